Background: an optimization exercise with open tools, aiming at small area. Do not read the settings as production practice.
Only simulation tests tie the RTL to the original design; equivalence was not proved.
Order is by start time. A run may have started before the one above it ended, and the first run may already hold edits.
Some runs may be left out. An edit can pass the tests and still lose a function that they never use.
Power and IR drop assume default switching activity.

==> flow/design.v <==
`default_nettype none
package systolic_pkg;
  typedef enum logic [1:0] {
    IDLE  = 2'd0,
    LOAD  = 2'd1,
    RUN   = 2'd2,
    DRAIN = 2'd3
  } state_t;
  function automatic int lat(input int n);
    lat = 2 * n;
  endfunction
  function automatic int cnt_w(input int n);
    cnt_w = $clog2(2 * n + 1);
  endfunction
endpackage
`default_nettype wire
`default_nettype none
module systolic_pe #(
  parameter int DATA_W = 8,
  parameter int ACC_W  = 16
) (
  input  logic              clk,
  input  logic              rst,
  input  logic              w_load,
  input  logic [DATA_W-1:0] w_in,
  input  logic [DATA_W-1:0] a_in,
  input  logic [ACC_W-1:0]  psum_in,
  output logic [DATA_W-1:0] a_out,
  output logic [ACC_W-1:0]  psum_out
);
  logic [DATA_W-1:0] weight;
  logic [ACC_W-1:0]  a_ext;
  logic [ACC_W-1:0]  w_ext;
  assign a_ext = {{(ACC_W-DATA_W){1'b0}}, a_in};
  assign w_ext = {{(ACC_W-DATA_W){1'b0}}, weight};
  always_ff @(posedge clk) begin
    if (rst) begin
      weight   <= '0;
      a_out    <= '0;
      psum_out <= '0;
    end else begin
      if (w_load) weight <= w_in;
      a_out    <= a_in;
      psum_out <= psum_in + a_ext * w_ext;
    end
  end
endmodule
`default_nettype wire
`default_nettype none
module systolic_mm_array
#(
  parameter int N      = 8,
  parameter int DATA_W = 8,
  parameter int ACC_W  = 16
) (
  input  logic                clk,
  input  logic                rst,
  input  logic                w_valid,
  output logic                w_ready,
  input  logic [N*DATA_W-1:0] w_data,
  input  logic                in_valid,
  output logic                in_ready,
  input  logic [N*DATA_W-1:0] a_in,
  output logic                out_valid,
  output logic [N*ACC_W-1:0]  y_out,
  output logic                busy
);
  localparam int LAT = systolic_pkg::lat(N);
  localparam int CW  = systolic_pkg::cnt_w(N);
  localparam int RW  = $clog2(N);
  systolic_pkg::state_t state, state_nxt;
  logic [RW-1:0]  row_cnt;
  logic [CW-1:0]  in_flight;
  logic [LAT-1:0] vpipe;
  logic           w_fire, in_fire;
  logic [N-1:0]   row_load;
  logic [DATA_W-1:0] a_link    [N][N];
  logic [DATA_W-1:0] a_unused  [N];
  logic [ACC_W-1:0]  psum_link [N+1][N];
  logic [ACC_W-1:0]  col_aligned [N];
  assign w_fire  = w_valid && w_ready;
  assign in_fire = in_valid && in_ready;
  always_ff @(posedge clk) begin
    if (rst) state <= systolic_pkg::IDLE;
    else     state <= state_nxt;
  end
  always_comb begin
    state_nxt = state;
    w_ready   = 1'b0;
    in_ready  = 1'b0;
    busy      = 1'b1;
    case (state)
      systolic_pkg::IDLE: begin
        w_ready = 1'b1;
        busy    = 1'b0;
        if (w_valid) state_nxt = systolic_pkg::LOAD;
      end
      systolic_pkg::LOAD: begin
        w_ready = 1'b1;
        if (w_valid && row_cnt == RW'(N-1)) state_nxt = systolic_pkg::RUN;
      end
      systolic_pkg::RUN: begin
        in_ready = 1'b1;
        if (w_valid) state_nxt = systolic_pkg::DRAIN;
      end
      systolic_pkg::DRAIN: begin
        if (in_flight == '0) state_nxt = systolic_pkg::IDLE;
      end
      default: state_nxt = systolic_pkg::IDLE;
    endcase
  end
  always_ff @(posedge clk) begin
    if (rst) begin
      row_cnt <= '0;
    end else if (w_fire) begin
      row_cnt <= (row_cnt == RW'(N-1)) ? '0 : row_cnt + RW'(1);
    end
  end
  always_ff @(posedge clk) begin
    if (rst) begin
      in_flight <= '0;
    end else begin
      case ({in_fire, vpipe[LAT-1]})
        2'b10:   in_flight <= in_flight + CW'(1);
        2'b01:   in_flight <= in_flight - CW'(1);
        default: in_flight <= in_flight;
      endcase
    end
  end
  always_ff @(posedge clk) begin
    if (rst) begin
      vpipe     <= '0;
      out_valid <= 1'b0;
    end else begin
      vpipe     <= {vpipe[LAT-2:0], in_fire};
      out_valid <= vpipe[LAT-1];
    end
  end
  for (genvar i = 0; i < N; i++) begin : g_row
    logic [DATA_W-1:0] skew [i+1];
    assign row_load[i] = w_fire && (row_cnt == RW'(i));
    always_ff @(posedge clk) begin
      if (rst) begin
        for (int k = 0; k <= i; k++) skew[k] <= '0;
      end else begin
        skew[0] <= in_fire ? a_in[i*DATA_W +: DATA_W] : '0;
        for (int k = 1; k <= i; k++) skew[k] <= skew[k-1];
      end
    end
    assign a_link[i][0] = skew[i];
  end
  for (genvar j = 0; j < N; j++) begin : g_top
    assign psum_link[0][j] = '0;
  end
  for (genvar i = 0; i < N; i++) begin : g_pe_row
    for (genvar j = 0; j < N; j++) begin : g_pe_col
      if (j == N-1) begin : g_last
        systolic_pe #(.DATA_W(DATA_W), .ACC_W(ACC_W)) u_pe (
          .clk      (clk),
          .rst      (rst),
          .w_load   (row_load[i]),
          .w_in     (w_data[j*DATA_W +: DATA_W]),
          .a_in     (a_link[i][j]),
          .psum_in  (psum_link[i][j]),
          .a_out    (a_unused[i]),
          .psum_out (psum_link[i+1][j])
        );
      end else begin : g_mid
        systolic_pe #(.DATA_W(DATA_W), .ACC_W(ACC_W)) u_pe (
          .clk      (clk),
          .rst      (rst),
          .w_load   (row_load[i]),
          .w_in     (w_data[j*DATA_W +: DATA_W]),
          .a_in     (a_link[i][j]),
          .psum_in  (psum_link[i][j]),
          .a_out    (a_link[i][j+1]),
          .psum_out (psum_link[i+1][j])
        );
      end
    end
  end
  for (genvar j = 0; j < N; j++) begin : g_col
    if (j == N-1) begin : g_direct
      assign col_aligned[j] = psum_link[N][j];
    end else begin : g_delay
      localparam int D = N - 1 - j;
      logic [ACC_W-1:0] dly [D];
      always_ff @(posedge clk) begin
        if (rst) begin
          for (int k = 0; k < D; k++) dly[k] <= '0;
        end else begin
          dly[0] <= psum_link[N][j];
          for (int k = 1; k < D; k++) dly[k] <= dly[k-1];
        end
      end
      assign col_aligned[j] = dly[D-1];
    end
  end
  always_ff @(posedge clk) begin
    if (rst) begin
      y_out <= '0;
    end else if (vpipe[LAT-1]) begin
      for (int j = 0; j < N; j++) y_out[j*ACC_W +: ACC_W] <= col_aligned[j];
    end
  end
endmodule
`default_nettype wire
==> flow/run.sh <==
#!/bin/bash
# synth_recipe.tcl (not shown) runs the flow's synth.tcl, then flattens the netlist and writes it again
# the make line also repeats each setting of config.mk as NAME=value (left out here)
make -C /OpenROAD-flow-scripts/flow DESIGN_CONFIG=/design/flow/config.mk WORK_HOME=/design/flow/orfs CLKGATE_MAP_FILE= SYNTH_SCRIPT=/design/flow/synth_recipe.tcl finish
==> flow/config.mk <==
export PLATFORM = sky130hd
export DESIGN_NAME = systolic_mm_array
export DESIGN_NICKNAME = systolic_mm_array
export VERILOG_FILES = /design/flow/design.v
export SDC_FILE = /design/flow/constraint.sdc
export NUM_CORES = 4
export LEC_CHECK = 0
export CAP_MARGIN = 20
export CORE_MARGIN = 2
export CORE_UTILIZATION = 40
export SLEW_MARGIN = 20
==> flow/constraint.sdc <==
create_clock -name core_clock -period 7.0 [get_ports {clk}]
set_input_delay 1.4000 -clock core_clock [delete_from_list [all_inputs] [get_ports {clk}]]
set_output_delay 1.4000 -clock core_clock [all_outputs]
set_load 0.01 [all_outputs]
==> results.yml, run 1 <==
detailed_routing:
  first_pass_iters: 6
  avgRoutedWirePerCell_um: 14.90
  drt_iter0_markers: 7981
  antenna_left: 0
  routed-via-count: 158300
  post_drt_via_cell_ratio: 4.591
  drc: 0
  detail_route.wirelength_um: 513700
synth:
  synth.largest_area_cell: "fa_1"
  synth_async_sr_flop_share: 0
  ys_top_cells_by_area: "fa_1 26%, dfxtp_1 24%, ha_1 12%"
  netlist_top_cells_count: "5829 x inv_1, 3175 x nand2_1, 3089 x fa_1"
  syn_area_per_cell_um2: 8.932
  synth_top_area_share: 0.2605
  synth_cell_type_count: 81
  synthesized_flop_and_latch_total: 2875
  yosysMostFrequentCell: "inv_1"
  seq_area_frac_synth: 0.2424
  netlist_instances: 26580
  synthesis.nets: 32060
  edff_count_synth: 0
  post_synth_instance_area_um2: 237400
  synth-main-ff-cell: "dfxtp_1"
  yosysWarnings: 39
setup_path:
  timing.critical_path.cells: "nand2_1 > fa_1 > fa_1 > inv_1 > fa_1 > inv_1 > fa_1 > inv_1 > ha_1 > a21oi_2 > nor2b_1 > o41ai_2 > or4b_1 > and3_1 > o21a_1"
  critical_path.max_fanout: 9
  crit_path_frequent_cell: "fa_1"
  arrival_time_at_the_worst_endpoint_ps: 5510
  critPathCaptureType: "register"
  critical_path_class: "reg -> reg"
  critPathLaunchType: "register"
  timing.critical_path.slowest_cell_delay_ps: 550
  worstPathRequired_ps: 7830
  critPathBufInv: 3
  critical-path-slowest-cell: "fa_1"
  cp_top_family: "adder cells"
flow_run:
  number_of_max_capacitance_violations_reported: 0
cts:
  h-tree-depth: 5
  clk-insertion-delay-late_ps: 980
  ctsRootBufferMaster: "clkbuf_16"
  clock_sinks: 2875
  worst_setup_hold_path_clk_slew_ps: 60
  holdBufCountCts: 0
  clock_tree_from_tritoncts: "done"
  clock_tree_buffer_depth: 4
  numCtsBuffers: 334
  post-cts-setup-buffer-count: 0
  cts-resized-gates: 0
global_route:
  grt_use_total: 0.1715
  grt_antenna_before_repair: 42
  grt_overflow_total: 0
  grt_start_max_net_pins: 184
  grt_pass1_wl_um: 854500
  grt_pass1_vias: 161600
floorplan:
  design.die.area_um2: 599700
  core-area_um2: 590700
  initial_utilization: 0.4019
  fp-row-count: 282
  fp.dieW_um: 774.4
  pin_count: 264
  floorplan_die_height_um: 774.4
timing:
  post-route-min-period_ps: 4684
  final_min_period_over_clock_period: 0.6691
  finalSetupViolations: 0
  drv_slew: 0
  finalClockSkew_ps: 86.29
  max_clock_freq_mhz: 213.5
  rsz0062_at_grt: "false"
  timing.final.hold_violations: 0
  slew_headroom: 0.2055
  finalSetupTns_ps: 0
  tightest_slew_ps: 1188
pwr:
  leakage_nw: 126.7
  vdd_ir_drop_max_v: 0.0001852
  power_density_nw_per_um2: 142.5
finish:
  area_growth_syn_to_layout_pct: 8.955
  drive_above_1_share: 0.02753
  final_core_util: 0.4379
  filler_cell_count: 58020
  final_net_count: 31880
status:
  result_of_the_run: "complete, no violations"
place:
  gp_congestion: 0.8552
  dp_hpwl_um: 415800
  portBuffers: 263
worst_hold_path:
  hold_class: "reg -> reg"
cell type report:
class	count	area [µm²]	share of cell area
clock buffer	452	9584	0.03705
sequential	2875	57560	0.2225
antenna	9	22.52	0.00008707
clock inverter	157	2076	0.008025
timing repair buffer	334	3318	0.01283
tap	7810	9772	0.03778
inverter	5829	21880	0.08461
multi-input combinational	17020	154400	0.5971
layer usage:
metal | routed length, µm | up-vias | track usage
li1 | - | 79370 | -
met1 | 256000 | 76080 | 0.2478
met2 | 228200 | 2255 | 0.2791
met3 | 18170 | 622 | 0.01647
met4 | 11350 | 4 | 0.03713
met5 | 25 | - | 0
flip-flops by register name, indices dropped and copies added (netlist names):
register	count
g_col.g_delay.dly	448
g_pe_row.g_pe_col.g_last.u_pe.psum_out	128
g_pe_row.g_pe_col.g_last.u_pe.weight	64
g_pe_row.g_pe_col.g_mid.u_pe.a_out	448
g_pe_row.g_pe_col.g_mid.u_pe.psum_out	896
g_pe_row.g_pe_col.g_mid.u_pe.weight	448
g_row.skew	288
in_flight	5
out_valid	1
row_cnt	3
state	2
vpipe	16
y_out	128
cells by family (layout without fill, tap and decap cells):
group | Yosys count | after routing | synth area share
muxes | 165 | 165 | 0.007142
xor gates and xnor gates | 586 | 586 | 0.02162
buffers and inverters | 6684 | 6772 | 0.1074
AOI/OAI and AO/OA | 2247 | 2247 | 0.05881
and+or+nand+nor | 8668 | 8668 | 0.1828
other | 0 | 9 | 0
adders and majority gates | 5352 | 5352 | 0.3798
DFF | 2875 | 2875 | 0.2424
report_power, final:
part	total (W)	internal, W	switching, W
clock network	0.0183	0.0110	0.00732
registers	0.0171	0.0166	0.000504
logic	0.00146	0.000390	0.00107
total	0.0369	0.0280	0.00889
worst reg2reg max path, cell delays in order, from the launching register on:
cell     delay, ps
dfxtp_1        510
nand2_1        120
fa_1           510
fa_1           550
inv_1           50
fa_1           470
inv_1           50
fa_1           470
inv_1           50
ha_1           360
a21oi_2        150
nor2b_1         80
o41ai_2        310
or4b_1         490
and3_1         190
o21a_1         170
placed cells by master (no fill, tap or decap), drive strengths merged, types with 19 or more instances in the layout:
cell           count
nand2b            62
o21bai            43
fa              3089
a221oi            19
o31a              30
o2111ai           19
o22ai             21
xnor2            334
clkdlybuf4s50    254
dfxtp           2875
clkinv            80
mux2i            130
nor2            1044
inv             5846
nand4             39
a41oi             33
o211ai            27
a21o             205
nand2           3175
a31oi             53
o21a             185
or2               21
clkbuf           452
nor2b           1555
o31ai             45
nor3             219
nor3b             30
nand3            104
and3              55
and2            2308
a21oi            857
bufinv            35
buf               80
ha              2263
xor2             252
o21ai            413
mux2              35
a211oi           193
clkinvlp          25
final timing paths:
| kind | from | to | slack (ps) | cells after the start |
|---|---|---|---|---|
| worst max-delay path | g_pe_row[5].g_pe_col[4].g_mid.u_pe.weight[3] | g_pe_row[5].g_pe_col[4].g_mid.u_pe.psum_out[15] | 2320 | 15 |
| worst min-delay path | g_row[5].skew[0][7] | g_row[5].skew[1][7] | 380 | 1 |
| worst max register to register | g_pe_row[5].g_pe_col[4].g_mid.u_pe.weight[3] | g_pe_row[5].g_pe_col[4].g_mid.u_pe.psum_out[15] | 2320 | 15 |
| worst min register to register | g_row[5].skew[0][7] | g_row[5].skew[1][7] | 380 | 1 |
per-stage QoR:
stage / area (µm²) / hold slack (ps) / std cells / total power (W) / worst slack [ps]
2_1_floorplan: 237400 / 413.8 / 26580 / 0.01819 / 2592
3_3_place_gp: 247000 / 416.3 / 33870 / 0.01890 / 2350
3_5_place_dp: 247000 / 420.4 / 33870 / 0.01894 / 2356
4_1_cts: 258700 / 372.4 / 34480 / 0.03745 / 2303
5_1_grt: 258700 / 383.1 / 34480 / 0.03826 / 2062
6_report: 258700 / 381.2 / 34480 / 0.03686 / 2316
==> run 2, diff against run 1 <==
==> flow/design.v (replaced) <==
`default_nettype none
package systolic_pkg;
  typedef enum logic [1:0] {
    IDLE  = 2'd0,
    LOAD  = 2'd1,
    RUN   = 2'd2,
    DRAIN = 2'd3
  } state_t;
  function automatic int lat(input int n);
    lat = 2 * n;
  endfunction
  function automatic int cnt_w(input int n);
    cnt_w = $clog2(2 * n + 1);
  endfunction
endpackage
`default_nettype wire
`default_nettype none
module systolic_pe_lo (
  input  wire [31:0] a,       
  input  wire [17:0] as,      
  input  wire [47:0] sel,     
  output wire [15:0] y
);
  wire [63:0] g0;
  systolic_sel u_sel0 (.sel(sel[23:0]), .x(a[7:0]), .y(a[15:8]), .g(g0));
  wire [63:0] g1;
  systolic_sel u_sel1 (.sel(sel[47:24]), .x(a[23:16]), .y(a[31:24]), .g(g1));
  wire p1 = ~(~((sel[2] | as[0]) & g0[0]));
  wire p2 = ~(~((sel[2] | as[1]) & g0[1]));
  wire p3 = ~(~((sel[2] | as[2]) & g0[2]));
  wire p4 = ~(~((sel[2] | as[3]) & g0[3]));
  wire p5 = ~(~((sel[2] | as[4]) & g0[4]));
  wire p6 = ~(~((sel[2] | as[5]) & g0[5]));
  wire p7 = ~(~((sel[2] | as[6]) & g0[6]));
  wire p8 = ~(~((sel[2] | as[7]) & g0[7]));
  wire p9 = ~(~(sel[2] | as[8]));
  wire p10 = ~(~((sel[5] | as[0]) & g0[8]));
  wire p11 = ~(~((sel[5] | as[1]) & g0[9]));
  wire p12 = ~(~((sel[5] | as[2]) & g0[10]));
  wire p13 = ~(~((sel[5] | as[3]) & g0[11]));
  wire p14 = ~(~((sel[5] | as[4]) & g0[12]));
  wire p15 = ~(~((sel[5] | as[5]) & g0[13]));
  wire p16 = ~(~((sel[5] | as[6]) & g0[14]));
  wire p17 = ~(~((sel[5] | as[7]) & g0[15]));
  wire p18 = ~(~(sel[5] | as[8]));
  wire p19 = ~(~((sel[8] | as[0]) & g0[16]));
  wire p20 = ~(~((sel[8] | as[1]) & g0[17]));
  wire p21 = ~(~((sel[8] | as[2]) & g0[18]));
  wire p22 = ~(~((sel[8] | as[3]) & g0[19]));
  wire p23 = ~(~((sel[8] | as[4]) & g0[20]));
  wire p24 = ~(~((sel[8] | as[5]) & g0[21]));
  wire p25 = ~(~((sel[8] | as[6]) & g0[22]));
  wire p26 = ~(~((sel[8] | as[7]) & g0[23]));
  wire p27 = ~(~(sel[8] | as[8]));
  wire p28 = ~(~((sel[11] | as[0]) & g0[24]));
  wire p29 = ~(~((sel[11] | as[1]) & g0[25]));
  wire p30 = ~(~((sel[11] | as[2]) & g0[26]));
  wire p31 = ~(~((sel[11] | as[3]) & g0[27]));
  wire p32 = ~(~((sel[11] | as[4]) & g0[28]));
  wire p33 = ~(~((sel[11] | as[5]) & g0[29]));
  wire p34 = ~(~((sel[11] | as[6]) & g0[30]));
  wire p35 = ~(~((sel[11] | as[7]) & g0[31]));
  wire p36 = ~(~(sel[11] | as[8]));
  wire p37 = ~(~((sel[14] | as[0]) & g0[32]));
  wire p38 = ~(~((sel[14] | as[1]) & g0[33]));
  wire p39 = ~(~((sel[14] | as[2]) & g0[34]));
  wire p40 = ~(~((sel[14] | as[3]) & g0[35]));
  wire p41 = ~(~((sel[14] | as[4]) & g0[36]));
  wire p42 = ~(~((sel[14] | as[5]) & g0[37]));
  wire p43 = ~(~((sel[14] | as[6]) & g0[38]));
  wire p44 = ~(~((sel[14] | as[7]) & g0[39]));
  wire p45 = ~(~(sel[14] | as[8]));
  wire p46 = ~(~((sel[17] | as[0]) & g0[40]));
  wire p47 = ~(~((sel[17] | as[1]) & g0[41]));
  wire p48 = ~(~((sel[17] | as[2]) & g0[42]));
  wire p49 = ~(~((sel[17] | as[3]) & g0[43]));
  wire p50 = ~(~((sel[17] | as[4]) & g0[44]));
  wire p51 = ~(~((sel[17] | as[5]) & g0[45]));
  wire p52 = ~(~((sel[17] | as[6]) & g0[46]));
  wire p53 = ~(~((sel[17] | as[7]) & g0[47]));
  wire p54 = ~(~(sel[17] | as[8]));
  wire p55 = ~(~((sel[20] | as[0]) & g0[48]));
  wire p56 = ~(~((sel[20] | as[1]) & g0[49]));
  wire p57 = ~(~((sel[20] | as[2]) & g0[50]));
  wire p58 = ~(~((sel[20] | as[3]) & g0[51]));
  wire p59 = ~(~((sel[20] | as[4]) & g0[52]));
  wire p60 = ~(~((sel[20] | as[5]) & g0[53]));
  wire p61 = ~(~((sel[20] | as[6]) & g0[54]));
  wire p62 = ~(~((sel[20] | as[7]) & g0[55]));
  wire p63 = ~(~(sel[20] | as[8]));
  wire p64 = ~(~((sel[23] | as[0]) & g0[56]));
  wire p65 = ~(~((sel[23] | as[1]) & g0[57]));
  wire p66 = ~(~((sel[23] | as[2]) & g0[58]));
  wire p67 = ~(~((sel[23] | as[3]) & g0[59]));
  wire p68 = ~(~((sel[23] | as[4]) & g0[60]));
  wire p69 = ~(~((sel[23] | as[5]) & g0[61]));
  wire p70 = ~(~((sel[23] | as[6]) & g0[62]));
  wire p71 = ~(~((sel[23] | as[7]) & g0[63]));
  wire p72 = ~(~(sel[23] | as[8]));
  wire p73 = ~(~((sel[26] | as[9]) & g1[0]));
  wire p74 = ~(~((sel[26] | as[10]) & g1[1]));
  wire p75 = ~(~((sel[26] | as[11]) & g1[2]));
  wire p76 = ~(~((sel[26] | as[12]) & g1[3]));
  wire p77 = ~(~((sel[26] | as[13]) & g1[4]));
  wire p78 = ~(~((sel[26] | as[14]) & g1[5]));
  wire p79 = ~(~((sel[26] | as[15]) & g1[6]));
  wire p80 = ~(~((sel[26] | as[16]) & g1[7]));
  wire p81 = ~(~(sel[26] | as[17]));
  wire p82 = ~(~((sel[29] | as[9]) & g1[8]));
  wire p83 = ~(~((sel[29] | as[10]) & g1[9]));
  wire p84 = ~(~((sel[29] | as[11]) & g1[10]));
  wire p85 = ~(~((sel[29] | as[12]) & g1[11]));
  wire p86 = ~(~((sel[29] | as[13]) & g1[12]));
  wire p87 = ~(~((sel[29] | as[14]) & g1[13]));
  wire p88 = ~(~((sel[29] | as[15]) & g1[14]));
  wire p89 = ~(~((sel[29] | as[16]) & g1[15]));
  wire p90 = ~(~(sel[29] | as[17]));
  wire p91 = ~(~((sel[32] | as[9]) & g1[16]));
  wire p92 = ~(~((sel[32] | as[10]) & g1[17]));
  wire p93 = ~(~((sel[32] | as[11]) & g1[18]));
  wire p94 = ~(~((sel[32] | as[12]) & g1[19]));
  wire p95 = ~(~((sel[32] | as[13]) & g1[20]));
  wire p96 = ~(~((sel[32] | as[14]) & g1[21]));
  wire p97 = ~(~((sel[32] | as[15]) & g1[22]));
  wire p98 = ~(~((sel[32] | as[16]) & g1[23]));
  wire p99 = ~(~(sel[32] | as[17]));
  wire p100 = ~(~((sel[35] | as[9]) & g1[24]));
  wire p101 = ~(~((sel[35] | as[10]) & g1[25]));
  wire p102 = ~(~((sel[35] | as[11]) & g1[26]));
  wire p103 = ~(~((sel[35] | as[12]) & g1[27]));
  wire p104 = ~(~((sel[35] | as[13]) & g1[28]));
  wire p105 = ~(~((sel[35] | as[14]) & g1[29]));
  wire p106 = ~(~((sel[35] | as[15]) & g1[30]));
  wire p107 = ~(~((sel[35] | as[16]) & g1[31]));
  wire p108 = ~(~(sel[35] | as[17]));
  wire p109 = ~(~((sel[38] | as[9]) & g1[32]));
  wire p110 = ~(~((sel[38] | as[10]) & g1[33]));
  wire p111 = ~(~((sel[38] | as[11]) & g1[34]));
  wire p112 = ~(~((sel[38] | as[12]) & g1[35]));
  wire p113 = ~(~((sel[38] | as[13]) & g1[36]));
  wire p114 = ~(~((sel[38] | as[14]) & g1[37]));
  wire p115 = ~(~((sel[38] | as[15]) & g1[38]));
  wire p116 = ~(~((sel[38] | as[16]) & g1[39]));
  wire p117 = ~(~(sel[38] | as[17]));
  wire p118 = ~(~((sel[41] | as[9]) & g1[40]));
  wire p119 = ~(~((sel[41] | as[10]) & g1[41]));
  wire p120 = ~(~((sel[41] | as[11]) & g1[42]));
  wire p121 = ~(~((sel[41] | as[12]) & g1[43]));
  wire p122 = ~(~((sel[41] | as[13]) & g1[44]));
  wire p123 = ~(~((sel[41] | as[14]) & g1[45]));
  wire p124 = ~(~((sel[41] | as[15]) & g1[46]));
  wire p125 = ~(~((sel[41] | as[16]) & g1[47]));
  wire p126 = ~(~(sel[41] | as[17]));
  wire p127 = ~(~((sel[44] | as[9]) & g1[48]));
  wire p128 = ~(~((sel[44] | as[10]) & g1[49]));
  wire p129 = ~(~((sel[44] | as[11]) & g1[50]));
  wire p130 = ~(~((sel[44] | as[12]) & g1[51]));
  wire p131 = ~(~((sel[44] | as[13]) & g1[52]));
  wire p132 = ~(~((sel[44] | as[14]) & g1[53]));
  wire p133 = ~(~((sel[44] | as[15]) & g1[54]));
  wire p134 = ~(~((sel[44] | as[16]) & g1[55]));
  wire p135 = ~(~(sel[44] | as[17]));
  wire p136 = ~(~((sel[47] | as[9]) & g1[56]));
  wire p137 = ~(~((sel[47] | as[10]) & g1[57]));
  wire p138 = ~(~((sel[47] | as[11]) & g1[58]));
  wire p139 = ~(~((sel[47] | as[12]) & g1[59]));
  wire p140 = ~(~((sel[47] | as[13]) & g1[60]));
  wire p141 = ~(~((sel[47] | as[14]) & g1[61]));
  wire p142 = ~(~((sel[47] | as[15]) & g1[62]));
  wire p143 = ~(~((sel[47] | as[16]) & g1[63]));
  wire p144 = ~(~(sel[47] | as[17]));
  wire s145, c145;
  assign {c145, s145} = p2 + p10 + p74;
  wire s146, c146;
  assign {c146, s146} = p3 + p11 + p19;
  wire s147, c147;
  assign {c147, s147} = p75 + p83 + p91;
  wire s148, c148;
  assign {c148, s148} = c145 + s146 + s147;
  wire s149, c149;
  assign {c149, s149} = p4 + p12 + p20;
  wire s150, c150;
  assign {c150, s150} = p28 + p76 + p84;
  wire s151, c151;
  assign {c151, s151} = p92 + p100 + c146;
  wire s152, c152;
  assign {c152, s152} = c147 + s149 + s150;
  wire s153, c153;
  assign {c153, s153} = c148 + s151 + s152;
  wire s154, c154;
  assign {c154, s154} = p5 + p13 + p21;
  wire s155, c155;
  assign {c155, s155} = p29 + p37 + p77;
  wire s156, c156;
  assign {c156, s156} = p85 + p93 + p101;
  wire s157, c157;
  assign {c157, s157} = p109 + c149 + c150;
  wire s158, c158;
  assign {c158, s158} = s154 + s155 + s156;
  wire s159, c159;
  assign {c159, s159} = c151 + c152 + s157;
  wire s160, c160;
  assign {c160, s160} = s158 + s159 + c153;
  wire s161, c161;
  assign {c161, s161} = p6 + p14 + p22;
  wire s162, c162;
  assign {c162, s162} = p30 + p38 + p46;
  wire s163, c163;
  assign {c163, s163} = p78 + p86 + p94;
  wire s164, c164;
  assign {c164, s164} = p102 + p110 + p118;
  wire s165, c165;
  assign {c165, s165} = c154 + c155 + c156;
  wire s166, c166;
  assign {c166, s166} = s161 + s162 + s163;
  wire s167, c167;
  assign {c167, s167} = s164 + c157 + c158;
  wire s168, c168;
  assign {c168, s168} = s165 + s166 + c159;
  wire s169, c169;
  assign {c169, s169} = s167 + s168 + c160;
  wire s170, c170;
  assign {c170, s170} = p7 + p15 + p23;
  wire s171, c171;
  assign {c171, s171} = p31 + p39 + p47;
  wire s172, c172;
  assign {c172, s172} = p55 + p79 + p87;
  wire s173, c173;
  assign {c173, s173} = p95 + p103 + p111;
  wire s174, c174;
  assign {c174, s174} = p119 + p127 + c161;
  wire s175, c175;
  assign {c175, s175} = c162 + c163 + c164;
  wire s176, c176;
  assign {c176, s176} = s170 + s171 + s172;
  wire s177, c177;
  assign {c177, s177} = s173 + c165 + c166;
  wire s178, c178;
  assign {c178, s178} = s175 + s174 + s176;
  wire s179, c179;
  assign {c179, s179} = c167 + s177 + s178;
  wire s180, c180;
  assign {c180, s180} = c168 + s179 + c169;
  wire s181, c181;
  assign {c181, s181} = p8 + p16 + p24;
  wire s182, c182;
  assign {c182, s182} = p32 + p40 + p48;
  wire s183, c183;
  assign {c183, s183} = p56 + p64 + p80;
  wire s184, c184;
  assign {c184, s184} = p88 + p96 + p104;
  wire s185, c185;
  assign {c185, s185} = p112 + p120 + p128;
  wire s186, c186;
  assign {c186, s186} = p136 + c170 + c171;
  wire s187, c187;
  assign {c187, s187} = c172 + c173 + s181;
  wire s188, c188;
  assign {c188, s188} = s182 + s183 + s184;
  wire s189, c189;
  assign {c189, s189} = s185 + c175 + c174;
  wire s190, c190;
  assign {c190, s190} = c176 + s186 + s188;
  wire s191, c191;
  assign {c191, s191} = s187 + c177 + s189;
  wire s192, c192;
  assign {c192, s192} = c178 + s190 + s191;
  wire s193, c193;
  assign {c193, s193} = c179 + s192 + c180;
  wire s194, c194;
  assign {c194, s194} = p9 + p17 + p25;
  wire s195, c195;
  assign {c195, s195} = p33 + p41 + p49;
  wire s196, c196;
  assign {c196, s196} = p57 + p65 + p81;
  wire s197, c197;
  assign {c197, s197} = p89 + p97 + p105;
  wire s198, c198;
  assign {c198, s198} = p113 + p121 + p129;
  wire s199, c199;
  assign {c199, s199} = p137 + c181 + c182;
  wire s200, c200;
  assign {c200, s200} = c183 + c184 + c185;
  wire s201, c201;
  assign {c201, s201} = s194 + s195 + s196;
  wire s202, c202;
  assign {c202, s202} = s197 + s198 + c186;
  wire s203, c203;
  assign {c203, s203} = c188 + c187 + s200;
  wire s204, c204;
  assign {c204, s204} = s199 + s201 + c189;
  wire s205, c205;
  assign {c205, s205} = s202 + s203 + c190;
  wire s206, c206;
  assign {c206, s206} = c191 + s204 + s205;
  wire s207, c207;
  assign {c207, s207} = c192 + s206 + c193;
  wire s208, c208;
  assign {c208, s208} = p18 + p26 + p34;
  wire s209, c209;
  assign {c209, s209} = p42 + p50 + p58;
  wire s210, c210;
  assign {c210, s210} = p66 + p90 + p98;
  wire s211, c211;
  assign {c211, s211} = p106 + p114 + p122;
  wire s212, c212;
  assign {c212, s212} = p130 + p138 + c194;
  wire s213, c213;
  assign {c213, s213} = c195 + c196 + c197;
  wire s214, c214;
  assign {c214, s214} = c198 + s208 + s209;
  wire s215, c215;
  assign {c215, s215} = s210 + s211 + c200;
  wire s216, c216;
  assign {c216, s216} = c199 + c201 + s213;
  wire s217, c217;
  assign {c217, s217} = s212 + s214 + c202;
  wire s218, c218;
  assign {c218, s218} = c203 + s215 + s216;
  wire s219, c219;
  assign {c219, s219} = c204 + s217 + c205;
  wire s220, c220;
  assign {c220, s220} = s218 + c206 + s219;
  wire s221, c221;
  assign {c221, s221} = p27 + p35 + p43;
  wire s222, c222;
  assign {c222, s222} = p51 + p59 + p67;
  wire s223, c223;
  assign {c223, s223} = p99 + p107 + p115;
  wire s224, c224;
  assign {c224, s224} = p123 + p131 + p139;
  wire s225, c225;
  assign {c225, s225} = c208 + c209 + c210;
  wire s226, c226;
  assign {c226, s226} = c211 + s221 + s222;
  wire s227, c227;
  assign {c227, s227} = s223 + s224 + c213;
  wire s228, c228;
  assign {c228, s228} = c212 + s225 + c214;
  wire s229, c229;
  assign {c229, s229} = s226 + c215 + s227;
  wire s230, c230;
  assign {c230, s230} = c216 + s228 + c217;
  wire s231, c231;
  assign {c231, s231} = c218 + s229 + s230;
  wire s232, c232;
  assign {c232, s232} = c219 + s231 + c220;
  wire s233, c233;
  assign {c233, s233} = p36 + p44 + p52;
  wire s234, c234;
  assign {c234, s234} = p60 + p68 + p108;
  wire s235, c235;
  assign {c235, s235} = p116 + p124 + p132;
  wire s236, c236;
  assign {c236, s236} = p140 + c221 + c222;
  wire s237, c237;
  assign {c237, s237} = c223 + c224 + s233;
  wire s238, c238;
  assign {c238, s238} = s234 + s235 + c225;
  wire s239, c239;
  assign {c239, s239} = c226 + s236 + s237;
  wire s240, c240;
  assign {c240, s240} = c227 + s238 + c228;
  wire s241, c241;
  assign {c241, s241} = s239 + c229 + s240;
  wire s242, c242;
  assign {c242, s242} = c230 + s241 + c231;
  wire s243, c243;
  assign {c243, s243} = p45 + p53 + p61;
  wire s244, c244;
  assign {c244, s244} = p69 + p117 + p125;
  wire s245, c245;
  assign {c245, s245} = p133 + p141 + c233;
  wire s246, c246;
  assign {c246, s246} = c234 + c235 + s243;
  wire s247, c247;
  assign {c247, s247} = s244 + c236 + c237;
  wire s248, c248;
  assign {c248, s248} = s245 + s246 + c238;
  wire s249, c249;
  assign {c249, s249} = s247 + c239 + c240;
  wire s250, c250;
  assign {c250, s250} = s248 + s249 + c241;
  wire s251, c251;
  assign {c251, s251} = p54 + p62 + p70;
  wire s252, c252;
  assign {c252, s252} = p126 + p134 + p142;
  wire s253, c253;
  assign {c253, s253} = c243 + c244 + s251;
  wire s254, c254;
  assign {c254, s254} = s252 + c245 + c246;
  wire s255, c255;
  assign {c255, s255} = s253 + c247 + s254;
  wire s256, c256;
  assign {c256, s256} = c248 + s255 + c249;
  wire s257, c257;
  assign {c257, s257} = p63 + p71 + p135;
  wire s258, c258;
  assign {c258, s258} = p143 + c251 + c252;
  wire s259, c259;
  assign {c259, s259} = s257 + c253 + s258;
  wire s260, c260;
  assign {c260, s260} = c254 + s259 + c255;
  wire s261 = p72 ^ p144 ^ c257;
  wire s262 = c258 ^ s261 ^ c259;
  wire [15:0] hi = {~s262, ~s260, ~c250, ~s250, ~s242, ~s232, ~s220, ~s207, ~s193, ~s180, ~s169, ~s160, ~s153, ~s148, ~p82, ~p1} + {~c260, ~c256, ~s256, ~c242, ~c232, 1'b0, ~c207, 1'b0, 1'b0, 1'b0, 1'b0, 1'b0, 1'b0, 1'b0, ~s145, ~p73};
  assign y = {hi};
endmodule
module systolic_pe (
  input  wire [31:0] a,       
  input  wire [17:0] as,      
  input  wire [47:0] sel,     
  input  wire [15:0] addend,
  output wire [15:0] y
);
  wire n1 = ~addend[0];
  wire n2 = ~addend[1];
  wire n3 = ~addend[2];
  wire n4 = ~addend[3];
  wire n5 = ~addend[4];
  wire n6 = ~addend[5];
  wire n7 = ~addend[6];
  wire n8 = ~addend[7];
  wire n9 = ~addend[8];
  wire n10 = ~addend[9];
  wire n11 = ~addend[10];
  wire n12 = ~addend[11];
  wire n13 = ~addend[12];
  wire n14 = ~addend[13];
  wire n15 = ~addend[14];
  wire n16 = ~addend[15];
  wire [63:0] g0;
  systolic_sel u_sel0 (.sel(sel[23:0]), .x(a[7:0]), .y(a[15:8]), .g(g0));
  wire [63:0] g1;
  systolic_sel u_sel1 (.sel(sel[47:24]), .x(a[23:16]), .y(a[31:24]), .g(g1));
  wire p17 = ~(~((sel[2] | as[0]) & g0[0]));
  wire p18 = ~(~((sel[2] | as[1]) & g0[1]));
  wire p19 = ~(~((sel[2] | as[2]) & g0[2]));
  wire p20 = ~(~((sel[2] | as[3]) & g0[3]));
  wire p21 = ~(~((sel[2] | as[4]) & g0[4]));
  wire p22 = ~(~((sel[2] | as[5]) & g0[5]));
  wire p23 = ~(~((sel[2] | as[6]) & g0[6]));
  wire p24 = ~(~((sel[2] | as[7]) & g0[7]));
  wire p25 = ~(~(sel[2] | as[8]));
  wire p26 = ~(~((sel[5] | as[0]) & g0[8]));
  wire p27 = ~(~((sel[5] | as[1]) & g0[9]));
  wire p28 = ~(~((sel[5] | as[2]) & g0[10]));
  wire p29 = ~(~((sel[5] | as[3]) & g0[11]));
  wire p30 = ~(~((sel[5] | as[4]) & g0[12]));
  wire p31 = ~(~((sel[5] | as[5]) & g0[13]));
  wire p32 = ~(~((sel[5] | as[6]) & g0[14]));
  wire p33 = ~(~((sel[5] | as[7]) & g0[15]));
  wire p34 = ~(~(sel[5] | as[8]));
  wire p35 = ~(~((sel[8] | as[0]) & g0[16]));
  wire p36 = ~(~((sel[8] | as[1]) & g0[17]));
  wire p37 = ~(~((sel[8] | as[2]) & g0[18]));
  wire p38 = ~(~((sel[8] | as[3]) & g0[19]));
  wire p39 = ~(~((sel[8] | as[4]) & g0[20]));
  wire p40 = ~(~((sel[8] | as[5]) & g0[21]));
  wire p41 = ~(~((sel[8] | as[6]) & g0[22]));
  wire p42 = ~(~((sel[8] | as[7]) & g0[23]));
  wire p43 = ~(~(sel[8] | as[8]));
  wire p44 = ~(~((sel[11] | as[0]) & g0[24]));
  wire p45 = ~(~((sel[11] | as[1]) & g0[25]));
  wire p46 = ~(~((sel[11] | as[2]) & g0[26]));
  wire p47 = ~(~((sel[11] | as[3]) & g0[27]));
  wire p48 = ~(~((sel[11] | as[4]) & g0[28]));
  wire p49 = ~(~((sel[11] | as[5]) & g0[29]));
  wire p50 = ~(~((sel[11] | as[6]) & g0[30]));
  wire p51 = ~(~((sel[11] | as[7]) & g0[31]));
  wire p52 = ~(~(sel[11] | as[8]));
  wire p53 = ~(~((sel[14] | as[0]) & g0[32]));
  wire p54 = ~(~((sel[14] | as[1]) & g0[33]));
  wire p55 = ~(~((sel[14] | as[2]) & g0[34]));
  wire p56 = ~(~((sel[14] | as[3]) & g0[35]));
  wire p57 = ~(~((sel[14] | as[4]) & g0[36]));
  wire p58 = ~(~((sel[14] | as[5]) & g0[37]));
  wire p59 = ~(~((sel[14] | as[6]) & g0[38]));
  wire p60 = ~(~((sel[14] | as[7]) & g0[39]));
  wire p61 = ~(~(sel[14] | as[8]));
  wire p62 = ~(~((sel[17] | as[0]) & g0[40]));
  wire p63 = ~(~((sel[17] | as[1]) & g0[41]));
  wire p64 = ~(~((sel[17] | as[2]) & g0[42]));
  wire p65 = ~(~((sel[17] | as[3]) & g0[43]));
  wire p66 = ~(~((sel[17] | as[4]) & g0[44]));
  wire p67 = ~(~((sel[17] | as[5]) & g0[45]));
  wire p68 = ~(~((sel[17] | as[6]) & g0[46]));
  wire p69 = ~(~((sel[17] | as[7]) & g0[47]));
  wire p70 = ~(~(sel[17] | as[8]));
  wire p71 = ~(~((sel[20] | as[0]) & g0[48]));
  wire p72 = ~(~((sel[20] | as[1]) & g0[49]));
  wire p73 = ~(~((sel[20] | as[2]) & g0[50]));
  wire p74 = ~(~((sel[20] | as[3]) & g0[51]));
  wire p75 = ~(~((sel[20] | as[4]) & g0[52]));
  wire p76 = ~(~((sel[20] | as[5]) & g0[53]));
  wire p77 = ~(~((sel[20] | as[6]) & g0[54]));
  wire p78 = ~(~((sel[20] | as[7]) & g0[55]));
  wire p79 = ~(~(sel[20] | as[8]));
  wire p80 = ~(~((sel[23] | as[0]) & g0[56]));
  wire p81 = ~(~((sel[23] | as[1]) & g0[57]));
  wire p82 = ~(~((sel[23] | as[2]) & g0[58]));
  wire p83 = ~(~((sel[23] | as[3]) & g0[59]));
  wire p84 = ~(~((sel[23] | as[4]) & g0[60]));
  wire p85 = ~(~((sel[23] | as[5]) & g0[61]));
  wire p86 = ~(~((sel[23] | as[6]) & g0[62]));
  wire p87 = ~(~((sel[23] | as[7]) & g0[63]));
  wire p88 = ~(~(sel[23] | as[8]));
  wire p89 = ~(~((sel[26] | as[9]) & g1[0]));
  wire p90 = ~(~((sel[26] | as[10]) & g1[1]));
  wire p91 = ~(~((sel[26] | as[11]) & g1[2]));
  wire p92 = ~(~((sel[26] | as[12]) & g1[3]));
  wire p93 = ~(~((sel[26] | as[13]) & g1[4]));
  wire p94 = ~(~((sel[26] | as[14]) & g1[5]));
  wire p95 = ~(~((sel[26] | as[15]) & g1[6]));
  wire p96 = ~(~((sel[26] | as[16]) & g1[7]));
  wire p97 = ~(~(sel[26] | as[17]));
  wire p98 = ~(~((sel[29] | as[9]) & g1[8]));
  wire p99 = ~(~((sel[29] | as[10]) & g1[9]));
  wire p100 = ~(~((sel[29] | as[11]) & g1[10]));
  wire p101 = ~(~((sel[29] | as[12]) & g1[11]));
  wire p102 = ~(~((sel[29] | as[13]) & g1[12]));
  wire p103 = ~(~((sel[29] | as[14]) & g1[13]));
  wire p104 = ~(~((sel[29] | as[15]) & g1[14]));
  wire p105 = ~(~((sel[29] | as[16]) & g1[15]));
  wire p106 = ~(~(sel[29] | as[17]));
  wire p107 = ~(~((sel[32] | as[9]) & g1[16]));
  wire p108 = ~(~((sel[32] | as[10]) & g1[17]));
  wire p109 = ~(~((sel[32] | as[11]) & g1[18]));
  wire p110 = ~(~((sel[32] | as[12]) & g1[19]));
  wire p111 = ~(~((sel[32] | as[13]) & g1[20]));
  wire p112 = ~(~((sel[32] | as[14]) & g1[21]));
  wire p113 = ~(~((sel[32] | as[15]) & g1[22]));
  wire p114 = ~(~((sel[32] | as[16]) & g1[23]));
  wire p115 = ~(~(sel[32] | as[17]));
  wire p116 = ~(~((sel[35] | as[9]) & g1[24]));
  wire p117 = ~(~((sel[35] | as[10]) & g1[25]));
  wire p118 = ~(~((sel[35] | as[11]) & g1[26]));
  wire p119 = ~(~((sel[35] | as[12]) & g1[27]));
  wire p120 = ~(~((sel[35] | as[13]) & g1[28]));
  wire p121 = ~(~((sel[35] | as[14]) & g1[29]));
  wire p122 = ~(~((sel[35] | as[15]) & g1[30]));
  wire p123 = ~(~((sel[35] | as[16]) & g1[31]));
  wire p124 = ~(~(sel[35] | as[17]));
  wire p125 = ~(~((sel[38] | as[9]) & g1[32]));
  wire p126 = ~(~((sel[38] | as[10]) & g1[33]));
  wire p127 = ~(~((sel[38] | as[11]) & g1[34]));
  wire p128 = ~(~((sel[38] | as[12]) & g1[35]));
  wire p129 = ~(~((sel[38] | as[13]) & g1[36]));
  wire p130 = ~(~((sel[38] | as[14]) & g1[37]));
  wire p131 = ~(~((sel[38] | as[15]) & g1[38]));
  wire p132 = ~(~((sel[38] | as[16]) & g1[39]));
  wire p133 = ~(~(sel[38] | as[17]));
  wire p134 = ~(~((sel[41] | as[9]) & g1[40]));
  wire p135 = ~(~((sel[41] | as[10]) & g1[41]));
  wire p136 = ~(~((sel[41] | as[11]) & g1[42]));
  wire p137 = ~(~((sel[41] | as[12]) & g1[43]));
  wire p138 = ~(~((sel[41] | as[13]) & g1[44]));
  wire p139 = ~(~((sel[41] | as[14]) & g1[45]));
  wire p140 = ~(~((sel[41] | as[15]) & g1[46]));
  wire p141 = ~(~((sel[41] | as[16]) & g1[47]));
  wire p142 = ~(~(sel[41] | as[17]));
  wire p143 = ~(~((sel[44] | as[9]) & g1[48]));
  wire p144 = ~(~((sel[44] | as[10]) & g1[49]));
  wire p145 = ~(~((sel[44] | as[11]) & g1[50]));
  wire p146 = ~(~((sel[44] | as[12]) & g1[51]));
  wire p147 = ~(~((sel[44] | as[13]) & g1[52]));
  wire p148 = ~(~((sel[44] | as[14]) & g1[53]));
  wire p149 = ~(~((sel[44] | as[15]) & g1[54]));
  wire p150 = ~(~((sel[44] | as[16]) & g1[55]));
  wire p151 = ~(~(sel[44] | as[17]));
  wire p152 = ~(~((sel[47] | as[9]) & g1[56]));
  wire p153 = ~(~((sel[47] | as[10]) & g1[57]));
  wire p154 = ~(~((sel[47] | as[11]) & g1[58]));
  wire p155 = ~(~((sel[47] | as[12]) & g1[59]));
  wire p156 = ~(~((sel[47] | as[13]) & g1[60]));
  wire p157 = ~(~((sel[47] | as[14]) & g1[61]));
  wire p158 = ~(~((sel[47] | as[15]) & g1[62]));
  wire p159 = ~(~((sel[47] | as[16]) & g1[63]));
  wire p160 = ~(~(sel[47] | as[17]));
  wire s161, c161;
  assign {c161, s161} = n1 + p17 + p89;
  wire s162, c162;
  assign {c162, s162} = n2 + p18 + p26;
  wire s163, c163;
  assign {c163, s163} = p90 + p98 + c161;
  wire s164, c164;
  assign {c164, s164} = n3 + p19 + p27;
  wire s165, c165;
  assign {c165, s165} = p35 + p91 + p99;
  wire s166, c166;
  assign {c166, s166} = p107 + c162 + s164;
  wire s167, c167;
  assign {c167, s167} = s165 + c163 + s166;
  wire s168, c168;
  assign {c168, s168} = n4 + p20 + p28;
  wire s169, c169;
  assign {c169, s169} = p36 + p44 + p92;
  wire s170, c170;
  assign {c170, s170} = p100 + p108 + p116;
  wire s171, c171;
  assign {c171, s171} = c164 + c165 + s168;
  wire s172, c172;
  assign {c172, s172} = s169 + s170 + c166;
  wire s173, c173;
  assign {c173, s173} = s171 + s172 + c167;
  wire s174, c174;
  assign {c174, s174} = n5 + p21 + p29;
  wire s175, c175;
  assign {c175, s175} = p37 + p45 + p53;
  wire s176, c176;
  assign {c176, s176} = p93 + p101 + p109;
  wire s177, c177;
  assign {c177, s177} = p117 + p125 + c168;
  wire s178, c178;
  assign {c178, s178} = c169 + c170 + s174;
  wire s179, c179;
  assign {c179, s179} = s175 + s176 + c171;
  wire s180, c180;
  assign {c180, s180} = s177 + s178 + c172;
  wire s181, c181;
  assign {c181, s181} = s179 + s180 + c173;
  wire s182, c182;
  assign {c182, s182} = n6 + p22 + p30;
  wire s183, c183;
  assign {c183, s183} = p38 + p46 + p54;
  wire s184, c184;
  assign {c184, s184} = p62 + p94 + p102;
  wire s185, c185;
  assign {c185, s185} = p110 + p118 + p126;
  wire s186, c186;
  assign {c186, s186} = p134 + c174 + c175;
  wire s187, c187;
  assign {c187, s187} = c176 + s182 + s183;
  wire s188, c188;
  assign {c188, s188} = s184 + s185 + c177;
  wire s189, c189;
  assign {c189, s189} = c178 + s186 + s187;
  wire s190, c190;
  assign {c190, s190} = c179 + s188 + s189;
  wire s191, c191;
  assign {c191, s191} = c180 + s190 + c181;
  wire s192, c192;
  assign {c192, s192} = n7 + p23 + p31;
  wire s193, c193;
  assign {c193, s193} = p39 + p47 + p55;
  wire s194, c194;
  assign {c194, s194} = p63 + p71 + p95;
  wire s195, c195;
  assign {c195, s195} = p103 + p111 + p119;
  wire s196, c196;
  assign {c196, s196} = p127 + p135 + p143;
  wire s197, c197;
  assign {c197, s197} = c182 + c183 + c184;
  wire s198, c198;
  assign {c198, s198} = c185 + s192 + s193;
  wire s199, c199;
  assign {c199, s199} = s194 + s195 + s196;
  wire s200, c200;
  assign {c200, s200} = c186 + s197 + c187;
  wire s201, c201;
  assign {c201, s201} = s199 + s198 + c188;
  wire s202, c202;
  assign {c202, s202} = s200 + c189 + s201;
  wire s203, c203;
  assign {c203, s203} = c190 + s202 + c191;
  wire s204, c204;
  assign {c204, s204} = n8 + p24 + p32;
  wire s205, c205;
  assign {c205, s205} = p40 + p48 + p56;
  wire s206, c206;
  assign {c206, s206} = p64 + p72 + p80;
  wire s207, c207;
  assign {c207, s207} = p96 + p104 + p112;
  wire s208, c208;
  assign {c208, s208} = p120 + p128 + p136;
  wire s209, c209;
  assign {c209, s209} = p144 + p152 + c192;
  wire s210, c210;
  assign {c210, s210} = c193 + c194 + c195;
  wire s211, c211;
  assign {c211, s211} = c196 + s204 + s205;
  wire s212, c212;
  assign {c212, s212} = s206 + s207 + s208;
  wire s213, c213;
  assign {c213, s213} = c197 + s210 + c199;
  wire s214, c214;
  assign {c214, s214} = c198 + s209 + s212;
  wire s215, c215;
  assign {c215, s215} = s211 + c200 + s213;
  wire s216, c216;
  assign {c216, s216} = s214 + c201 + s215;
  wire s217, c217;
  assign {c217, s217} = c202 + s216 + c203;
  wire s218, c218;
  assign {c218, s218} = n9 + p25 + p33;
  wire s219, c219;
  assign {c219, s219} = p41 + p49 + p57;
  wire s220, c220;
  assign {c220, s220} = p65 + p73 + p81;
  wire s221, c221;
  assign {c221, s221} = p97 + p105 + p113;
  wire s222, c222;
  assign {c222, s222} = p121 + p129 + p137;
  wire s223, c223;
  assign {c223, s223} = p145 + p153 + c204;
  wire s224, c224;
  assign {c224, s224} = c205 + c206 + c207;
  wire s225, c225;
  assign {c225, s225} = c208 + s218 + s219;
  wire s226, c226;
  assign {c226, s226} = s220 + s221 + s222;
  wire s227, c227;
  assign {c227, s227} = c210 + c209 + s224;
  wire s228, c228;
  assign {c228, s228} = c212 + c211 + s223;
  wire s229, c229;
  assign {c229, s229} = s226 + s225 + c213;
  wire s230, c230;
  assign {c230, s230} = s227 + s228 + c214;
  wire s231, c231;
  assign {c231, s231} = s229 + c215 + s230;
  wire s232, c232;
  assign {c232, s232} = c216 + s231 + c217;
  wire s233, c233;
  assign {c233, s233} = n10 + p34 + p42;
  wire s234, c234;
  assign {c234, s234} = p50 + p58 + p66;
  wire s235, c235;
  assign {c235, s235} = p74 + p82 + p106;
  wire s236, c236;
  assign {c236, s236} = p114 + p122 + p130;
  wire s237, c237;
  assign {c237, s237} = p138 + p146 + p154;
  wire s238, c238;
  assign {c238, s238} = c218 + c219 + c220;
  wire s239, c239;
  assign {c239, s239} = c221 + c222 + s233;
  wire s240, c240;
  assign {c240, s240} = s234 + s235 + s236;
  wire s241, c241;
  assign {c241, s241} = s237 + c224 + c223;
  wire s242, c242;
  assign {c242, s242} = s238 + c226 + c225;
  wire s243, c243;
  assign {c243, s243} = s240 + s239 + c227;
  wire s244, c244;
  assign {c244, s244} = c228 + s241 + s242;
  wire s245, c245;
  assign {c245, s245} = c229 + s243 + c230;
  wire s246, c246;
  assign {c246, s246} = s244 + c231 + s245;
  wire s247, c247;
  assign {c247, s247} = n11 + p43 + p51;
  wire s248, c248;
  assign {c248, s248} = p59 + p67 + p75;
  wire s249, c249;
  assign {c249, s249} = p83 + p115 + p123;
  wire s250, c250;
  assign {c250, s250} = p131 + p139 + p147;
  wire s251, c251;
  assign {c251, s251} = p155 + c233 + c234;
  wire s252, c252;
  assign {c252, s252} = c235 + c236 + c237;
  wire s253, c253;
  assign {c253, s253} = s247 + s248 + s249;
  wire s254, c254;
  assign {c254, s254} = s250 + c238 + c240;
  wire s255, c255;
  assign {c255, s255} = s252 + c239 + s251;
  wire s256, c256;
  assign {c256, s256} = s253 + c241 + c242;
  wire s257, c257;
  assign {c257, s257} = s255 + s254 + c243;
  wire s258, c258;
  assign {c258, s258} = s256 + c244 + s257;
  wire s259, c259;
  assign {c259, s259} = c245 + s258 + c246;
  wire s260, c260;
  assign {c260, s260} = n12 + p52 + p60;
  wire s261, c261;
  assign {c261, s261} = p68 + p76 + p84;
  wire s262, c262;
  assign {c262, s262} = p124 + p132 + p140;
  wire s263, c263;
  assign {c263, s263} = p148 + p156 + c247;
  wire s264, c264;
  assign {c264, s264} = c248 + c249 + c250;
  wire s265, c265;
  assign {c265, s265} = s260 + s261 + s262;
  wire s266, c266;
  assign {c266, s266} = c252 + c251 + c253;
  wire s267, c267;
  assign {c267, s267} = s264 + s263 + s265;
  wire s268, c268;
  assign {c268, s268} = c255 + c254 + s266;
  wire s269, c269;
  assign {c269, s269} = s267 + c256 + s268;
  wire s270, c270;
  assign {c270, s270} = c257 + s269 + c258;
  wire s271, c271;
  assign {c271, s271} = n13 + p61 + p69;
  wire s272, c272;
  assign {c272, s272} = p77 + p85 + p133;
  wire s273, c273;
  assign {c273, s273} = p141 + p149 + p157;
  wire s274, c274;
  assign {c274, s274} = c260 + c261 + c262;
  wire s275, c275;
  assign {c275, s275} = s271 + s272 + s273;
  wire s276, c276;
  assign {c276, s276} = c264 + c263 + c265;
  wire s277, c277;
  assign {c277, s277} = s274 + s275 + c266;
  wire s278, c278;
  assign {c278, s278} = s276 + c267 + s277;
  wire s279, c279;
  assign {c279, s279} = c268 + c269 + s278;
  wire s280, c280;
  assign {c280, s280} = n14 + p70 + p78;
  wire s281, c281;
  assign {c281, s281} = p86 + p142 + p150;
  wire s282, c282;
  assign {c282, s282} = p158 + c271 + c272;
  wire s283, c283;
  assign {c283, s283} = c273 + s280 + s281;
  wire s284, c284;
  assign {c284, s284} = c274 + c275 + s282;
  wire s285, c285;
  assign {c285, s285} = s283 + c276 + s284;
  wire s286, c286;
  assign {c286, s286} = c277 + s285 + c278;
  wire s287, c287;
  assign {c287, s287} = n15 + p79 + p87;
  wire s288, c288;
  assign {c288, s288} = p151 + p159 + c280;
  wire s289, c289;
  assign {c289, s289} = c281 + s287 + c282;
  wire s290, c290;
  assign {c290, s290} = c283 + s288 + c284;
  wire s291, c291;
  assign {c291, s291} = s289 + c285 + s290;
  wire s292 = n16 ^ p88 ^ p160;
  wire s293 = c287 ^ s292 ^ c288;
  wire s294 = c289 ^ s293 ^ c290;
  wire [15:0] hi = {~c291, ~s291, ~s286, ~s279, ~s270, ~s259, ~s246, ~s232, ~s217, ~s203, ~s191, ~s181, ~s173, ~s167, ~s162, ~s161} + {~s294, ~c286, ~c279, ~c270, ~c259, 1'b0, ~c232, 1'b0, 1'b0, 1'b0, 1'b0, 1'b0, 1'b0, 1'b0, ~s163, 1'b0};
  assign y = {hi};
endmodule
module systolic_sel (
  input  wire [23:0] sel,     
  input  wire [7:0]  x,       
  input  wire [7:0]  y,       
  output wire [63:0] g        
);
  for (genvar c = 0; c < 8; c++) begin : g_c
    for (genvar b = 0; b < 8; b++) begin : g_b
      assign g[8*c+b] = ~((x[b] & sel[3*c]) | (y[b] & sel[3*c+1]));
    end
  end
endmodule
`default_nettype wire
`default_nettype none
module systolic_mm_array
#(
  parameter int N      = 8,
  parameter int DATA_W = 8,
  parameter int ACC_W  = 16
) (
  input  logic                clk,
  input  logic                rst,
  input  logic                w_valid,
  output logic                w_ready,
  input  logic [N*DATA_W-1:0] w_data,
  input  logic                in_valid,
  output logic                in_ready,
  input  logic [N*DATA_W-1:0] a_in,
  output logic                out_valid,
  output logic [N*ACC_W-1:0]  y_out,
  output logic                busy
);
  localparam int LAT = systolic_pkg::lat(N);
  localparam int RW  = $clog2(N);
  systolic_pkg::state_t state, state_nxt;
  logic [RW-1:0]  row_cnt;
  logic [LAT-1:0] vpipe;
  logic           w_fire, in_fire;
  assign w_fire  = w_valid && w_ready;
  assign in_fire = in_valid && in_ready;
  always_ff @(posedge clk) begin
    if (rst) state <= systolic_pkg::IDLE;
    else     state <= state_nxt;
  end
  always_comb begin
    state_nxt = state;
    w_ready   = 1'b0;
    in_ready  = 1'b0;
    busy      = 1'b1;
    case (state)
      systolic_pkg::IDLE: begin
        w_ready = 1'b1;
        busy    = 1'b0;
        if (w_valid) state_nxt = systolic_pkg::LOAD;
      end
      systolic_pkg::LOAD: begin
        w_ready = 1'b1;
        if (w_valid && row_cnt == RW'(N-1)) state_nxt = systolic_pkg::RUN;
      end
      systolic_pkg::RUN: begin
        in_ready = 1'b1;
        if (w_valid) state_nxt = systolic_pkg::DRAIN;
      end
      systolic_pkg::DRAIN: begin
        if (vpipe == '0) state_nxt = systolic_pkg::IDLE;
      end
      default: state_nxt = systolic_pkg::IDLE;
    endcase
  end
  always_ff @(posedge clk) begin
    if (rst)         row_cnt <= '0;
    else if (w_fire) row_cnt <= row_cnt + RW'(1);
  end
  always_ff @(posedge clk) begin
    if (rst) begin
      vpipe     <= '0;
      out_valid <= 1'b0;
    end else begin
      vpipe     <= {vpipe[LAT-2:0], in_fire};
      out_valid <= vpipe[LAT-1];
    end
  end
  logic [N*DATA_W-1:0] w_q [N];
  for (genvar r = 0; r < N; r++) begin : g_w
    always_ff @(posedge clk)
      if (w_fire && row_cnt == RW'(r)) w_q[r] <= w_data;
  end
  logic [N*DATA_W-1:0] a_d [LAT-1];
  logic [2*(DATA_W+1)-1:0] a_s_lo, a_s_hi;
  logic [N/2*DATA_W-1:0]   a_hi;
  logic [N*ACC_W-1:0]      p_lo;
  always_ff @(posedge clk) begin
    a_d[0] <= a_in;
    for (int k = 1; k < LAT-1; k++) a_d[k] <= a_d[k-1];
    for (int p = 0; p < 2; p++) begin
      a_s_lo[p*(DATA_W+1) +: DATA_W+1] <= ~((DATA_W+1)'(a_d[LAT-3][(2*p)*DATA_W +: DATA_W])
                                        + (DATA_W+1)'(a_d[LAT-3][(2*p+1)*DATA_W +: DATA_W]));
      a_s_hi[p*(DATA_W+1) +: DATA_W+1] <= ~((DATA_W+1)'(a_d[LAT-2][(2*p+4)*DATA_W +: DATA_W])
                                        + (DATA_W+1)'(a_d[LAT-2][(2*p+5)*DATA_W +: DATA_W]));
    end
    a_hi <= a_d[LAT-2][N*DATA_W-1 : N/2*DATA_W];
  end
  logic [N*ACC_W-1:0] y_nxt, p_nxt;
  for (genvar j = 0; j < N; j++) begin : g_col
    logic [3*N*DATA_W/2-1:0] sel;
    for (genvar p = 0; p < N/2; p++) begin : g_p
      for (genvar c = 0; c < DATA_W; c++) begin : g_c
        logic u, v;
        assign u = w_q[2*p][j*DATA_W + c];
        assign v = w_q[2*p+1][j*DATA_W + c];
        assign sel[(p*DATA_W+c)*3 + 0] = u & ~v;
        assign sel[(p*DATA_W+c)*3 + 1] = ~u & v;
        assign sel[(p*DATA_W+c)*3 + 2] = ~(u & v);
      end
    end
    systolic_pe_lo u_lo (
      .a   (a_d[LAT-2][N/2*DATA_W-1:0]),
      .as  (a_s_lo),
      .sel (sel[3*N*DATA_W/4-1:0]),
      .y   (p_nxt[j*ACC_W +: ACC_W])
    );
    systolic_pe u_hi (
      .a      (a_hi),
      .as     (a_s_hi),
      .sel    (sel[3*N*DATA_W/2-1:3*N*DATA_W/4]),
      .addend (p_lo[j*ACC_W +: ACC_W]),
      .y      (y_nxt[j*ACC_W +: ACC_W])
    );
  end
  always_ff @(posedge clk) p_lo <= p_nxt;
  always_ff @(posedge clk) y_out <= y_nxt;
endmodule
`default_nettype wire
--- a/flow/config.mk
+++ b/flow/config.mk
@@ -9,3 +9,5 @@
 export CORE_MARGIN = 2
-export CORE_UTILIZATION = 40
+export CORE_UTILIZATION = 28
+export PLACE_DENSITY = 0.38
 export SLEW_MARGIN = 20
+export SYNTH_HIERARCHICAL = 1
==> run 2 against run 1 <==
Global-route usage up 5.3 points. Count of clock-buffer cells in the layout is 162 lower. Still clean on timing, DRC and antenna. Maximum frequency decreased by 30%. Register-to-register slack got worse by 2000 ps. Sequential cell count is 1057 lower. Non-clock buffer count increased by 480. Largest cell class unchanged. Synthesized cell count decreased by 56%. Worst setup slack worse by 2000 ps. Critical endpoint is now y_out[61].
==> results.yml, run 2 <==
synth:
  post_synth_instance_area_um2: 134400
  synthesis.nets: 13980
  yosysWarnings: 11
  syn_area_per_cell_um2: 11.49
  synth-main-ff-cell: "dfxtp_1"
  netlist_top_cells_count: "1988 x fa_1, 1792 x a22oi_1, 1668 x o21ai_0"
  ys_top_cells_by_area: "fa_1 30%, dfxtp_1 19%, edfxtp_1 11%"
  synth.largest_area_cell: "fa_1"
  edff_count_synth: 512
  netlist_instances: 11700
  synthesized_flop_and_latch_total: 1818
  synth_async_sr_flop_share: 0
  synth_top_area_share: 0.2961
  yosysMostFrequentCell: "fa_1"
  seq_area_frac_synth: 0.3089
  synth_cell_type_count: 55
place:
  dp_hpwl_um: 419900
  portBuffers: 263
  gp_congestion: 0.9296
setup_path:
  critical_register_to_register_path_endpoint: "y_out[61]"
  rrSetupSlack_ps: 300
  timing.critical_path.cells: "buf_12 > a22oi_1 > o21ai_0 > fa_1 > fa_1 > fa_1 > fa_1 > fa_1 > fa_1 > fa_1 > fa_1 > ha_1 > and3_1 > a41oi_2 > xnor2_1"
  critical_path.max_fanout: 26
  arrival_time_at_the_worst_endpoint_ps: 7510
  worst_r2r_path_depth: 15
  critPathLaunchType: "register"
  critPathCaptureType: "register"
  r2r-start: "a_hi[16]"
  worstPathRequired_ps: 7800
  critical_path_class: "reg -> reg"
  crit_path_frequent_cell: "fa_1"
  critical-path-slowest-cell: "dfxtp_2"
  cp_top_family: "adder cells"
  timing.critical_path.slowest_cell_delay_ps: 1000
  critPathBufInv: 1
cts:
  ctsRootBufferMaster: "clkbuf_16"
  worst_setup_hold_path_clk_slew_ps: 60
  h-tree-depth: 4
  clock_tree_from_tritoncts: "done"
  numCtsBuffers: 218
  holdBufCountCts: 0
  clock_sinks: 1818
  post-cts-setup-buffer-count: 0
  cts-resized-gates: 0
  clock_tree_buffer_depth: 4
  clk-insertion-delay-late_ps: 960
timing:
  finalClockSkew_ps: 94.66
  slew_headroom: 0.2442
  tightest_slew_ps: 1130
  timing.final.hold_violations: 0
  drv_slew: 0
  finalSetupViolations: 0
  finalSetupTns_ps: 0
  max_clock_freq_mhz: 149.2
  final_min_period_over_clock_period: 0.9577
  rsz0062_at_grt: "false"
  post-route-min-period_ps: 6704
finish:
  biggestRegsByFlops: "a_d: 960 flops, w_q: 512 flops"
  registers.top_by_ff_count: "a_d"
  layout.cells.most_common: "fa_1"
  drive_above_1_share: 0.1225
  filler_cell_count: 48490
  largest_register_ffs: 960
  area_growth_syn_to_layout_pct: 11.50
  final_cell_mix: "1988 x fa_1, 1792 x a22oi_1, 1668 x o21ai_0"
  final_net_count: 13960
detailed_routing:
  first_pass_iters: 7
  detail_route.wirelength_um: 555100
  drc: 0
  post_drt_via_cell_ratio: 5.394
  antenna_left: 0
  routed-via-count: 98710
  drt_iter0_markers: 11130
  avgRoutedWirePerCell_um: 30.33
floorplan:
  floorplan_die_height_um: 696.8
  initial_utilization: 0.2810
  design.die.area_um2: 485600
  fp-row-count: 254
  pin_count: 264
  fp.dieW_um: 696.8
  core-area_um2: 478300
worst_hold_path:
  whs_path_depth: 0
  worst_hold_path.endpoint: "a_d[12][12]"
  hold_class: "reg -> reg"
  worst_hold_startpoint: "a_d[11][12]"
global_route:
  grt_pass1_wl_um: 788400
  use_met1: 0.3049
  grt_util_met3: 0.05230
  grt_antenna_before_repair: 76
  grt_use_total: 0.2244
  grt_pass1_vias: 104100
  grt_use_met2: 0.3452
  grt_busiest_layer: "met2"
  grt_overflow_total: 0
  grt_start_max_net_pins: 65
flow_run:
  number_of_max_capacitance_violations_reported: 0
status:
  result_of_the_run: "complete, no violations"
run 2: metal layers:
metal  part of all wire  vias up
li1                   -    41120
met1               0.43    50850
met2               0.44     5594
met3              0.090     1135
met4              0.042       16
met5            0.00017        -
run 2: area by class of cell:
type	instances	area, µm²	area share
Antenna cell	29	72.57	0.0004842
Clock buffer	290	6291	0.04198
Clock inverter	115	1246	0.008316
Inverter	713	2676	0.01786
Multi-Input combinational cell	8120	81740	0.5454
Sequential cell	1818	41680	0.2781
Tap cell	6400	8008	0.05343
Timing Repair Buffer	814	8145	0.05435
run 2: worst max-delay path by stage:
stage	from	cells after the start	to
floorplan	w_valid	2	w_q[7][0]
global placement	w_q[5][8]	17	y_out[31]
global route	w_q[4][0]	17	y_out[15]
detailed placement	w_q[5][8]	17	y_out[30]
CTS	w_q[5][8]	17	y_out[30]
finish	a_hi[16]	15	y_out[61]
run 2: per-stage QoR:
| step | utilization | hold slack (ps) | area (µm²) | setup WS [ps] | cells |
|---|---|---|---|---|---|
| final | 0.3133 | 282.4 | 149900 | 296.0 | 18300 |
| after global routing | 0.3133 | 292.8 | 149800 | 109.6 | 18290 |
| after CTS | 0.3132 | 277.8 | 149800 | 339.8 | 18270 |
| after detailed placement | 0.2974 | 312.1 | 142300 | 360.4 | 17870 |
| after global placement | 0.2975 | 309.7 | 142300 | 297.7 | 17870 |
| after floorplan | - | 309.6 | 134400 | 635.9 | 11700 |
run 2: per-module statistics from Yosys (local to each module, per instance):
module	times used	cells	cell area, µm²
systolic_mm_array	1	2814	47410
systolic_pe	8	367	3990
systolic_pe_lo	8	360	3751
systolic_sel	32	96	783.3
run 2: cells by family after synthesis:
kind of cell	count (synthesis)	synth area share
AOI/OAI and AO/OA	4302	0.2204
xor gates and xnor gates	329	0.02144
adders and majority gates	2144	0.3106
buffers and inverters	1764	0.08323
DFF	1818	0.3089
muxes	1	0.00007447
and+or+nand+nor	1344	0.05528
Power of run 2 is left out: the tool's default activity adds up to more than one toggle a clock period on the data nets, which glitch-free logic cannot reach.
==> run 3, diff against run 2 <==
--- a/flow/config.mk
+++ b/flow/config.mk
@@ -7,7 +7,9 @@
 export LEC_CHECK = 0
-export CAP_MARGIN = 20
+export CAP_MARGIN = 10
 export CORE_MARGIN = 2
 export CORE_UTILIZATION = 28
+export CTS_BUF_LIST = sky130_fd_sc_hd__clkbuf_4 sky130_fd_sc_hd__clkbuf_8
+export CTS_CLUSTER_SIZE = 20
 export PLACE_DENSITY = 0.38
-export SLEW_MARGIN = 20
+export SLEW_MARGIN = 10
 export SYNTH_HIERARCHICAL = 1
==> run 3 against run 2 <==
Still clean. Clock skew is 58 ps higher. First-iteration DRC count rose by 3.3%. Global-route usage grew 0.059 points. Final area is 0.18% higher. Via count is 0.78% higher. Core utilization up 0.057 points. Non-clock buffer count unchanged. Register-to-register slack is essentially flat. Sequential share of layout area fell by 0.051 points. Synthesized cell count stayed put. Largest cell class unchanged. Highest routed layer unchanged.
==> results.yml, run 3 <==
synth:
  synth.largest_area_cell: "fa_1"
  synth_async_sr_flop_share: 0
  synth-main-ff-cell: "dfxtp_1"
  netlist_top_cells_count: "1988 x fa_1, 1792 x a22oi_1, 1668 x o21ai_0"
  syn_area_per_cell_um2: 11.49
  dominant_combinational_cell_family_by_area_after_synthesis: "adder cells"
  ys_top_cells_by_area: "fa_1 30%, dfxtp_1 19%, edfxtp_1 11%"
  synth_compound_area_frac: 0.2204
  yosysWarnings: 11
  synth_top_area_share: 0.2961
  post_synth_and_or_nand_nor_area_fraction: 0.05528
  synth-xor-area-share: 0.02144
  post_synth_fa_ha_maj_area_fraction: 0.3106
  synthMuxAreaShare: 0.00007447
  netlist_instances: 11700
  synthesized_flop_and_latch_total: 1818
  edff_count_synth: 512
  post_synth_instance_area_um2: 134400
  synthesis.nets: 13980
  yosysMostFrequentCell: "fa_1"
  synth_cell_type_count: 55
  seq_area_frac_synth: 0.3089
global_route:
  grt_overflow_total: 0
  grt_pass1_vias: 104900
  grt_antenna_before_repair: 78
  grt_pass1_wl_um: 790900
  grt_use_total: 0.2250
  grt_start_max_net_pins: 65
finish:
  filler_cell_count: 48570
  drive_above_1_share: 0.1395
  area_growth_syn_to_layout_pct: 11.70
  final_net_count: 14080
  design_area_um2: 150100
  largest_register_ffs: 960
  biggestRegsByFlops: "a_d: 960 flops, w_q: 512 flops"
  registers.top_by_ff_count: "a_d"
  final_cell_mix: "1988 x fa_1, 1792 x a22oi_1, 1668 x o21ai_0"
  layout.cells.most_common: "fa_1"
cts:
  clock_tree_buffer_depth: 4
  holdBufCountCts: 0
  clock_tree_from_tritoncts: "done"
  ctsRootBufferMaster: "clkbuf_8"
  numCtsBuffers: 338
  clk-insertion-delay-late_ps: 1200
  post-cts-setup-buffer-count: 0
  cts-resized-gates: 0
  h-tree-depth: 5
  worst_setup_hold_path_clk_slew_ps: 60
  clock_sinks: 1818
setup_path:
  crit_path_frequent_cell: "fa_1"
  timing.critical_path.cells: "nor2b_1 > a22oi_2 > o21ai_0 > fa_1 > fa_1 > fa_1 > fa_1 > fa_1 > fa_1 > fa_1 > fa_1 > fa_1 > ha_1 > and3_1 > a21o_1 > a21oi_1 > xnor2_1"
  critical_path.max_fanout: 8
  arrival_time_at_the_worst_endpoint_ps: 7720
  critPathLaunchType: "register"
  critPathCaptureType: "register"
  worstPathRequired_ps: 8010
  timing.critical_path.slowest_cell_delay_ps: 660
  critical-path-slowest-cell: "nor2b_1"
  critical_path_class: "reg -> reg"
timing:
  hold_slack_ps: 228.5
  final_min_period_over_clock_period: 0.9589
  tightest_slew_ps: 1348
  max_clock_freq_mhz: 149.0
  timing.final.hold_violations: 0
  drv_slew: 0
  slew_headroom: 0.09861
  finalSetupTns_ps: 0
  finalSetupViolations: 0
  post-route-min-period_ps: 6713
  rsz0062_at_grt: "false"
  finalClockSkew_ps: 152.4
  final.setup.worst_slack_ps: 287.4
detailed_routing:
  antenna_left: 0
  first_pass_iters: 7
  routed-via-count: 99480
  drc: 0
  avgRoutedWirePerCell_um: 30.09
  drt_iter0_markers: 11510
  post_drt_via_cell_ratio: 5.374
  detail_route.wirelength_um: 557000
worst_hold_path:
  hold_class: "reg -> reg"
place:
  dp_hpwl_um: 419900
  gp_congestion: 0.9296
  pre_cts_slack_ps: 368.5
  portBuffers: 263
  placed_cell_area_um2: 142300
flow_run:
  number_of_max_capacitance_violations_reported: 0
floorplan:
  core-area_um2: 478300
  floorplan_die_height_um: 696.8
  initial_utilization: 0.2810
  pin_count: 264
  design.die.area_um2: 485600
  fp.dieW_um: 696.8
  fp-row-count: 254
status:
  result_of_the_run: "complete, no violations"
-- run 3: cell counts after synthesis --
No cell type changed its count.
-- run 3: per-module statistics from Yosys, one instance, submodules excluded --
module	copies in the design	cells inside	flip-flops and latches	area (µm²)
systolic_mm_array	1	2814	1818	47410
systolic_pe	8	367	0	3990
systolic_sel	32	96	0	783.3
systolic_pe_lo	8	360	0	3751
-- run 3: cell families (layout without fill, tap and decap cells) --
group / after synthesis / after routing
AOI/OAI and AO/OA: 4302 / 4302
xor gates and xnor gates: 329 / 329
adders and majority gates: 2144 / 2144
buffers and inverters: 1764 / 2147
DFF: 1818 / 1818
muxes: 1 / 1
other: 0 / 27
and+or+nand+nor: 1344 / 1344
-- run 3: per-stage QoR --
step | cells | util
floorplan | 11700 | -
global placement | 17870 | 0.2975
detailed placement | 17870 | 0.2975
CTS | 18490 | 0.3138
global route | 18500 | 0.3138
finish | 18510 | 0.3139
-- run 3: worst max-delay path: cells and delay by family, from the launching register on --
family                     cells  cell delay (ps)
AOI/OAI and AO/OA              4              690
adders and majority gates     10             4480
and+or+nand+nor                2              870
DFF                            1              360
xor gates and xnor gates       1              130
-- run 3: area by class of cell --
| cell class | instances | area, µm² | share of cell area |
|---|---|---|---|
| well taps | 6400 | 8008 | 0.05334 |
| repair buffers | 814 | 8170 | 0.05442 |
| multi-input cells | 8120 | 81740 | 0.5444 |
| inverters | 713 | 2676 | 0.01783 |
| clock buffers | 501 | 6276 | 0.04180 |
| clock inverters | 119 | 1514 | 0.01008 |
| diodes | 27 | 67.56 | 0.0004500 |
| flip-flops and latches | 1818 | 41680 | 0.2776 |
-- run 3: final timing paths --
path	slack (ps)	endpoint	cells past startpoint	from
worst max-delay path	290	y_out[28]	17	w_q[4][8]
worst min-delay path	230	a_d[6][45]	0	a_d[5][45]
worst max register to register	290	y_out[28]	17	w_q[4][8]
worst min register to register	230	a_d[6][45]	0	a_d[5][45]
-- run 3: layer usage --
| layer | global-route usage | up-vias | part of all wire |
|---|---|---|---|
| met5 | 0 | - | 0.00022 |
| met4 | 0.08785 | 18 | 0.043 |
| met3 | 0.05304 | 1207 | 0.090 |
| met2 | 0.3466 | 5665 | 0.44 |
| met1 | 0.3047 | 51160 | 0.43 |
| li1 | - | 41430 | - |
Power of run 3 is left out for the same reason.
==> run 4, diff against run 3 <==
==> flow/config.mk (replaced) <==
export PLATFORM = sky130hd
export DESIGN_NAME = systolic_mm_array
export DESIGN_NICKNAME = systolic_mm_array
export VERILOG_FILES = /design/flow/design.v
export SDC_FILE = /design/flow/constraint.sdc
export NUM_CORES = 4
export LEC_CHECK = 0
export CAP_MARGIN = 20
export CORE_MARGIN = 2
export CORE_UTILIZATION = 33
export PLACE_DENSITY = 0.45
export SLEW_MARGIN = 20
export SYNTH_HIERARCHICAL = 1
==> run 4 against run 3 <==
Maximum frequency increased by 0.74%. Still clean. Critical endpoint is now y_out[31]. Wire length fell by 3.2%. Worst setup slack improved by 49 ps. Final area down 1.1%. Clock skew shrank 65 ps. Via count about the same. Sequential cell count did not move. Final cell count is 6.4% lower. Sequential share of layout area is 0.33 points higher. First-iteration DRC count up 7.9%. Global-route usage up 3.0 points. Synthesized cell count is the same.
==> results.yml, run 4 <==
setup_path:
  critical-path-slowest-cell: "dfxtp_2"
  timing.critical_path.cells: "buf_4 > a22oi_1 > o21a_1 > fa_1 > inv_1 > fa_1 > fa_1 > fa_1 > fa_1 > fa_1 > fa_1 > fa_1 > fa_1 > ha_1 > and3_1 > a41oi_2 > o21ai_2 > xnor2_1"
  crit_path_frequent_cell: "fa_1"
  arrival_time_at_the_worst_endpoint_ps: 7470
  critical_path_class: "reg -> reg"
  timing.critical_path.slowest_cell_delay_ps: 920
  worstPathRequired_ps: 7810
  critical_path.max_fanout: 16
  critPathCaptureType: "register"
  critPathLaunchType: "register"
  rrSetupSlack_ps: 340
synth:
  synth.largest_area_cell: "fa_1"
  seq_area_frac_synth: 0.3089
  syn_area_per_cell_um2: 11.49
  netlist_top_cells_count: "1988 x fa_1, 1792 x a22oi_1, 1668 x o21ai_0"
  synth-main-ff-cell: "dfxtp_1"
  synth_cell_type_count: 55
  post_synth_instance_area_um2: 134400
  yosysWarnings: 11
  edff_count_synth: 512
  synth_async_sr_flop_share: 0
  synthesized_flop_and_latch_total: 1818
  ys_top_cells_by_area: "fa_1 30%, dfxtp_1 19%, edfxtp_1 11%"
  synth_top_area_share: 0.2961
  yosysMostFrequentCell: "fa_1"
  netlist_instances: 11700
  synthesis.nets: 13980
timing:
  slew_headroom: 0.1712
  tightest_slew_ps: 1239
  timing.final.hold_violations: 0
  drv_slew: 0
  max_clock_freq_mhz: 150.1
  final_min_period_over_clock_period: 0.9519
  rsz0062_at_grt: "false"
  finalSetupViolations: 0
  finalSetupTns_ps: 0
  post-route-min-period_ps: 6663
  finalClockSkew_ps: 86.91
floorplan:
  initial_utilization: 0.3312
  fp-row-count: 234
  fp.dieW_um: 642.2
  pin_count: 264
  core-area_um2: 405800
  floorplan_die_height_um: 642.2
  design.die.area_um2: 412400
detailed_routing:
  antenna_left: 0
  detail_route.wirelength_um: 539000
  avgRoutedWirePerCell_um: 31.09
  drt_iter0_markers: 12410
  drc: 0
  first_pass_iters: 7
  post_drt_via_cell_ratio: 5.744
  routed-via-count: 99570
flow_run:
  number_of_max_capacitance_violations_reported: 0
worst_hold_path:
  hold_class: "reg -> reg"
status:
  result_of_the_run: "complete, no violations"
cts:
  holdBufCountCts: 0
  clock_tree_buffer_depth: 4
  clock_tree_from_tritoncts: "done"
  numCtsBuffers: 215
  ctsRootBufferMaster: "clkbuf_16"
  post-cts-setup-buffer-count: 0
  clk-insertion-delay-late_ps: 970
  h-tree-depth: 4
  worst_setup_hold_path_clk_slew_ps: 70
  clock_sinks: 1818
  cts-resized-gates: 0
global_route:
  grt_use_total: 0.2552
  grt_antenna_before_repair: 64
  grt_start_max_net_pins: 65
  grt_pass1_vias: 102700
  grt_pass1_wl_um: 768500
  grt_overflow_total: 0
finish:
  final_net_count: 13970
  largest_register_ffs: 960
  area_growth_syn_to_layout_pct: 10.46
  layout.cells.most_common: "fa_1"
  registers.top_by_ff_count: "a_d"
  drive_above_1_share: 0.1228
  final_cell_mix: "1988 x fa_1, 1792 x a22oi_1, 1668 x o21ai_0"
  biggestRegsByFlops: "a_d: 960 flops, w_q: 512 flops"
place:
  portBuffers: 263
  gp_congestion: 0.9324
  dp_hpwl_um: 400900
run 4: area by class of cell:
cell class,count,area (µm²)
Sequential cell,1818,41710
Antenna cell,31,77.57
Fill cell,39870,257300
Timing Repair Buffer,826,7925
Multi-Input combinational cell,8120,81740
Inverter,713,2676
Tap cell,5428,6792
Clock inverter,109,1309
Clock buffer,290,6238
run 4: critical path, delay by kind of cell, from the launching register on:
kind	cells	cell delay (ps)
AOI/OAI and AO/OA	4	600
xor gates and xnor gates	1	120
adders and majority gates	10	4290
buffers and inverters	2	350
DFF	1	920
and+or+nand+nor	1	210
run 4: per-stage QoR:
stage	std cells	utilization	hold slack [ps]	cell area, µm²	setup WS (ps)
floorplan	11700	-	309.6	134400	635.9
global placement	16910	0.3472	309.7	140900	336.5
detailed placement	16910	0.3471	312.1	140900	358.3
CTS	17300	0.3657	270.8	148400	325.9
global route	17310	0.3657	292.4	148400	54.89
finish	17340	0.3659	293.9	148500	336.6
run 4: kinds of logic after synthesis:
logic type	Yosys count	synth area share
AO/OA/AOI/OAI	4302	0.2204
XOR/XNOR	329	0.02144
adder cells (fa/ha/maj)	2144	0.3106
buffers and inverters	1764	0.08323
flip-flops	1818	0.3089
multiplexers	1	0.00007447
AND/OR/NAND/NOR	1344	0.05528
run 4: per-module statistics from Yosys (local to each module, per instance):
module	times used	cells inside	area [µm²]
systolic_mm_array	1	2814	47410
systolic_pe	8	367	3990
systolic_pe_lo	8	360	3751
systolic_sel	32	96	783.3
run 4: path summary, 6_finish.rpt:
kind | endpoint | depth (start not counted) | from
min | a_d[1][43] | 0 | a_d[0][43]
max reg2reg | y_out[31] | 18 | a_hi[0]
max | y_out[31] | 18 | a_hi[0]
min reg2reg | a_d[1][43] | 0 | a_d[0][43]
run 4: metal layers:
metal | part of all wire | GRT usage
met5 | 0.00013 | 0
met4 | 0.043 | 0.09510
met3 | 0.094 | 0.05881
met2 | 0.44 | 0.3889
met1 | 0.43 | 0.3523
Power of run 4 is left out for the same reason.
==> run 5, diff against run 4 <==
--- a/flow/config.mk
+++ b/flow/config.mk
@@ -9,4 +9,7 @@
 export CORE_MARGIN = 2
-export CORE_UTILIZATION = 33
-export PLACE_DENSITY = 0.45
+export CORE_UTILIZATION = 28
+export CTS_BUF_LIST = sky130_fd_sc_hd__clkbuf_16
+export CTS_CLUSTER_DIAMETER = 60
+export CTS_CLUSTER_SIZE = 16
+export PLACE_DENSITY = 0.38
 export SLEW_MARGIN = 20
==> run 5 against run 4 <==
Still clean on timing, DRC and antenna. Final area is 0.89% higher. Via count shrank 0.85%. Wire length is 2.8% higher. Maximum frequency up 0.79%. Worst hold slack got worse by 1.4 ps. Core utilization is 5.3 points lower. Synthesized area did not move. Non-clock buffer count is 12 lower.
==> results.yml, run 5 <==
finish:
  biggestRegsByFlops: "a_d: 960 flops, w_q: 512 flops"
  drive_above_1_share: 0.1210
  filler_cell_count: 48470
  registers.top_by_ff_count: "a_d"
  layout.cells.most_common: "fa_1"
  final_cells: 18290
  largest_register_ffs: 960
  final_cell_mix: "1988 x fa_1, 1792 x a22oi_1, 1668 x o21ai_0"
  area_growth_syn_to_layout_pct: 11.44
  final_net_count: 13970
  design_area_um2: 149800
cts:
  clock_tree_buffer_depth: 4
  clk-insertion-delay-late_ps: 1000
  post-cts-setup-buffer-count: 0
  holdBufCountCts: 0
  cts-resized-gates: 0
  clock_sinks: 1818
  numCtsBuffers: 222
  ctsRootBufferMaster: "clkbuf_16"
  worst_setup_hold_path_clk_slew_ps: 70
  h-tree-depth: 4
  clock_tree_from_tritoncts: "done"
flow_run:
  number_of_max_capacitance_violations_reported: 0
floorplan:
  pin_count: 264
  design.die.area_um2: 485600
  initial_utilization: 0.2810
  fp.dieW_um: 696.8
  core-area_um2: 478300
  fp-row-count: 254
  floorplan_die_height_um: 696.8
timing:
  rsz0062_at_grt: "false"
  final.setup.worst_slack_ps: 389.1
  post-route-min-period_ps: 6611
  final_min_period_over_clock_period: 0.9444
  finalSetupTns_ps: 0
  max_clock_freq_mhz: 151.3
  timing.final.hold_violations: 0
  finalSetupViolations: 0
  drv_slew: 0
  finalClockSkew_ps: 98.96
  tightest_slew_ps: 1121
  slew_headroom: 0.2525
detailed_routing:
  drt_iter0_markers: 10920
  drc: 0
  avgRoutedWirePerCell_um: 30.29
  routed-via-count: 98730
  first_pass_iters: 7
  detail_route.wirelength_um: 554000
  antenna_left: 0
  post_drt_via_cell_ratio: 5.397
setup_path:
  worstPathRequired_ps: 7870
  critPathLaunchType: "register"
  arrival_time_at_the_worst_endpoint_ps: 7480
  crit_path_frequent_cell: "fa_1"
  timing.critical_path.slowest_cell_delay_ps: 610
  cp_top_family: "adder cells"
  critPathBufInv: 0
  critPathCaptureType: "register"
  critical-path-slowest-cell: "nor2b_1"
  timing.critical_path.cells: "nor2b_1 > a22oi_2 > o21ai_0 > fa_1 > fa_1 > fa_1 > fa_1 > fa_1 > fa_1 > fa_1 > fa_1 > fa_1 > ha_1 > and3_1 > a41o_1 > a21oi_2 > xnor2_1"
  critical_path_class: "reg -> reg"
  critical_path.max_fanout: 8
global_route:
  grt_start_max_net_pins: 65
  grt_overflow_total: 0
  grt_use_total: 0.2240
  grt_pass1_vias: 104200
  grt_pass1_wl_um: 787700
  grt_antenna_before_repair: 74
synth:
  seq_area_frac_synth: 0.3089
  ys_top_cells_by_area: "fa_1 30%, dfxtp_1 19%, edfxtp_1 11%"
  edff_count_synth: 512
  yosysWarnings: 11
  synth-main-ff-cell: "dfxtp_1"
  synth_cell_type_count: 55
  netlist_instances: 11700
  synth_async_sr_flop_share: 0
  syn_area_per_cell_um2: 11.49
  synth.largest_area_cell: "fa_1"
  synthesized_flop_and_latch_total: 1818
  netlist_top_cells_count: "1988 x fa_1, 1792 x a22oi_1, 1668 x o21ai_0"
  yosysMostFrequentCell: "fa_1"
  synth_top_area_share: 0.2961
  synthesis.nets: 13980
  post_synth_instance_area_um2: 134400
place:
  portBuffers: 263
  placed_cell_area_um2: 142300
  total_instance_count_after_detailed_placement: 17870
  pre_cts_slack_ps: 360.4
  gp_congestion: 0.9296
  dp_hpwl_um: 419900
worst_hold_path:
  hold_class: "reg -> reg"
status:
  result_of_the_run: "complete, no violations"
-- run 5: cell count changes in the layout (fill, tap and decap cells not counted), moves of 15 or more --
| cell | previous run | this run |
|---|---|---|
| clkbuf_1 | 33 | 0 |
| clkinv_2 | 34 | 10 |
| clkbuf_8 | 25 | 0 |
| buf_4 | 475 | 439 |
| buf_12 | 88 | 112 |
| inv_6 | 13 | 30 |
| clkinv_8 | 1 | 16 |
| inv_1 | 713 | 740 |
-- run 5: per-module statistics from Yosys, one instance, submodules excluded --
module	flip-flops and latches	cells inside	area, µm²	times used
systolic_sel	0	96	783.3	32
systolic_pe_lo	0	360	3751	8
systolic_pe	0	367	3990	8
systolic_mm_array	1818	2814	47410	1
-- run 5: kinds of logic after synthesis --
| group | Yosys count | synth area share |
|---|---|---|
| adders and majority gates | 2144 | 0.3106 |
| AOI/OAI and AO/OA | 4302 | 0.2204 |
| buffers and inverters | 1764 | 0.08323 |
| muxes | 1 | 0.00007447 |
| DFF | 1818 | 0.3089 |
| xor gates and xnor gates | 329 | 0.02144 |
| and+or+nand+nor | 1344 | 0.05528 |
-- run 5: routing by layer --
| layer | part of all wire | wire length, µm | GRT usage | up-vias |
|---|---|---|---|---|
| met5 | 0.00018 | 97 | 0.0002971 | - |
| met4 | 0.043 | 23600 | 0.08556 | 16 |
| met3 | 0.090 | 50000 | 0.05426 | 1196 |
| met2 | 0.44 | 244200 | 0.3447 | 5418 |
| met1 | 0.43 | 236200 | 0.3036 | 50970 |
| li1 | - | - | - | 41130 |
-- run 5: path summary, 6_finish.rpt --
kind / startpoint / endpoint / slack, ps / cells after the start
max reg2reg: w_q[5][8] / y_out[30] / 390 / 17
min: a_d[10][18] / a_d[11][18] / 290 / 0
max: w_q[5][8] / y_out[30] / 390 / 17
min reg2reg: a_d[10][18] / a_d[11][18] / 290 / 0
-- run 5: layout make-up --
class / instances / area, µm² / area share
sequential: 1818 / 41680 / 0.2783
clock inverter: 165 / 1784 / 0.01191
multi-input combinational: 8120 / 81740 / 0.5457
tap: 6400 / 8008 / 0.05346
timing repair buffer: 814 / 8145 / 0.05438
inverter: 713 / 2676 / 0.01787
antenna: 36 / 90.09 / 0.0006015
clock buffer: 226 / 5655 / 0.03776
-- run 5: through the flow --
step                hold slack (ps)    util
finish                        292.6  0.3132
global route                  310.8  0.3131
CTS                           291.5  0.3130
floorplan                     309.6       -
detailed placement            312.1  0.2974
global placement              309.7  0.2975
Power of run 5 is left out for the same reason.
==> run 6, diff against run 5 <==
--- a/flow/config.mk
+++ b/flow/config.mk
@@ -10,5 +10,5 @@
 export CORE_UTILIZATION = 28
-export CTS_BUF_LIST = sky130_fd_sc_hd__clkbuf_16
-export CTS_CLUSTER_DIAMETER = 60
-export CTS_CLUSTER_SIZE = 16
+export CTS_BUF_LIST = sky130_fd_sc_hd__clkbuf_8
+export CTS_CLUSTER_DIAMETER = 50
+export CTS_CLUSTER_SIZE = 14
 export PLACE_DENSITY = 0.38
==> run 6 against run 5 <==
Wire length is 0.29% higher. Sequential cell count is the same. Register-to-register slack got worse by 40 ps. Die area unchanged. Critical path depth did not move. Maximum frequency decreased by 0.63%. Count of clock-buffer cells in the layout rose by 71. Core utilization decreased by 0.25 points. Synthesized cell count did not move. Still clean on timing, DRC and antenna. Worst setup slack lost 42 ps. Final cell count grew 0.52%. Sequential share of layout area is 0.22 points higher.
==> results.yml, run 6 <==
setup_path:
  worstPathRequired_ps: 8000
  critPathLaunchType: "register"
  critical_path.max_fanout: 8
  arrival_time_at_the_worst_endpoint_ps: 7650
  worst_r2r_path_depth: 17
  critical_path_class: "reg -> reg"
  critPathCaptureType: "register"
finish:
  area_growth_syn_to_layout_pct: 10.55
  design_area_um2: 148600
  layout.cells.most_common: "fa_1"
  final_cell_mix: "1988 x fa_1, 1792 x a22oi_1, 1668 x o21ai_0"
  registers.top_by_ff_count: "a_d"
  drive_above_1_share: 0.1293
  biggestRegsByFlops: "a_d: 960 flops, w_q: 512 flops"
  final_net_count: 14020
  largest_register_ffs: 960
  filler_cell_count: 48650
  final_core_util: 0.3107
cts:
  cts-resized-gates: 0
  holdBufCountCts: 0
  clock_tree_buffer_depth: 4
  clock_tree_from_tritoncts: "done"
  worst_setup_hold_path_clk_slew_ps: 80
  numCtsBuffers: 278
  post-cts-setup-buffer-count: 0
  h-tree-depth: 5
  clock_sinks: 1818
  clk-insertion-delay-late_ps: 1130
  ctsRootBufferMaster: "clkbuf_8"
global_route:
  grt_start_max_net_pins: 65
  grt_pass1_vias: 104800
  grt_pass1_wl_um: 789400
  grt_use_total: 0.2245
  grt_antenna_before_repair: 78
  grt_overflow_total: 0
detailed_routing:
  drt_iter0_markers: 11050
  drc: 0
  first_pass_iters: 7
  detail_route.wirelength_um: 555700
  antenna_left: 0
  routed-via-count: 99110
  avgRoutedWirePerCell_um: 30.22
  post_drt_via_cell_ratio: 5.390
floorplan:
  initial_utilization: 0.2810
  fp-row-count: 254
  floorplan_die_height_um: 696.8
  pin_count: 264
  design.die.area_um2: 485600
  core-area_um2: 478300
  fp.dieW_um: 696.8
synth:
  seq_area_frac_synth: 0.3089
  synth_async_sr_flop_share: 0
  synthesis.nets: 13980
  netlist_instances: 11700
  synth.largest_area_cell: "fa_1"
  synth_cell_type_count: 55
  synth_top_area_share: 0.2961
  ys_top_cells_by_area: "fa_1 30%, dfxtp_1 19%, edfxtp_1 11%"
  yosysMostFrequentCell: "fa_1"
  synth-main-ff-cell: "dfxtp_1"
  netlist_top_cells_count: "1988 x fa_1, 1792 x a22oi_1, 1668 x o21ai_0"
  yosysWarnings: 11
  syn_area_per_cell_um2: 11.49
  post_synth_instance_area_um2: 134400
  edff_count_synth: 512
  synthesized_flop_and_latch_total: 1818
place:
  dp_hpwl_um: 419900
  portBuffers: 263
  gp_congestion: 0.9296
  placed_cell_area_um2: 142300
timing:
  drv_slew: 0
  max_clock_freq_mhz: 150.3
  tightest_slew_ps: 1133
  rsz0062_at_grt: "false"
  final_min_period_over_clock_period: 0.9504
  post-route-min-period_ps: 6653
  finalSetupTns_ps: 0
  slew_headroom: 0.2426
  finalClockSkew_ps: 82.56
  finalSetupViolations: 0
  timing.final.hold_violations: 0
status:
  result_of_the_run: "complete, no violations"
flow_run:
  number_of_max_capacitance_violations_reported: 0
worst_hold_path:
  hold_class: "reg -> reg"
  whs_path_depth: 0
[run 6: cell families (layout without fill, tap and decap cells)]
logic type | Yosys count | in the layout | synth area share
simple gates | 1344 | 1344 | 0.05528
compound gates | 4302 | 4302 | 0.2204
flops | 1818 | 1818 | 0.3089
fa+ha+maj | 2144 | 2144 | 0.3106
xor+xnor | 329 | 329 | 0.02144
other cells | 0 | 31 | 0
buf+inv | 1764 | 2018 | 0.08323
mux | 1 | 1 | 0.00007447
[run 6: layer usage]
layer	vias to the layer above	global-route usage	wire (µm)
met5	-	0.0002971	154
met4	24	0.08991	24550
met3	1190	0.05473	50650
met2	5667	0.3437	243500
met1	50990	0.3039	236800
li1	41240	-	-
[run 6: final cells by class]
cell class / count / area (µm²) / share of cell area
multi-input combinational: 8120 / 81740 / 0.5501
sequential: 1818 / 41680 / 0.2805
timing repair buffer: 814 / 8145 / 0.05482
tap: 6400 / 8008 / 0.05389
clock buffer: 297 / 4088 / 0.02751
inverter: 713 / 2676 / 0.01801
clock inverter: 194 / 2165 / 0.01457
antenna: 31 / 77.57 / 0.0005221
[run 6: path summary, 6_finish.rpt]
| path | from | to | slack [ps] |
|---|---|---|---|
| worst max-delay path | w_q[5][8] | y_out[30] | 350 |
| worst min-delay path | a_d[8][34] | a_d[9][34] | 280 |
| worst max register to register | w_q[5][8] | y_out[30] | 350 |
| worst min register to register | a_d[8][34] | a_d[9][34] | 280 |
[run 6: critical path, cell delays in order, from the launching register on]
cell,delay [ps]
edfxtp_1,410
nor2b_1,610
a22oi_2,150
o21ai_0,150
fa_1,500
fa_1,510
fa_1,440
fa_1,460
fa_1,460
fa_1,480
fa_1,460
fa_1,440
fa_1,410
ha_1,330
and3_1,200
a41o_1,240
a21oi_2,150
xnor2_1,140
[run 6: per-stage QoR]
step / setup slack [ps] / cells / hold WS, ps
2_1_floorplan: 635.9 / 11700 / 309.6
3_3_place_gp: 297.7 / 17870 / 309.7
3_5_place_dp: 360.4 / 17870 / 312.1
4_1_cts: 292.2 / 18360 / 270.5
5_1_grt: 73.25 / 18370 / 261.2
6_report: 347.1 / 18390 / 278.0
[run 6: per-module statistics from Yosys, one instance, submodules excluded]
module	area (µm²)	copies in the design
systolic_sel	783.3	32
systolic_mm_array	47410	1
systolic_pe	3990	8
systolic_pe_lo	3751	8
Power of run 6 is left out for the same reason.
==> run 7, diff against run 6 <==
--- a/flow/config.mk
+++ b/flow/config.mk
@@ -9,7 +9,7 @@
 export CORE_MARGIN = 2
-export CORE_UTILIZATION = 28
+export CORE_UTILIZATION = 33
 export CTS_BUF_LIST = sky130_fd_sc_hd__clkbuf_8
-export CTS_CLUSTER_DIAMETER = 50
-export CTS_CLUSTER_SIZE = 14
-export PLACE_DENSITY = 0.38
+export CTS_CLUSTER_DIAMETER = 60
+export CTS_CLUSTER_SIZE = 16
+export PLACE_DENSITY = 0.45
 export SLEW_MARGIN = 20
==> run 7 against run 6 <==
Still clean on timing, DRC and antenna. Critical path depth stayed put. Register-to-register slack worse by 50 ps. Sequential cell count stayed put. Synthesized area stayed put. Clock skew is 53 ps higher. Die area is 15% lower. Final cell count is 6.0% lower. Maximum frequency is 0.68% lower.
==> results.yml, run 7 <==
timing:
  rsz0062_at_grt: "false"
  tightest_slew_ps: 1177
  timing.final.hold_violations: 0
  slew_headroom: 0.2131
  finalSetupTns_ps: 0
  drv_slew: 0
  finalClockSkew_ps: 135.8
  final_min_period_over_clock_period: 0.9569
  post-route-min-period_ps: 6698
  hold_slack_ps: 290.4
  finalSetupViolations: 0
  max_clock_freq_mhz: 149.3
synth:
  synth_cell_type_count: 55
  synthesis.nets: 13980
  synthesized_flop_and_latch_total: 1818
  synth-main-ff-cell: "dfxtp_1"
  yosysMostFrequentCell: "fa_1"
  netlist_top_cells_count: "1988 x fa_1, 1792 x a22oi_1, 1668 x o21ai_0"
  synth_top_area_share: 0.2961
  synth_async_sr_flop_share: 0
  syn_area_per_cell_um2: 11.49
  yosysWarnings: 11
  post_synth_instance_area_um2: 134400
  synth.largest_area_cell: "fa_1"
  netlist_instances: 11700
  seq_area_frac_synth: 0.3089
  edff_count_synth: 512
  ys_top_cells_by_area: "fa_1 30%, dfxtp_1 19%, edfxtp_1 11%"
floorplan:
  fp-row-count: 234
  core-area_um2: 405800
  pin_count: 264
  floorplan_die_height_um: 642.2
  design.die.area_um2: 412400
  fp.dieW_um: 642.2
  initial_utilization: 0.3312
cts:
  clk-insertion-delay-late_ps: 1160
  clock_tree_buffer_depth: 4
  h-tree-depth: 4
  numCtsBuffers: 205
  holdBufCountCts: 0
  post-cts-setup-buffer-count: 0
  clock_sinks: 1818
  cts-resized-gates: 0
  worst_setup_hold_path_clk_slew_ps: 90
  clock_tree_from_tritoncts: "done"
  ctsRootBufferMaster: "clkbuf_8"
worst_hold_path:
  whs_path_depth: 0
  worst_hold_startpoint: "a_d[11][16]"
  hold_class: "reg -> reg"
  worst_hold_path.endpoint: "a_d[12][16]"
status:
  result_of_the_run: "complete, no violations"
setup_path:
  rrSetupSlack_ps: 300
  crit_path_frequent_cell: "fa_1"
  timing.critical_path.slowest_cell_delay_ps: 930
  critPathLaunchType: "register"
  arrival_time_at_the_worst_endpoint_ps: 7670
  critical_path.max_fanout: 16
  worst_r2r_path_depth: 17
  critPathBufInv: 1
  critical-path-slowest-cell: "dfxtp_2"
  r2r-start: "a_hi[0]"
  critical_register_to_register_path_endpoint: "y_out[44]"
  cp_top_family: "adder cells"
  worstPathRequired_ps: 7970
  critical_path_class: "reg -> reg"
  critPathCaptureType: "register"
  timing.critical_path.cells: "a22oi_1 > o21a_1 > fa_1 > inv_1 > fa_1 > fa_1 > fa_1 > fa_1 > fa_1 > fa_1 > fa_1 > fa_1 > ha_1 > and3_1 > a21o_1 > a21oi_1 > xnor2_1"
finish:
  final_cell_mix: "1988 x fa_1, 1792 x a22oi_1, 1668 x o21ai_0"
  multi_input_comb_area_um2: 81740
  registers.top_by_ff_count: "a_d"
  largest_register_ffs: 960
  drive_above_1_share: 0.1202
  final_net_count: 13960
  area_growth_syn_to_layout_pct: 8.215
  filler_cell_count: 40190
  sequential_cell_area_um2: 41710
  biggestRegsByFlops: "a_d: 960 flops, w_q: 512 flops"
  layout.cells.most_common: "fa_1"
global_route:
  grt_start_max_net_pins: 65
  grt_overflow_total: 0
  grt_pass1_wl_um: 766500
  grt_antenna_before_repair: 72
  grt_pass1_vias: 102600
  grt_use_total: 0.2544
detailed_routing:
  avgRoutedWirePerCell_um: 31.10
  drt_iter0_markers: 12100
  first_pass_iters: 7
  post_drt_via_cell_ratio: 5.741
  detail_route.wirelength_um: 537500
  antenna_left: 0
  drc: 0
  routed-via-count: 99230
place:
  dp_hpwl_um: 400900
  gp_congestion: 0.9324
  portBuffers: 263
flow_run:
  number_of_max_capacitance_violations_reported: 0
run 7: per-layer routing:
layer | routed length (µm) | vias up | global-route usage
met2 | 236600 | 5832 | 0.3891
met1 | 229600 | 51180 | 0.3513
met5 | 169 | - | 0
met3 | 49450 | 1134 | 0.05885
met4 | 21710 | 28 | 0.09132
li1 | - | 41060 | -
run 7: worst max-delay path by stage:
stage | cells past startpoint | startpoint | slack, ps | end
global placement | 18 | a_hi[0] | 340 | y_out[31]
global route | 17 | w_q[5][32] | 20 | y_out[76]
floorplan | 2 | w_valid | 640 | w_q[7][0]
detailed placement | 17 | w_q[5][32] | 360 | y_out[76]
finish | 17 | a_hi[0] | 300 | y_out[44]
CTS | 18 | a_hi[0] | 280 | y_out[31]
run 7: logic make-up after synthesis:
kind of cell / share of synthesized area
compound gates: 0.2204
mux: 0.00007447
buf+inv: 0.08323
flops: 0.3089
fa+ha+maj: 0.3106
xor+xnor: 0.02144
simple gates: 0.05528
run 7: cell type report:
class / instances / share of cell area
timing repair buffer: 826 / 0.05452
sequential: 1818 / 0.2867
tap: 5428 / 0.04669
inverter: 713 / 0.01840
multi-input combinational: 8120 / 0.5620
clock buffer: 216 / 0.02044
clock inverter: 137 / 0.01076
antenna: 26 / 0.0004473
run 7: metrics by stage:
step	utilization	instances	setup slack [ps]	instance area [µm²]
floorplan	-	11700	635.9	134400
global placement	0.3472	16910	336.5	140900
detailed placement	0.3471	16910	358.3	140900
CTS	0.3583	17260	277.8	145400
global route	0.3583	17270	20.11	145400
finish	0.3584	17280	301.8	145400
run 7: modules after synthesis (local to each module, per instance):
| module | copies in the design | cells | flops+latches |
|---|---|---|---|
| systolic_mm_array | 1 | 2814 | 1818 |
| systolic_pe | 8 | 367 | 0 |
| systolic_sel | 32 | 96 | 0 |
| systolic_pe_lo | 8 | 360 | 0 |
Power of run 7 is left out for the same reason.
==> run 8, diff against run 7 <==
--- a/flow/config.mk
+++ b/flow/config.mk
@@ -9,3 +9,3 @@
 export CORE_MARGIN = 2
-export CORE_UTILIZATION = 33
+export CORE_UTILIZATION = 36
 export CTS_BUF_LIST = sky130_fd_sc_hd__clkbuf_8
@@ -13,3 +13,3 @@
 export CTS_CLUSTER_SIZE = 16
-export PLACE_DENSITY = 0.45
+export PLACE_DENSITY = 0.5
 export SLEW_MARGIN = 20
==> run 8 against run 7 <==
Synthesized cell count did not move. Register-to-register slack barely moved. First-iteration DRC count rose by 12%. Clock skew fell by 3.6 ps. Via count rose by 0.85%. Global-route usage rose by 1.2 points. Core utilization rose by 3.2 points. Die area fell by 8.3%. Critical endpoint is now y_out[31]. Highest routed layer unchanged. Worst setup slack improved by 4.2 ps. Synthesized area did not move. Critical path depth did not move.
==> results.yml, run 8 <==
setup_path:
  r2r-start: "w_q[5][8]"
  timing_startpoint_of_the_critical_path: "w_q[5][8]"
  arrival_time_at_the_worst_endpoint_ps: 7680
  critical_register_to_register_path_endpoint: "y_out[31]"
  critical_path_class: "reg -> reg"
  worstPathRequired_ps: 7980
  worst_r2r_path_depth: 17
  crit_path_end: "y_out[31]"
  rrSetupSlack_ps: 310
  critical_path.max_fanout: 8
  critPathCaptureType: "register"
  critPathLaunchType: "register"
cts:
  post-cts-setup-buffer-count: 0
  clock_tree_from_tritoncts: "done"
  holdBufCountCts: 0
  cts-resized-gates: 0
  h-tree-depth: 4
  worst_setup_hold_path_clk_slew_ps: 100
  numCtsBuffers: 207
  clk-insertion-delay-late_ps: 1150
  ctsRootBufferMaster: "clkbuf_8"
  clock_tree_buffer_depth: 4
  clock_sinks: 1818
detailed_routing:
  detail_route.wirelength_um: 516100
  drc: 0
  first_pass_iters: 9
  routed-via-count: 100100
  post_drt_via_cell_ratio: 5.949
  avgRoutedWirePerCell_um: 30.68
  antenna_left: 0
  drt_iter0_markers: 13530
status:
  result_of_the_run: "complete, no violations"
synth:
  synth_async_sr_flop_share: 0
  synth-main-ff-cell: "dfxtp_1"
  edff_count_synth: 512
  seq_area_frac_synth: 0.3089
  synthesis.nets: 13980
  syn_area_per_cell_um2: 11.49
  post_synth_instance_area_um2: 134400
  synth.largest_area_cell: "fa_1"
  ys_top_cells_by_area: "fa_1 30%, dfxtp_1 19%, edfxtp_1 11%"
  synthesized_flop_and_latch_total: 1818
  yosysWarnings: 11
  netlist_top_cells_count: "1988 x fa_1, 1792 x a22oi_1, 1668 x o21ai_0"
  synth_top_area_share: 0.2961
  yosysMostFrequentCell: "fa_1"
  netlist_instances: 11700
  synth_cell_type_count: 55
floorplan:
  floorplan_die_height_um: 615.0
  fp.dieW_um: 615.0
  core-area_um2: 371900
  pin_count: 264
  design.die.area_um2: 378300
  fp-row-count: 224
  initial_utilization: 0.3614
finish:
  final_cells: 16820
  final_core_util: 0.3903
  area_growth_syn_to_layout_pct: 8.009
  final_net_count: 13960
  layout.cells.most_common: "fa_1"
  biggestRegsByFlops: "a_d: 960 flops, w_q: 512 flops"
  registers.top_by_ff_count: "a_d"
  drive_above_1_share: 0.1202
  largest_register_ffs: 960
  final_cell_mix: "1988 x fa_1, 1792 x a22oi_1, 1668 x o21ai_0"
global_route:
  grt_start_max_net_pins: 65
  grt_use_total: 0.2666
  grt_overflow_total: 0
  grt_pass1_wl_um: 740000
  grt_pass1_vias: 102700
  grt_antenna_before_repair: 68
worst_hold_path:
  worst_hold_startpoint: "a_d[8][25]"
  hold_class: "reg -> reg"
place:
  gp_congestion: 0.9664
  total_instance_count_after_detailed_placement: 16450
  portBuffers: 263
  dp_hpwl_um: 387900
timing:
  timing.final.hold_violations: 0
  max_clock_freq_mhz: 149.4
  finalClockSkew_ps: 132.3
  hold_slack_ps: 228.6
  finalSetupViolations: 0
  rsz0062_at_grt: "false"
  post-route-min-period_ps: 6694
  final_min_period_over_clock_period: 0.9563
  drv_slew: 0
  finalSetupTns_ps: 0
  tightest_slew_ps: 1139
  slew_headroom: 0.2385
flow_run:
  number_of_max_capacitance_violations_reported: 0
## run 8: cell count changes in the layout (fill, tap and decap cells not counted), moves of 3 or more
cell and delta:
buf_4 -28, buf_12 +25, inv_6 -14, clkinv_4 +10, clkinv_8 +8, inv_1 -7
buf_2 -5, clkdlybuf4s50_1 +5, bufinv_16 -4, clkinv_2 +4, clkinvlp_4 +4, inv_12 -4
clkbuf_8 -3
## run 8: through the flow
step                area (µm²)  setup slack (ps)
finish                  145200             306.0
global route            145100             46.15
CTS                     145100             291.7
detailed placement      140600             351.6
global placement        140600             357.7
floorplan               134400             635.9
## run 8: routing by layer
| metal | GRT usage | routed length [µm] | vias up |
|---|---|---|---|
| li1 | - | - | 41070 |
| met4 | 0.1224 | 27110 | 14 |
| met3 | 0.06614 | 54420 | 1509 |
| met5 | 0 | 80 | - |
| met2 | 0.4030 | 224100 | 6808 |
| met1 | 0.3593 | 210300 | 50670 |
## run 8: cells by family after synthesis
family | after synthesis | synth area share
AOI/OAI and AO/OA | 4302 | 0.2204
xor gates and xnor gates | 329 | 0.02144
adders and majority gates | 2144 | 0.3106
buffers and inverters | 1764 | 0.08323
DFF | 1818 | 0.3089
muxes | 1 | 0.00007447
and+or+nand+nor | 1344 | 0.05528
## run 8: worst min-delay path by stage
| stage | endpoint | slack, ps | depth (start not counted) |
|---|---|---|---|
| 6_report | a_d[9][25] | 230 | 0 |
| 3_5_place_dp | a_d[8][57] | 310 | 0 |
| 3_3_place_gp | a_d[9][26] | 310 | 0 |
| 4_1_cts | a_d[9][25] | 240 | 0 |
| 2_1_floorplan | a_d[10][0] | 310 | 0 |
| 5_1_grt | a_d[5][16] | 250 | 0 |
## run 8: final cells by class
cell class              count  area [µm²]
fillers                 35920      226700
multi-input cells        8120       81740
flip-flops and latches   1818       41700
repair buffers            824        8273
well taps                4972        6221
clock buffers             213        2932
inverters                 713        2676
clock inverters           138        1564
diodes                     25       62.56
## run 8: worst max-delay path, stage by stage (launching register included)
cell and delay (ps):
edfxtp_1 410, nor2b_1 630, a22oi_2 160, o21ai_0 150
fa_1 490, fa_1 510, fa_1 430, fa_1 470
fa_1 460, fa_1 500, fa_1 450, fa_1 430
fa_1 410, ha_1 330, and3_1 210, a41oi_2 260
o21ai_2 100, xnor2_1 120
## run 8: per-module statistics from Yosys, one instance, submodules excluded
| module | cell area [µm²] | flip-flops and latches | cells |
|---|---|---|---|
| systolic_pe_lo | 3751 | 0 | 360 |
| systolic_sel | 783.3 | 0 | 96 |
| systolic_pe | 3990 | 0 | 367 |
| systolic_mm_array | 47410 | 1818 | 2814 |
Power of run 8 is left out for the same reason.

-- afterwards: timing with drivers on the ports --
How much do the figures lean on ideal ports? The routed layouts below were timed once more, with nothing changed but the port constraints.
Step 1 assumes that a clkbuf_16 drives the clock port and a buf_2 every other input.
Step 2, shift: input delay + t, output delay - t, t = (earliest + latest rising clock arrival at the registers) / 2. This alone moves slack from input paths to output paths.
Slacks: ideal ports / drivers / drivers and shift; pairs: ideal ports / drivers.
run | t (ns) | slack for setup (ns) | worst setup path after step 2 | slew at the worst register clock pin (ns) | worst slew at a driven data input, ns
run 1 | 1.070 | 2.316 / 2.316 / 2.316 | register to register | 0.07 / 0.07 | 0.27
run 2 | 1.043 | 0.296 / 0.296 / 0.296 | register to register | 0.08 / 0.08 | 0.20
run 3 | 1.230 | 0.287 / 0.287 / 0.287 | register to register | 0.08 / 0.08 | 0.22
run 4 | 1.034 | 0.337 / 0.337 / 0.337 | register to register | 0.08 / 0.08 | 0.19
run 5 | 1.046 | 0.389 / 0.389 / 0.389 | register to register | 0.07 / 0.07 | 0.22
run 6 | 1.210 | 0.347 / 0.347 / 0.347 | register to register | 0.09 / 0.09 | 0.22
run 7 | 1.195 | 0.302 / 0.302 / 0.302 | register to register | 0.11 / 0.11 | 0.18
run 8 | 1.175 | 0.306 / 0.306 / 0.306 | register to register | 0.11 / 0.11 | 0.22
After both steps every run listed still meets setup and hold.
